Background: an optimization exercise with open tools, aiming at small area and a short achievable clock period. Do not read the settings as production practice.
Where RTL was checked, it was by simulation tests only, not by an equivalence proof against the original.
The runs stand in the order in which they began. Some may have run side by side, so a run need not build on the results above it, and the first need not be the original design.
The series may have gaps, and a smaller design here may also do less where the tests do not look.
The RTL of runs 2 and 3 was laid out without a check of its function.
Power and IR drop assume default switching activity.

[design.v]
module riscv_data_mem #(
    parameter int unsigned DEPTH_WORDS = 64,
    parameter logic [31:0] MMIO_BASE   = 32'h0000_0400
) (
    input  logic        clk,
    input  logic        reset,
    input  logic        MemWrite,
    input  logic [2:0]  funct3,
    input  logic [31:0] Mem_WrAddr,
    input  logic [31:0] Mem_WrData,
    output logic [31:0] ReadData,
    output logic        misaligned,
    output logic [7:0]  led,
    output logic        timer_irq
);
    localparam int unsigned AW        = $clog2(DEPTH_WORDS);
    localparam logic [31:0] RAM_BYTES = 32'(DEPTH_WORDS * 4);
    localparam logic [31:0] A_LO      = MMIO_BASE;
    localparam logic [31:0] A_HI      = MMIO_BASE + 32'd4;
    localparam logic [31:0] A_CMP     = MMIO_BASE + 32'd8;
    localparam logic [31:0] A_STAT    = MMIO_BASE + 32'd12;
    localparam logic [31:0] A_LED     = MMIO_BASE + 32'd16;
    logic [31:0]   r_mem [DEPTH_WORDS];
    logic [63:0]   r_mtime;
    logic [31:0]   r_mtimecmp;
    logic [7:0]    r_led;
    logic          r_irq;
    logic          w_is_ram;
    logic [AW-1:0] w_ram_idx;
    logic          w_sel_lo;
    logic          w_sel_hi;
    logic          w_sel_cmp;
    logic          w_sel_stat;
    logic          w_sel_led;
    logic          w_is_half;
    logic          w_is_word;
    logic          w_store;
    logic          w_mmio_we;
    logic [31:0]   w_word;
    logic [7:0]    w_byte;
    logic [15:0]   w_half;
    logic [3:0]    w_be;
    logic [31:0]   w_wdata;
    assign w_is_ram   = Mem_WrAddr < RAM_BYTES;
    assign w_ram_idx  = Mem_WrAddr[AW+1:2];
    assign w_sel_lo   = Mem_WrAddr[31:2] == A_LO[31:2];
    assign w_sel_hi   = Mem_WrAddr[31:2] == A_HI[31:2];
    assign w_sel_cmp  = Mem_WrAddr[31:2] == A_CMP[31:2];
    assign w_sel_stat = Mem_WrAddr[31:2] == A_STAT[31:2];
    assign w_sel_led  = Mem_WrAddr[31:2] == A_LED[31:2];
    assign w_is_half  = funct3[1:0] == 2'b01;
    assign w_is_word  = funct3 == 3'b010;
    assign misaligned = (w_is_half && Mem_WrAddr[0])
                     || (w_is_word && (Mem_WrAddr[1:0] != 2'b00));
    assign w_store   = MemWrite && !misaligned && !reset;
    assign w_mmio_we = w_store && w_is_word;
    always_comb begin
        w_word = '0;
        if (w_is_ram)        w_word = r_mem[w_ram_idx];
        else if (w_sel_lo)   w_word = r_mtime[31:0];
        else if (w_sel_hi)   w_word = r_mtime[63:32];
        else if (w_sel_cmp)  w_word = r_mtimecmp;
        else if (w_sel_stat) w_word = {31'd0, r_irq};
        else if (w_sel_led)  w_word = {24'd0, r_led};
    end
    always_comb begin
        w_byte = w_word[7:0];
        case (Mem_WrAddr[1:0])
            2'd1:    w_byte = w_word[15:8];
            2'd2:    w_byte = w_word[23:16];
            2'd3:    w_byte = w_word[31:24];
            default: w_byte = w_word[7:0];
        endcase
    end
    assign w_half = Mem_WrAddr[1] ? w_word[31:16] : w_word[15:0];
    always_comb begin
        ReadData = '0;
        if (!misaligned) begin
            case (funct3)
                3'b000:  ReadData = {{24{w_byte[7]}}, w_byte};
                3'b001:  ReadData = {{16{w_half[15]}}, w_half};
                3'b010:  ReadData = w_word;
                3'b100:  ReadData = {24'd0, w_byte};
                3'b101:  ReadData = {16'd0, w_half};
                default: ReadData = '0;
            endcase
        end
    end
    always_comb begin
        w_be    = 4'b0000;
        w_wdata = Mem_WrData;
        case (funct3)
            3'b000: begin
                w_be    = 4'b0001 << Mem_WrAddr[1:0];
                w_wdata = {4{Mem_WrData[7:0]}};
            end
            3'b001: begin
                w_be    = Mem_WrAddr[1] ? 4'b1100 : 4'b0011;
                w_wdata = {2{Mem_WrData[15:0]}};
            end
            3'b010: w_be = 4'b1111;
            default: w_be = 4'b0000;
        endcase
    end
    always_ff @(posedge clk) begin
        if (w_store && w_is_ram) begin
            for (int b = 0; b < 4; b++) begin
                if (w_be[b]) r_mem[w_ram_idx][8*b +: 8] <= w_wdata[8*b +: 8];
            end
        end
    end
    always_ff @(posedge clk or posedge reset) begin
        if (reset) begin
            r_mtime    <= '0;
            r_mtimecmp <= 32'hFFFF_FFFF;
            r_led      <= '0;
            r_irq      <= 1'b0;
        end else begin
            if (w_mmio_we && w_sel_lo)
                r_mtime <= {r_mtime[63:32], Mem_WrData};
            else if (w_mmio_we && w_sel_hi)
                r_mtime <= {Mem_WrData, r_mtime[31:0]};
            else
                r_mtime <= r_mtime + 64'd1;
            if (w_mmio_we && w_sel_cmp) r_mtimecmp <= Mem_WrData;
            if (w_mmio_we && w_sel_led) r_led      <= Mem_WrData[7:0];
            if (r_mtime[31:0] == r_mtimecmp)
                r_irq <= 1'b1;
            else if (w_mmio_we && w_sel_stat && Mem_WrData[0])
                r_irq <= 1'b0;
        end
    end
    assign led       = r_led;
    assign timer_irq = r_irq;
endmodule
[run.sh]
#!/bin/bash
# synth_recipe.tcl (not shown) runs the flow's synth.tcl, then flattens the netlist and writes it again
# the make line also repeats each setting of config.mk as NAME=value (left out here)
make -C /OpenROAD-flow-scripts/flow DESIGN_CONFIG=/design/flow/config.mk WORK_HOME=/design/flow/orfs CLKGATE_MAP_FILE= SYNTH_SCRIPT=/design/flow/synth_recipe.tcl finish
[config.mk]
export PLATFORM = sky130hd
export DESIGN_NAME = riscv_data_mem
export DESIGN_NICKNAME = riscv_data_mem
export VERILOG_FILES = /design/flow/design.v
export SDC_FILE = /design/flow/constraint.sdc
export NUM_CORES = 4
export LEC_CHECK = 0
export CAP_MARGIN = 20
export CORE_MARGIN = 2
export CORE_UTILIZATION = 40
export SETUP_SLACK_MARGIN = 0.5
export SLEW_MARGIN = 20
[constraint.sdc]
create_clock -name core_clock -period 7.0 [get_ports {clk}]
set_input_delay 1.4000 -clock core_clock [delete_from_list [all_inputs] [get_ports {clk}]]
set_output_delay 1.4000 -clock core_clock [all_outputs]
set_load 0.01 [all_outputs]
==> results.ini, run 1 <==
[drt]
ant_nets=0
drc=0
viasPerCell=6.46
drt-wirelength-per-cell_um=38.0
dr.pass1.iters=8
drt_iter0_markers=9755
drt-total-wl_um=337000
route.vias.total=57248

[sta]
layout_min_cycle_time_ns=6.63
rsz0062_at_grt=yes
clock-skew-final_ns=0.0187
final.period_utilization_pct=94.8
hold_violations=0
final_max_slew_viol_count=0
fmax_mhz=151
finalSetupViolCount=0
tightest_slew_ns=1.26
relSlewSlack_pct=15.8

[yosys]
synth_area_leaders=edfxtp_1, mux4_2, mux2_2
yosys.area.top_type=edfxtp_1
synth_fa_ha_area_share_pct=0.0144
synth_comb_area_leader=compound AO/OA/AOI/OAI gates
synth_cells=5343
async_reset_ff_share_pct=4.88
syn-cell-area_um2=87200
syn_nets=5414
synth_xor_xnor_area_share_pct=0.492
synth_edf_count=2048
synth_area_per_cell_um2=16.3
synth-compound-area-share_pct=9.60
yosysSeqAreaShare_pct=73.6
yosysTopAreaCellShare_pct=70.5
yosys_warnings=1
synth.distinct_cells=105
yosys.area_share.simple_pct=5.59
ys_dominant_reg_cell=edfxtp_1
ys_ff_latch=2153
yosys-mux-area-fraction_pct=8.13

[worst_hold_path]
holdCritPathClass=register to register
whs_path_depth=1
whs_endpoint=r_led[0]$_DFFE_PP0P_
hold_start=r_led[0]$_DFFE_PP0P_

[critical_path]
arrival_ns=5.23
start_kind=input port
worstReg2RegStart=r_mtime[2]$_DFFE_PP0P_
crit_required_ns=5.60
timing_worst_setup_path_type=input port to primary output
ff2ff_path_depth=8
cp-end-kind=primary output
cp-startpoint=Mem_WrAddr[7]
rrSetupSlack_ns=3.64
worstReg2RegEnd=r_mtime[63]$_DFFE_PP0N_
critPathMaxFanout=16

[placed_design]
gp_congestion=1.01
dpl.cell_count=8409
port_buffers=111
dp_hpwl_um=226000

[floorplanning]
coreArea_um2=217000
placementRows=171
die_h_um=471
initial_core_util_pct=40.2
die_area_um2=222000
die_w_um=471
ioPinCount=112

[finish]
fillers=18527
fin_cells=8861
nNetsFinal=5874
regArea_um2=64200
drive_gt1_share_pct=23.4
multi_input_area_um2=21500
syn_to_final_growth_pct=17.3
final_util_pct=47.2

[global_route]
grt_first_pass_wirelength_um=454000
grt_max_degree=101
grt-ovfl-total=0
grt_pass1_vias=53905
track_usage_pct=29.6
antenna_found_initial=21

[power]
peakVddDrop_v=0.000277
p_leak_nw=33.0
power_density_nw_per_um2=269

[cts]
clkTransAtPathRegs_ns=0.06
clock_sinks=2153
cts_buffers=215
cts_buffer_depth=3
cts_tree=done
clock-root-buffer=clkbuf_16
clk_latency_ns=0.91
htree_levels=4

[run_status]
outcome=timing/DRC/antenna clean

[flow_run]
drv_cap=0

per-stage QoR:
stage               setup slack, ns  instance area [um2]  setup TNS, ns  hold slack (ns)  power, W
CTS                           0.457               102000              0            0.553    0.0275
global placement             -0.786                94400          -6.99            0.539    0.0161
global route                  0.408               102000              0            0.574    0.0281
floorplan                     0.828                87200              0            0.506    0.0152
detailed placement           -0.462                94500          -6.39            0.539    0.0162
finish                        0.366               102000              0            0.553    0.0275
logic make-up (layout without fill, tap and decap cells):
family	after synthesis	count (layout)
muxes	493	493
adders and majority gates	1	1
other	0	19
and+or+nand+nor	1036	1037
AOI/OAI and AO/OA	1201	1201
buffers and inverters	410	1054
xor gates and xnor gates	49	49
DFF	2153	2153
final cells by class:
cell class,count,area share [%]
well taps,2854,3.49
multi-input cells,2781,21.0
diodes,19,0.0465
repair buffers,629,5.84
inverters,23,0.0942
flip-flops and latches,2153,62.7
clock inverters,128,1.27
clock buffers,274,5.53
how the worst max path moves through the flow:
stage / endpoint / slack, ns / cells past startpoint
global route: ReadData[14] / 0.41 / 12
CTS: ReadData[15] / 0.46 / 16
global placement: ReadData[6] / -0.79 / 13
finish: ReadData[8] / 0.37 / 11
floorplan: r_mem[10][16]$_DFFE_PP_ / 0.83 / 6
detailed placement: ReadData[15] / -0.46 / 12
Yosys cell counts, drive strengths merged (7+ instances only):
master      n
or4b       11
a221oi     24
o221ai    178
and4       12
edfxtp   2048
buf       214
nor2      428
mux2      235
o22a       21
nand3      71
or3        13
mux4      145
nor2b      29
mux2i     113
or2        17
a21oi     185
a2bb2oi    15
or4        17
nand4b      7
o41ai      13
and2       11
nor3       28
a222oi     33
inv        21
a2111oi     7
nand2b     16
dfrtp      73
nand4      40
a22oi      48
a22o        8
or3b        8
nand2     254
clkbuf    173
o31ai      21
o2111ai    15
o211ai     11
o22ai     361
dfstp      32
o21ai     145
a31oi      10
nor4       35
a211o       7
and3       16
a211oi     32
xor2       46
where the power goes:
part            switching (W)  leakage [nW]  total [W]  internal (W)
sequential     0.000000000234          19.6     0.0142        0.0142
clock                 0.00511          3.36     0.0115       0.00640
combinational         0.00129          10.0    0.00182      0.000528
total                 0.00641          33.0     0.0275        0.0211
critical path, stage by stage:
cell	delay (ns)
clkdlybuf4s50_1	0.60
or3_4	0.21
buf_12	0.18
nor3_4	0.08
buf_4	0.19
a222oi_1	0.93
o32ai_1	0.32
buf_4	0.25
a22oi_1	0.42
a21oi_1	0.13
clkdlybuf4s50_1	0.50
layout by cell type, fill, tap and decap left out, types with 48 or more instances in the layout:
cell	count
dfrtp_1	73
o22ai_1	358
clkbuf_1	55
mux2i_1	112
a21oi_1	172
clkdlybuf4s50_1	82
buf_12	67
clkinv_1	48
clkbuf_16	217
nand2_1	245
nand3_1	68
mux2_2	235
o21ai_0	131
o221ai_1	177
buf_4	429
mux4_2	135
edfxtp_1	2048
nor2_1	412
metal layers:
metal / track usage, % / share of wire (%) / wire [um] / up-vias
met5: 0 / 0.059 / 200 / -
met3: 7.99 / 12 / 41100 / 838
met1: 39.8 / 38 / 127000 / 29426
met2: 43.2 / 43 / 146000 / 4318
li1: - / - / - / 22642
met4: 17.1 / 6.6 / 22100 / 24
state kept, by name, summed over array words and instances (netlist names):
signal / flops
r_led: 8
r_mtime: 64
r_mtimecmp: 32
r_irq: 1
r_mem: 2048
what timing repair did:
action	CTS	global route
setup buffers	20	2
gates resized for setup	94	34
hold endpoints to repair	0	0
pin swaps	23	10
setup endpoints to repair	32	21
hold buffers	0	0
gates cloned	3	2
==> run 2: changes to the inputs <==
==> design.v (replaced) <==
module riscv_data_mem (
    input  logic        clk,
    input  logic        reset,
    input  logic        MemWrite,
    input  logic [2:0]  funct3,
    input  logic [31:0] Mem_WrAddr,
    input  logic [31:0] Mem_WrData,
    output logic [31:0] ReadData,
    output logic        misaligned,
    output logic [7:0]  led,
    output logic        timer_irq
);
    logic [31:0] r_mem [64];
    logic [63:0] r_mtime;
    logic [31:0] r_mtimecmp;
    logic [7:0]  r_led;
    logic        r_irq;
    logic        hi_zero, is_ram, is_mmio;
    logic        sel_lo, sel_hi, sel_cmp, sel_stat, sel_led;
    assign hi_zero  = Mem_WrAddr[31:11] == '0;
    assign is_ram   = hi_zero && Mem_WrAddr[10:8] == 3'b000;
    assign is_mmio  = hi_zero && Mem_WrAddr[10:5] == 6'b100000;
    assign sel_lo   = is_mmio && Mem_WrAddr[4:2] == 3'd0;
    assign sel_hi   = is_mmio && Mem_WrAddr[4:2] == 3'd1;
    assign sel_cmp  = is_mmio && Mem_WrAddr[4:2] == 3'd2;
    assign sel_stat = is_mmio && Mem_WrAddr[4:2] == 3'd3;
    assign sel_led  = is_mmio && Mem_WrAddr[4:2] == 3'd4;
    logic is_byte, is_half, is_word;
    assign is_byte = funct3[1:0] == 2'b00;
    assign is_half = funct3[1:0] == 2'b01;
    assign is_word = funct3 == 3'b010;
    assign misaligned = (is_half && Mem_WrAddr[0])
                     || (is_word && (Mem_WrAddr[1:0] != 2'b00));
    logic [63:0] rsel;
    rd_decode u_rdec (.idx(Mem_WrAddr[7:2]), .sel(rsel));
    logic [31:0] ram_word;
    for (genvar k = 0; k < 32; k++) begin : g_rd
        logic [63:0] col;
        for (genvar w = 0; w < 64; w++) begin : g_col
            assign col[w] = r_mem[w][k];
        end
        rd_mux64 u_mux (.sel(rsel), .d(col), .y(ram_word[k]));
    end
    logic [31:0] mmio_word;
    assign mmio_word = ({32{sel_lo}}  & r_mtime[31:0])
                     | ({32{sel_hi}}  & r_mtime[63:32])
                     | ({32{sel_cmp}} & r_mtimecmp)
                     | {31'd0, sel_stat & r_irq}
                     | {24'd0, {8{sel_led}} & r_led};
    rd_format u_fmt (
        .funct3(funct3), .lane(Mem_WrAddr[1:0]), .misaligned(misaligned),
        .is_ram(is_ram), .ram_word(ram_word), .mmio_word(mmio_word),
        .rdata(ReadData)
    );
    logic        store, mmio_we;
    logic [3:0]  be;
    logic [31:0] wdata;
    logic [7:0]  wa, wb;
    assign store   = MemWrite && !misaligned && !reset;
    assign mmio_we = store && is_word;
    always_comb begin
        case (funct3)
            3'b000:  be = 4'b0001 << Mem_WrAddr[1:0];
            3'b001:  be = Mem_WrAddr[1] ? 4'b1100 : 4'b0011;
            3'b010:  be = 4'b1111;
            default: be = 4'b0000;
        endcase
        wdata[7:0]   = Mem_WrData[7:0];
        wdata[15:8]  = funct3[1:0] == 2'b00 ? Mem_WrData[7:0] : Mem_WrData[15:8];
        wdata[23:16] = funct3[1:0] == 2'b10 ? Mem_WrData[23:16] : Mem_WrData[7:0];
        wdata[31:24] = funct3[1:0] == 2'b10 ? Mem_WrData[31:24]
                     : funct3[1:0] == 2'b01 ? Mem_WrData[15:8] : Mem_WrData[7:0];
        for (int i = 0; i < 8; i++) begin
            wa[i] = store && is_ram && (Mem_WrAddr[7:5] == 3'(i));
            wb[i] = Mem_WrAddr[4:2] == 3'(i);
        end
    end
    always_ff @(posedge clk) begin
        for (int w = 0; w < 64; w++)
            for (int b = 0; b < 4; b++)
                if (wa[w / 8] && wb[w % 8] && be[b]) r_mem[w][8*b +: 8] <= wdata[8*b +: 8];
    end
    always_ff @(posedge clk or posedge reset) begin
        if (reset) begin
            r_mtime    <= '0;
            r_mtimecmp <= 32'hFFFF_FFFF;
            r_led      <= '0;
            r_irq      <= 1'b0;
        end else begin
            if (mmio_we && sel_lo)
                r_mtime <= {r_mtime[63:32], Mem_WrData};
            else if (mmio_we && sel_hi)
                r_mtime <= {Mem_WrData, r_mtime[31:0]};
            else
                r_mtime <= r_mtime + 64'd1;
            if (mmio_we && sel_cmp) r_mtimecmp <= Mem_WrData;
            if (mmio_we && sel_led) r_led      <= Mem_WrData[7:0];
            if (r_mtime[31:0] == r_mtimecmp)
                r_irq <= 1'b1;
            else if (mmio_we && sel_stat && Mem_WrData[0])
                r_irq <= 1'b0;
        end
    end
    assign led       = r_led;
    assign timer_irq = r_irq;
endmodule
module rd_decode (
    input  logic [5:0]  idx,
    output logic [63:0] sel
);
    logic [7:0] pa, pb;
    always_comb begin
        for (int i = 0; i < 8; i++) begin
            pa[i] = idx[5:3] == 3'(i);
            pb[i] = idx[2:0] == 3'(i);
        end
        for (int w = 0; w < 64; w++) sel[w] = pa[w / 8] && pb[w % 8];
    end
endmodule
module rd_mux64 (
    input  logic [63:0] sel,
    input  logic [63:0] d,
    output logic        y
);
    assign y = |(sel & d);
endmodule
module rd_format (
    input  logic [2:0]  funct3,
    input  logic [1:0]  lane,
    input  logic        misaligned,
    input  logic        is_ram,
    input  logic [31:0] ram_word,
    input  logic [31:0] mmio_word,
    output logic [31:0] rdata
);
    logic ok, lb, lh, lw, sb, sh;
    logic [3:0] l0;       
    logic       l1_1, l1_3;  
    logic [3:0] sx;       
    logic [3:0] r_l0, r_sx;
    logic       r_l1_1, r_l1_3, r_lw;
    logic [31:0] w;
    assign ok = !misaligned && (funct3 == 3'b000 || funct3 == 3'b001 || funct3 == 3'b010
                                || funct3 == 3'b100 || funct3 == 3'b101);
    assign lb = ok && funct3[1:0] == 2'b00;
    assign lh = ok && funct3[1:0] == 2'b01;
    assign lw = ok && funct3[1:0] == 2'b10;
    assign sb = lb && !funct3[2];
    assign sh = lh && !funct3[2];
    always_comb begin
        for (int i = 0; i < 4; i++) l0[i] = ok && lane == 2'(i);
        l1_1  = lw || (lh && !lane[1]);
        l1_3  = lh && lane[1];
        sx[0] = sb && lane == 2'd0;
        sx[1] = (sb && lane == 2'd1) || (sh && !lane[1]);
        sx[2] = sb && lane == 2'd2;
        sx[3] = (sb && lane == 2'd3) || (sh && lane[1]);
        r_l0   = l0 & {4{is_ram}};
        r_sx   = sx & {4{is_ram}};
        r_l1_1 = l1_1 && is_ram;
        r_l1_3 = l1_3 && is_ram;
        r_lw   = lw && is_ram;
    end
    logic [31:0] m;
    logic        msgn;
    assign w    = mmio_word;
    assign msgn = |(sx & {w[31], w[23], w[15], w[7]});
    always_comb begin
        for (int k = 0; k < 8; k++)
            m[k] = |(l0 & {w[24+k], w[16+k], w[8+k], w[k]});
        for (int k = 8; k < 16; k++)
            m[k] = (l1_1 && w[k]) || (l1_3 && w[k+16]) || (lb && msgn);
        for (int k = 16; k < 32; k++)
            m[k] = (lw && w[k]) || msgn;
    end
    logic rsgn;
    assign rsgn = |(r_sx & {ram_word[31], ram_word[23], ram_word[15], ram_word[7]});
    always_comb begin
        for (int k = 0; k < 8; k++)
            rdata[k] = m[k] || |(r_l0 & {ram_word[24+k], ram_word[16+k], ram_word[8+k], ram_word[k]});
        for (int k = 8; k < 16; k++)
            rdata[k] = m[k] || (r_l1_1 && ram_word[k]) || (r_l1_3 && ram_word[k+16]) || (lb && rsgn);
        for (int k = 16; k < 32; k++)
            rdata[k] = m[k] || (r_lw && ram_word[k]) || rsgn;
    end
endmodule
--- a/config.mk
+++ b/config.mk
@@ -8,5 +8,5 @@
 export CAP_MARGIN = 20
 export CORE_MARGIN = 2
-export CORE_UTILIZATION = 40
-export SETUP_SLACK_MARGIN = 0.5
+export CORE_UTILIZATION = 65
+export SETUP_SLACK_MARGIN = 3
 export SLEW_MARGIN = 20
==> run 2 against run 1 <==
Non-clock buffer count is 387 higher; clock skew is 0.027 ns higher; area after synthesis is 4.6% lower; critical path depth is 6 higher; total power is 2.7% lower; worst hold slack better by 0.00056 ns; first-iteration DRC count is 81% higher; critical endpoint is now ReadData[14]; maximum frequency is 5.8% higher; sequential power hardly changed; combinational power is 24% lower.
==> results.ini, run 2 <==
[power]
p_leak_nw=36.4  ; was 33.0 nW
peakVddDrop_v=0.000350  ; was 0.000277 V
power_density_nw_per_um2=247  ; was 269 nW/um2

[critical_path]
critPathMostFrequentCell=buf_12
cp-end-kind=primary output  ; unchanged
timing_worst_setup_path_type=input port to primary output  ; unchanged
slowest_stage=a2111oi_1  ; was a222oi_1
arrival_ns=4.87  ; was 5.23 ns
worstReg2RegStart=r_mtime[0]$_DFFE_PP0P_  ; was r_mtime[2]$_DFFE_PP0P_
worstPathCellList=buf_12, buf_12, and2_4, buf_12, buf_6, and3_1, a2111oi_1, and4_1, nand4_1, buf_4, a32oi_2, a21oi_2, nor2_4, buf_12, buf_8, o221ai_2, buf_2  ; was clkdlybuf4s50_1, or3_4, buf_12, nor3_4, buf_4, a222oi_1, o32ai_1, buf_4, a22oi_1, a21oi_1, clkdlybuf4s50_1
cp-startpoint=Mem_WrAddr[3]  ; was Mem_WrAddr[7]
critPathMaxFanout=39  ; was 16
cp_slowest_stage_delay_ns=0.59  ; was 0.93 ns
crit_required_ns=5.60  ; about the same
start_kind=input port  ; unchanged

[floorplanning]
ioPinCount=112  ; unchanged
placementRows=131  ; was 171
coreArea_um2=127000  ; was 217000 um2
die_w_um=362  ; was 471 um
die_h_um=362  ; was 471 um
initial_core_util_pct=65.3  ; was 40.2%
die_area_um2=131000  ; was 222000 um2

[cts]
cts_buffer_depth=3  ; unchanged
clock_sinks=2153  ; unchanged
cts_buffers=201  ; was 215
cts_tree=done  ; unchanged
clock-root-buffer=clkbuf_16  ; unchanged
clk_latency_ns=0.89  ; was 0.91 ns
clkTransAtPathRegs_ns=0.06  ; about the same
htree_levels=4  ; unchanged

[run_status]
outcome=timing/DRC/antenna clean  ; unchanged

[sta]
relSlewSlack_pct=18.5  ; was 15.8%
tightest_slew_ns=1.22  ; was 1.26 ns
finalSetupTns_ns=0  ; unchanged
layout_min_cycle_time_ns=6.27  ; was 6.63 ns
final_max_slew_viol_count=0  ; unchanged
setup_slack_ns=0.730  ; was 0.366 ns
clock-skew-final_ns=0.0453  ; was 0.0187 ns
finalSetupViolCount=0  ; unchanged
rsz0062_at_grt=yes  ; unchanged
fmax_mhz=159  ; was 151 MHz
hold_violations=0  ; unchanged
hold_slack_ns=0.553  ; about the same
final.period_utilization_pct=89.6  ; was 94.8%

[yosys]
syn-cell-area_um2=83200  ; was 87200 um2
yosysSeqAreaShare_pct=77.1  ; was 73.6%
async_reset_ff_share_pct=4.88  ; unchanged
ys_dominant_reg_cell=edfxtp_1  ; unchanged
ys_top_cells_by_count=edfxtp_1, a22oi_1, nand2_1  ; was edfxtp_1, nor2_1, o22ai_1
yosysTopAreaCellShare_pct=73.9  ; was 70.5%
synth_area_per_cell_um2=15.3  ; was 16.3 um2
synth.distinct_cells=62  ; was 105
yosysMostFrequentCell=edfxtp_1  ; unchanged
yosys_warnings=4  ; was 1
synth_cells=5425  ; was 5343
syn_nets=5496  ; was 5414
yosys.area.top_type=edfxtp_1  ; unchanged
synth_edf_count=2048  ; unchanged
synth_area_leaders=edfxtp_1, a22oi_1, nand2_1  ; was edfxtp_1, mux4_2, mux2_2
ys_ff_latch=2153  ; unchanged

[global_route]
antenna_found_initial=27  ; was 21
grt_pass1_vias=57737  ; was 53905
grt-ovfl-total=0  ; unchanged
grt_first_pass_wirelength_um=480000  ; was 454000 um
grt_max_degree=75  ; was 101
track_usage_pct=55.0  ; was 29.6%

[finish]
drive_gt1_share_pct=31.3  ; was 23.4%
mostFrequentLayoutCell=edfxtp_1  ; unchanged
fin_cells=8163  ; was 8861
nNetsFinal=6368  ; was 5874
regMostFlops=r_mem  ; unchanged
largest_register_ffs=2048  ; unchanged
syn_to_final_growth_pct=30.2  ; was 17.3%
reg_top3=r_mem x2048, r_mtime x64, r_mtimecmp x32  ; unchanged
final_cell_mix=edfxtp_1, a22oi_1, nand2_1  ; was edfxtp_1, buf_4, nor2_1

[placed_design]
dp_hpwl_um=228000  ; was 226000 um
dp_slack_ns=-0.173  ; was -0.462 ns
port_buffers=111  ; unchanged
dpl.cell_count=7299  ; was 8409
gp_congestion=1.04  ; was 1.01

[worst_hold_path]
holdCritPathClass=register to register  ; unchanged
hold_start=r_led[5]$_DFFE_PP0P_  ; was r_led[0]$_DFFE_PP0P_

[drt]
drt-total-wl_um=394000  ; was 337000 um
drc=0  ; unchanged
dr.pass1.iters=20  ; was 8
drt_iter0_markers=17624  ; was 9755
viasPerCell=8.29  ; was 6.46
drt-wirelength-per-cell_um=48.3  ; was 38.0 um
route.vias.total=67671  ; was 57248
ant_nets=0  ; unchanged

[flow_run]
drv_cap=0  ; unchanged

run 2: cell types whose count changed after synthesis, sizes merged, moves of 117 or more:
cell,delta
nand4,+118
o22ai,-345
nand2,+248
a22oi,+858
buf,-119
mux2,-182
nand3,+133
mux4,-145
o221ai,-170
a21oi,-117
run 2: report_power, final:
part | switching (W) | internal (W) | total, W
Sequential | 0.000000000110 | 0.0142 | 0.0142
Combinational | 0.000997 | 0.000383 | 0.00138
Clock | 0.00516 | 0.00603 | 0.0112
run 2: stage by stage:
| stage | util, % | cell area, um2 | power, W |
|---|---|---|---|
| 6_report | 85.1 | 108000 | 0.0268 |
| 5_1_grt | 85.0 | 108000 | 0.0270 |
| 4_1_cts | 80.5 | 103000 | 0.0262 |
| 3_5_place_dp | 72.6 | 92500 | 0.0155 |
| 3_3_place_gp | 72.6 | 92500 | 0.0155 |
| 2_1_floorplan | - | 86400 | 0.0149 |
run 2: per-layer routing:
metal	track usage (%)	wire [um]	up-vias	share of wire [%]
li1	-	-	23510	-
met1	68.1	112000	31945	28
met2	73.9	152000	9191	39
met3	30.4	83600	2955	21
met4	36.7	44000	70	11
met5	0.962	2650	-	0.67
run 2: final cells by class:
type,count,area (um2)
antenna,31,77.6
sequential,2153,64200
tap,1662,2080
timing repair buffer,1016,13300
fill,5536,19000
timing repair inverter,1,5.00
clock inverter,134,1310
clock buffer,242,5200
multi-input combinational,2902,22100
inverter,22,86.3
run 2: cell families (layout without fill, tap and decap cells):
family / count (synthesis) / in the layout / synth area share, %
xor gates and xnor gates: 40 / 40 / 0.421
and+or+nand+nor: 1575 / 1576 / 9.03
AOI/OAI and AO/OA: 1215 / 1215 / 10.6
other: 0 / 31 / 0
muxes: 70 / 70 / 0.922
buffers and inverters: 371 / 1415 / 1.85
adders and majority gates: 1 / 1 / 0.0150
DFF: 2153 / 2153 / 77.1
run 2: what timing repair did:
item	CTS	global route
pin swaps	182	315
hold buffers	0	0
setup buffers	136	289
endpoints found under the setup margin	2181	2165
gates resized for setup	526	205
gates cloned	22	10
run 2: path summary, 6_finish.rpt:
| kind | endpoint | slack, ns | depth (start not counted) |
|---|---|---|---|
| worst max register to register | r_mtime[62]$_DFFE_PP0N_ | 3.44 | 10 |
| min in group asynchronous | r_mtime[54]$_DFFE_PP0N_ | 1.13 | 2 |
| worst max-delay path | ReadData[14] | 0.73 | 17 |
| worst min register to register | r_led[5]$_DFFE_PP0P_ | 0.55 | 1 |
| max in group asynchronous | r_mtime[14]$_DFFE_PP0P_ | 4.28 | 3 |
| worst min-delay path | r_led[5]$_DFFE_PP0P_ | 0.55 | 1 |
run 2: critical path: cells and delay by family:
family                 cells  cell delay [ns]
AOI/OAI and AO/OA          4             1.00
buffers and inverters      8             1.31
and+or+nand+nor            5             1.10
==> run 3: changes to the inputs <==
--- a/design.v
+++ b/design.v
@@ -109,11 +109,17 @@
     output logic [63:0] sel
 );
-    logic [7:0] pa, pb;
-    always_comb begin
-        for (int i = 0; i < 8; i++) begin
-            pa[i] = idx[5:3] == 3'(i);
-            pb[i] = idx[2:0] == 3'(i);
-        end
-        for (int w = 0; w < 64; w++) sel[w] = pa[w / 8] && pb[w % 8];
+    logic [5:0] idx_n;
+    logic [7:0] pa_n, pb_n;
+    for (genvar i = 0; i < 6; i++) begin : g_inv
+        c_inv u_c (.a(idx[i]), .y(idx_n[i]));
+    end
+    for (genvar i = 0; i < 8; i++) begin : g_pre
+        c_nand3 u_a (.a(i & 1 ? idx[3] : idx_n[3]), .b(i & 2 ? idx[4] : idx_n[4]),
+                     .c(i & 4 ? idx[5] : idx_n[5]), .y(pa_n[i]));
+        c_nand3 u_b (.a(i & 1 ? idx[0] : idx_n[0]), .b(i & 2 ? idx[1] : idx_n[1]),
+                     .c(i & 4 ? idx[2] : idx_n[2]), .y(pb_n[i]));
+    end
+    for (genvar w = 0; w < 64; w++) begin : g_sel
+        c_nor2 u_c (.a(pa_n[w / 8]), .b(pb_n[w % 8]), .y(sel[w]));
     end
 endmodule
@@ -123,5 +129,26 @@
     output logic        y
 );
-    assign y = |(sel & d);
+    logic [31:0] t;
+    logic [7:0]  u;
+    logic [3:0]  v;
+    for (genvar i = 0; i < 32; i++) begin : g_l1
+        c_aoi22 u_c (.a(sel[2*i]), .b(d[2*i]), .c(sel[2*i+1]), .d(d[2*i+1]), .y(t[i]));
+    end
+    for (genvar i = 0; i < 8; i++) begin : g_l2
+        c_nand4 u_c (.a(t[4*i]), .b(t[4*i+1]), .c(t[4*i+2]), .d(t[4*i+3]), .y(u[i]));
+    end
+    for (genvar i = 0; i < 4; i++) begin : g_l3
+        c_nor2 u_c (.a(u[2*i]), .b(u[2*i+1]), .y(v[i]));
+    end
+    c_nand4 u_l4 (.a(v[0]), .b(v[1]), .c(v[2]), .d(v[3]), .y(y));
+endmodule
+module c_aoi22 (input logic a, b, c, d, output logic y);
+    assign y = !((a && b) || (c && d));
+endmodule
+module c_nand4 (input logic a, b, c, d, output logic y);
+    assign y = !(a && b && c && d);
+endmodule
+module c_nor2 (input logic a, b, output logic y);
+    assign y = !(a || b);
 endmodule
 module rd_format (
@@ -135,8 +162,9 @@
 );
     logic ok, lb, lh, lw, sb, sh;
-    logic [3:0] l0;       
-    logic       l1_1, l1_3;  
-    logic [3:0] sx;       
-    logic [3:0] r_l0, r_sx;
+    logic [3:0] l0;           
+    logic       l1_1, l1_3;   
+    logic [3:0] sx;           
+    logic [3:0] sxb;          
+    logic [3:0] r_l0, r_sx, r_sxb;
     logic       r_l1_1, r_l1_3, r_lw;
     logic [31:0] w;
@@ -149,18 +177,22 @@
     assign sh = lh && !funct3[2];
     always_comb begin
-        for (int i = 0; i < 4; i++) l0[i] = ok && lane == 2'(i);
+        for (int i = 0; i < 4; i++) begin
+            l0[i]  = ok && lane == 2'(i);
+            sxb[i] = sb && lane == 2'(i);
+        end
         l1_1  = lw || (lh && !lane[1]);
         l1_3  = lh && lane[1];
-        sx[0] = sb && lane == 2'd0;
-        sx[1] = (sb && lane == 2'd1) || (sh && !lane[1]);
-        sx[2] = sb && lane == 2'd2;
-        sx[3] = (sb && lane == 2'd3) || (sh && lane[1]);
+        sx[0] = sxb[0];
+        sx[1] = sxb[1] || (sh && !lane[1]);
+        sx[2] = sxb[2];
+        sx[3] = sxb[3] || (sh && lane[1]);
         r_l0   = l0 & {4{is_ram}};
         r_sx   = sx & {4{is_ram}};
+        r_sxb  = sxb & {4{is_ram}};
         r_l1_1 = l1_1 && is_ram;
         r_l1_3 = l1_3 && is_ram;
         r_lw   = lw && is_ram;
     end
-    logic [31:0] m;
+    logic [31:0] m, m_n;
     logic        msgn;
     assign w    = mmio_word;
@@ -173,14 +205,44 @@
         for (int k = 16; k < 32; k++)
             m[k] = (lw && w[k]) || msgn;
-    end
-    logic rsgn;
-    assign rsgn = |(r_sx & {ram_word[31], ram_word[23], ram_word[15], ram_word[7]});
-    always_comb begin
-        for (int k = 0; k < 8; k++)
-            rdata[k] = m[k] || |(r_l0 & {ram_word[24+k], ram_word[16+k], ram_word[8+k], ram_word[k]});
-        for (int k = 8; k < 16; k++)
-            rdata[k] = m[k] || (r_l1_1 && ram_word[k]) || (r_l1_3 && ram_word[k+16]) || (lb && rsgn);
-        for (int k = 16; k < 32; k++)
-            rdata[k] = m[k] || (r_lw && ram_word[k]) || rsgn;
-    end
-endmodule
+        m_n = ~m;
+    end
+    logic sa_n, sb_n, ta_n, tb_n;
+    logic [2:0] sg_n;     
+    logic       sgb_n;    
+    c_aoi22 u_sa (.a(r_sx[0]),  .b(ram_word[7]),  .c(r_sx[1]),  .d(ram_word[15]), .y(sa_n));
+    c_aoi22 u_sb (.a(r_sx[2]),  .b(ram_word[23]), .c(r_sx[3]),  .d(ram_word[31]), .y(sb_n));
+    c_aoi22 u_ta (.a(r_sxb[0]), .b(ram_word[7]),  .c(r_sxb[1]), .d(ram_word[15]), .y(ta_n));
+    c_aoi22 u_tb (.a(r_sxb[2]), .b(ram_word[23]), .c(r_sxb[3]), .d(ram_word[31]), .y(tb_n));
+    for (genvar i = 0; i < 3; i++) begin : g_sg
+        c_and2 u_c (.a(sa_n), .b(sb_n), .y(sg_n[i]));
+    end
+    c_and2 u_sgb (.a(ta_n), .b(tb_n), .y(sgb_n));
+    for (genvar k = 0; k < 8; k++) begin : g_b0
+        logic p_n, q_n;
+        c_aoi22 u_p (.a(r_l0[0]), .b(ram_word[k]),    .c(r_l0[1]), .d(ram_word[k+8]),  .y(p_n));
+        c_aoi22 u_q (.a(r_l0[2]), .b(ram_word[k+16]), .c(r_l0[3]), .d(ram_word[k+24]), .y(q_n));
+        c_nand3 u_y (.a(p_n), .b(q_n), .c(m_n[k]), .y(rdata[k]));
+    end
+    for (genvar k = 8; k < 16; k++) begin : g_b1
+        logic p_n;
+        c_aoi22 u_p (.a(r_l1_1), .b(ram_word[k]), .c(r_l1_3), .d(ram_word[k+16]), .y(p_n));
+        c_nand3 u_y (.a(p_n), .b(sgb_n), .c(m_n[k]), .y(rdata[k]));
+    end
+    for (genvar k = 16; k < 32; k++) begin : g_hi
+        logic p_n;
+        c_nand2 u_p (.a(r_lw), .b(ram_word[k]), .y(p_n));
+        c_nand3 u_y (.a(p_n), .b(sg_n[(k - 16) / 6]), .c(m_n[k]), .y(rdata[k]));
+    end
+endmodule
+module c_inv (input logic a, output logic y);
+    assign y = !a;
+endmodule
+module c_nand2 (input logic a, b, output logic y);
+    assign y = !(a && b);
+endmodule
+module c_nand3 (input logic a, b, c, output logic y);
+    assign y = !(a && b && c);
+endmodule
+module c_and2 (input logic a, b, output logic y);
+    assign y = a && b;
+endmodule
--- a/config.mk
+++ b/config.mk
@@ -11,2 +11,3 @@
 export SETUP_SLACK_MARGIN = 3
 export SLEW_MARGIN = 20
+export SYNTH_HIERARCHICAL = 1
==> run 3 against run 2 <==
Maximum frequency grew 7.8%; sequential power barely moved; register-to-register slack improved by 0.50 ns; clock power fell by 4%; first-iteration DRC count decreased by 51%; clock-buffer cell count increased by 16; critical endpoint unchanged; highest routed layer unchanged; synthesized cell count down 9.0%; critical path depth down 2; worst hold slack better by 0.011 ns; setup slack improved by 0.46 ns; routed wire length decreased by 31%.
==> results.ini, run 3 <==
[placed_design]
port_buffers=111  ; unchanged
dp_hpwl_um=169000  ; was 228000 um
gp_congestion=0.971  ; was 1.04

[cts]
clk_latency_ns=0.85  ; was 0.89 ns
clock-root-buffer=clkbuf_16  ; unchanged
clock_sinks=2153  ; unchanged
cts_tree=done  ; unchanged
cts_buffer_depth=3  ; unchanged
cts_buffers=205  ; was 201
hold_buffers=0  ; unchanged
htree_levels=4  ; unchanged
clkTransAtPathRegs_ns=0.06  ; about the same

[power]
combPwrFrac_pct=4.9  ; was 5.2%
peakVddDrop_v=0.000232  ; was 0.000350 V
p_switching_w=0.00574  ; was 0.00616 W
internal_power_w=0.0206  ; about the same
power_density_nw_per_um2=253  ; was 247 nW/um2
p_leak_nw=32.1  ; was 36.4 nW
switching_share_pct=21.8  ; was 23.0%
pwr-share-clk_pct=41.2  ; was 41.8%
seqPwrFrac_pct=53.9  ; was 53.0%

[finish]
regMostFlops=r_mem  ; unchanged
final_util_pct=78.1  ; was 85.1%
mostFrequentLayoutCell=edfxtp_1  ; unchanged
nNetsFinal=5784  ; was 6368
drive_gt1_share_pct=40.8  ; was 31.3%
reg_top3=r_mem x2048, r_mtime x64, r_mtimecmp x32  ; unchanged
largest_register_ffs=2048  ; unchanged
syn_to_final_growth_pct=19.5  ; was 30.2%
final_cell_mix=edfxtp_1, a22oi_2, buf_4  ; was edfxtp_1, a22oi_1, nand2_1

[sta]
final.period_utilization_pct=83.1  ; was 89.6%
final_max_slew_viol_count=0  ; unchanged
finalSetupViolCount=0  ; unchanged
clock-skew-final_ns=0.0237  ; was 0.0453 ns
rsz0062_at_grt=yes  ; unchanged
hold_slack_ns=0.564  ; was 0.553 ns
tightest_slew_ns=1.23  ; was 1.22 ns
layout_min_cycle_time_ns=5.81  ; was 6.27 ns
hold_violations=0  ; unchanged
relSlewSlack_pct=17.6  ; was 18.5%
fmax_mhz=172  ; was 159 MHz
finalSetupTns_ns=0  ; unchanged

[global_route]
track_usage_pct=39.9  ; was 55.0%
grt_pass1_vias=52877  ; was 57737
antenna_found_initial=10  ; was 27
grt_max_degree=83  ; was 75
grt_first_pass_wirelength_um=383000  ; was 480000 um
grt-ovfl-total=0  ; unchanged

[floorplanning]
die_area_um2=137000  ; was 131000 um2
initial_core_util_pct=65.4  ; was 65.3%
die_w_um=370  ; was 362 um
placementRows=134  ; was 131
coreArea_um2=133000  ; was 127000 um2
ioPinCount=112  ; unchanged
die_h_um=370  ; was 362 um

[critical_path]
cp-startpoint=Mem_WrAddr[7]  ; was Mem_WrAddr[3]
cp_slowest_stage_delay_ns=0.68  ; was 0.59 ns
critPathMaxFanout=7  ; was 39
worstReg2RegStart=r_mtime[14]$_DFFE_PP0P_  ; was r_mtime[0]$_DFFE_PP0P_
timing_worst_setup_path_type=input port to primary output  ; unchanged
arrival_ns=4.41  ; was 4.87 ns
slowest_stage=a222oi_1  ; was a2111oi_1
start_kind=input port  ; unchanged
crit_required_ns=5.60  ; about the same
worstPathCellList=buf_8, buf_8, nor4b_4, and3_4, and3_4, buf_12, a222oi_1, inv_1, mux2i_4, buf_6, o32ai_4, buf_4, a221oi_4, nand3_1, buf_2  ; was buf_12, buf_12, and2_4, buf_12, buf_6, and3_1, a2111oi_1, and4_1, nand4_1, buf_4, a32oi_2, a21oi_2, nor2_4, buf_12, buf_8, o221ai_2, buf_2
cp-end-kind=primary output  ; unchanged

[yosys]
yosys.area.top_type=edfxtp_1  ; unchanged
ys_dominant_reg_cell=edfxtp_1  ; unchanged
synth_cells=4936  ; was 5425
syn-cell-area_um2=87000  ; was 83200 um2
synth_area_leaders=edfxtp_1, a22oi_2, nand4_1  ; was edfxtp_1, a22oi_1, nand2_1
ys_ff_latch=2153  ; unchanged
synth_area_per_cell_um2=17.6  ; was 15.3 um2
async_reset_ff_share_pct=4.88  ; unchanged
synth.distinct_cells=74  ; was 62
syn_nets=5007  ; was 5496
yosysSeqAreaShare_pct=73.7  ; was 77.1%
ys_top_cells_by_count=edfxtp_1, a22oi_2, nor2_1  ; was edfxtp_1, a22oi_1, nand2_1
yosysMostFrequentCell=edfxtp_1  ; unchanged
yosys_warnings=9  ; was 4
synth_edf_count=2048  ; unchanged
yosysTopAreaCellShare_pct=70.7  ; was 73.9%

[flow_run]
drv_cap=0  ; unchanged

[drt]
viasPerCell=7.18  ; was 8.29
drt-total-wl_um=273000  ; was 394000 um
drt-wirelength-per-cell_um=35.7  ; was 48.3 um
drt_iter0_markers=8616  ; was 17624
route.vias.total=55008  ; was 67671
ant_nets=0  ; unchanged
drc=0  ; unchanged
dr.pass1.iters=8  ; was 20

[worst_hold_path]
holdCritPathClass=register to register  ; unchanged
hold_start=r_mtime[63]$_DFFE_PP0N_  ; was r_led[5]$_DFFE_PP0P_

[run_status]
outcome=timing/DRC/antenna clean  ; unchanged

[run 3: cell count changes after synthesis, sizes merged, moves of 31 or more]
cell,change
buf,-59
nor2,+133
nand4,+160
nand2,-359
nor4,-62
nand3,-103
a22oi,+177
nor3,-71
clkbuf,-181
and3,-42
a21oi,-31
o21ai,-62
[run 3: area by class of cell]
class                           instances  area [um2]
Antenna cell                            5        12.5
Inverter                               45         184
Multi-Input combinational cell       2653       24400
Tap cell                             1768        2210
Timing Repair Buffer                  655        6510
Fill cell                            7329       29100
Clock buffer                          258        5400
Sequential cell                      2153       64200
Clock inverter                        125        1110
[run 3: final timing paths]
check | end | depth (start not counted) | slack, ns
setup / recovery | ReadData[14] | 15 | 1.19
hold / removal | r_mtime[63]$_DFFE_PP0N_ | 2 | 0.56
setup reg to reg | r_mtime[47]$_DFFE_PP0N_ | 6 | 3.94
hold reg to reg | r_mtime[63]$_DFFE_PP0N_ | 2 | 0.56
max in group asynchronous | r_mtime[15]$_DFFE_PP0P_ | 3 | 5.00
min in group asynchronous | r_led[1]$_DFFE_PP0P_ | 2 | 0.88
[run 3: routing by layer]
| layer | GRT usage, % | vias to the layer above | share of wire [%] | wire length (um) |
|---|---|---|---|---|
| li1 | - | 22277 | - | - |
| met1 | 54.2 | 27827 | 36 | 97700 |
| met2 | 59.5 | 4051 | 45 | 123000 |
| met3 | 11.5 | 849 | 13 | 35700 |
| met4 | 20.1 | 4 | 6.3 | 17100 |
| met5 | 0 | - | 0.0099 | 27 |
[run 3: critical path, delay by kind of cell]
family	cells	cell delay (ns)
AOI/OAI and AO/OA	3	1.12
buffers and inverters	7	1.06
muxes	1	0.25
and+or+nand+nor	4	0.57
[run 3: kinds of logic after synthesis]
kind of cell,Yosys count,synth area share (%)
compound gates,1297,17.2
xor+xnor,33,0.332
simple gates,1214,6.96
flops,2153,73.7
buf+inv,154,0.730
mux,84,1.05
fa+ha+maj,1,0.0144
[run 3: power groups by stage]
stage	Clock (W)	Sequential, W	Combinational [W]
floorplan	0	0.0145	0.000386
finish	0.0108	0.0142	0.00129
detailed placement	0	0.0145	0.00105
global route	0.0114	0.0142	0.00130
global placement	0	0.0145	0.00103
CTS	0.0108	0.0142	0.00119
[run 3: per-module statistics from Yosys (local to each module, per instance), a selection]
module	flip-flops and latches	cells inside
riscv_data_mem	2153	3229
rd_format	0	101
c_aoi22	0	1
c_and2	0	1
c_nand4	0	1
c_nand3	0	1
c_inv	0	1
c_nand2	0	1
c_nor2	0	1
[run 3: timing repair]
action	in CTS	in global routing
setup buffers	267	41
endpoints found under the setup margin	2137	1938
gates resized for setup	585	177
hold endpoints to repair	0	0
cloned	31	1
pin swaps	197	147
[run 3: per-stage QoR]
stage / cell area [um2] / power [W] / instances / worst slack, ns
2_1_floorplan: 87200 / 0.0149 / 4936 / 1.58
3_3_place_gp: 92300 / 0.0155 / 6926 / -0.271
3_5_place_dp: 92500 / 0.0155 / 6933 / -0.247
4_1_cts: 103000 / 0.0262 / 7614 / 1.38
5_1_grt: 104000 / 0.0269 / 7657 / 1.23
6_report: 104000 / 0.0263 / 7662 / 1.19
==> run 4: changes to the inputs <==
--- a/design.v
+++ b/design.v
@@ -32,6 +32,8 @@
     assign misaligned = (is_half && Mem_WrAddr[0])
                      || (is_word && (Mem_WrAddr[1:0] != 2'b00));
-    logic [63:0] rsel;
-    rd_decode u_rdec (.idx(Mem_WrAddr[7:2]), .sel(rsel));
+    logic [63:0] rsel [4];
+    for (genvar c = 0; c < 4; c++) begin : g_dec
+        rd_decode u_rdec (.idx(Mem_WrAddr[7:2]), .sel(rsel[c]));
+    end
     logic [31:0] ram_word;
     for (genvar k = 0; k < 32; k++) begin : g_rd
@@ -40,15 +42,20 @@
             assign col[w] = r_mem[w][k];
         end
-        rd_mux64 u_mux (.sel(rsel), .d(col), .y(ram_word[k]));
+        rd_mux64 u_mux (.sel(rsel[k / 8]), .d(col), .y(ram_word[k]));
     end
     logic [31:0] mmio_word;
-    assign mmio_word = ({32{sel_lo}}  & r_mtime[31:0])
-                     | ({32{sel_hi}}  & r_mtime[63:32])
-                     | ({32{sel_cmp}} & r_mtimecmp)
-                     | {31'd0, sel_stat & r_irq}
-                     | {24'd0, {8{sel_led}} & r_led};
+    always_comb begin
+        case (Mem_WrAddr[4:2])
+            3'd0:    mmio_word = r_mtime[31:0];
+            3'd1:    mmio_word = r_mtime[63:32];
+            3'd2:    mmio_word = r_mtimecmp;
+            3'd3:    mmio_word = {31'd0, r_irq};
+            3'd4:    mmio_word = {24'd0, r_led};
+            default: mmio_word = '0;
+        endcase
+    end
     rd_format u_fmt (
         .funct3(funct3), .lane(Mem_WrAddr[1:0]), .misaligned(misaligned),
-        .is_ram(is_ram), .ram_word(ram_word), .mmio_word(mmio_word),
+        .is_ram(is_ram), .is_mmio(is_mmio), .ram_word(ram_word), .mmio_word(mmio_word),
         .rdata(ReadData)
     );
@@ -129,17 +136,25 @@
     output logic        y
 );
-    logic [31:0] t;
-    logic [7:0]  u;
-    logic [3:0]  v;
-    for (genvar i = 0; i < 32; i++) begin : g_l1
-        c_aoi22 u_c (.a(sel[2*i]), .b(d[2*i]), .c(sel[2*i+1]), .d(d[2*i+1]), .y(t[i]));
-    end
-    for (genvar i = 0; i < 8; i++) begin : g_l2
+    logic [63:0] t;
+    logic [15:0] u;
+    logic [7:0]  v;
+    logic [3:0]  x;
+    logic [1:0]  z;
+    for (genvar i = 0; i < 64; i++) begin : g_l1
+        c_nand2 u_c (.a(sel[i]), .b(d[i]), .y(t[i]));
+    end
+    for (genvar i = 0; i < 16; i++) begin : g_l2
         c_nand4 u_c (.a(t[4*i]), .b(t[4*i+1]), .c(t[4*i+2]), .d(t[4*i+3]), .y(u[i]));
     end
-    for (genvar i = 0; i < 4; i++) begin : g_l3
+    for (genvar i = 0; i < 8; i++) begin : g_l3
         c_nor2 u_c (.a(u[2*i]), .b(u[2*i+1]), .y(v[i]));
     end
-    c_nand4 u_l4 (.a(v[0]), .b(v[1]), .c(v[2]), .d(v[3]), .y(y));
+    for (genvar i = 0; i < 4; i++) begin : g_l4
+        c_nand2 u_c (.a(v[2*i]), .b(v[2*i+1]), .y(x[i]));
+    end
+    for (genvar i = 0; i < 2; i++) begin : g_l5
+        c_nor2 u_c (.a(x[2*i]), .b(x[2*i+1]), .y(z[i]));
+    end
+    c_nand2 u_l6 (.a(z[0]), .b(z[1]), .y(y));
 endmodule
 module c_aoi22 (input logic a, b, c, d, output logic y);
@@ -157,4 +172,5 @@
     input  logic        misaligned,
     input  logic        is_ram,
+    input  logic        is_mmio,
     input  logic [31:0] ram_word,
     input  logic [31:0] mmio_word,
@@ -194,16 +210,35 @@
         r_lw   = lw && is_ram;
     end
-    logic [31:0] m, m_n;
-    logic        msgn;
-    assign w    = mmio_word;
-    assign msgn = |(sx & {w[31], w[23], w[15], w[7]});
+    logic [31:0] fm, m_n;
+    logic        fsgn, fsgnb, mq;
+    logic [3:0]  f_l0, f_sx, f_sxb;
+    logic        f_l1_1, f_l1_3, f_lw;
+    always_comb begin
+        for (int i = 0; i < 4; i++) begin
+            f_l0[i]  = lane == 2'(i);
+            f_sxb[i] = funct3 == 3'b000 && lane == 2'(i);
+        end
+        f_l1_1 = funct3[1] || !lane[1];
+        f_l1_3 = !funct3[1] && lane[1];
+        f_lw   = funct3[1];
+        f_sx[0] = f_sxb[0];
+        f_sx[1] = f_sxb[1] || (funct3 == 3'b001 && !lane[1]);
+        f_sx[2] = f_sxb[2];
+        f_sx[3] = f_sxb[3] || (funct3 == 3'b001 && lane[1]);
+    end
+    assign w     = mmio_word;
+    assign fsgn  = |(f_sx & {w[31], w[23], w[15], w[7]});
+    assign fsgnb = |(f_sxb & {w[31], w[23], w[15], w[7]});
     always_comb begin
         for (int k = 0; k < 8; k++)
-            m[k] = |(l0 & {w[24+k], w[16+k], w[8+k], w[k]});
+            fm[k] = |(f_l0 & {w[24+k], w[16+k], w[8+k], w[k]});
         for (int k = 8; k < 16; k++)
-            m[k] = (l1_1 && w[k]) || (l1_3 && w[k+16]) || (lb && msgn);
+            fm[k] = funct3[1:0] == 2'b00 ? fsgnb : (f_l1_1 && w[k]) || (f_l1_3 && w[k+16]);
         for (int k = 16; k < 32; k++)
-            m[k] = (lw && w[k]) || msgn;
-        m_n = ~m;
+            fm[k] = (f_lw && w[k]) || fsgn;
+    end
+    assign mq = is_mmio && ok;
+    for (genvar k = 0; k < 32; k++) begin : g_mq
+        c_nand2 u_c (.a(mq), .b(fm[k]), .y(m_n[k]));
     end
     logic sa_n, sb_n, ta_n, tb_n;
==> run 4 against run 3 <==
Still clean on timing, DRC and antenna; via count increased by 11%; final cell count is 23% higher; clock power is 6% higher; register-to-register slack about the same; total power up 2.4%; maximum frequency rose by 5.8%; area after synthesis is 1.1% lower; sequential cell count unchanged; clock skew decreased by 0.0075 ns; synthesized cell count rose by 40%; critical endpoint is now ReadData[12]; largest power group unchanged.
==> results.ini, run 4 <==
[global_route]
grt_pass1_vias=58245  ; was 52877
busiest_layer=met2  ; unchanged
antenna_found_initial=4  ; was 10
grtUsageMet1_pct=54.9  ; was 54.2%
grt_max_degree=72  ; was 83
track_usage_pct=38.0  ; was 39.9%
grt-ovfl-total=0  ; unchanged
grt.met2_usage_pct=56.5  ; was 59.5%
grt_first_pass_wirelength_um=376000  ; was 383000 um
grtUsageMet3_pct=8.34  ; was 11.5%

[sta]
clock-skew-final_ns=0.0162  ; was 0.0237 ns
final_max_slew_viol_count=0  ; unchanged
fmax_mhz=182  ; was 172 MHz
tightest_slew_ns=1.21  ; was 1.23 ns
hold_violations=0  ; unchanged
layout_min_cycle_time_ns=5.49  ; was 5.81 ns
rsz0062_at_grt=yes  ; unchanged
finalSetupTns_ns=0  ; unchanged
finalSetupViolCount=0  ; unchanged
relSlewSlack_pct=19.4  ; was 17.6%
final.period_utilization_pct=78.5  ; was 83.1%

[critical_path]
rrSetupSlack_ns=3.95  ; was 3.94 ns
critPathMaxFanout=8  ; was 7
arrival_ns=4.09  ; was 4.41 ns
ff2ff_path_depth=6  ; unchanged
worstReg2RegEnd=r_mtime[54]$_DFFE_PP0N_  ; was r_mtime[47]$_DFFE_PP0N_
timing_worst_setup_path_type=input port to primary output  ; unchanged
crit_required_ns=5.60  ; about the same
worstReg2RegStart=r_mtime[24]$_DFFE_PP0P_  ; was r_mtime[14]$_DFFE_PP0P_
cp-end-kind=primary output  ; unchanged
start_kind=input port  ; unchanged

[yosys]
synth_area_per_cell_um2=12.5  ; was 17.6 um2
async_reset_ff_share_pct=4.88  ; unchanged
synth_edf_count=2048  ; unchanged
ys_top_cells_by_count=nand2_1, edfxtp_1, nor2_1  ; was edfxtp_1, a22oi_2, nor2_1
synth.distinct_cells=72  ; was 74
synth_comb_area_leader=simple AND/OR/NAND/NOR gates  ; was compound AO/OA/AOI/OAI gates
ys_ff_latch=2153  ; unchanged
yosysSeqAreaShare_pct=74.6  ; was 73.7%
synth-compound-area-share_pct=2.41  ; was 17.2%
syn_nets=6960  ; was 5007
yosysTopAreaCellShare_pct=71.5  ; was 70.7%
ys_dominant_reg_cell=edfxtp_1  ; unchanged
synth_area_leaders=edfxtp_1, nand2_1, nor2_1  ; was edfxtp_1, a22oi_2, nand4_1
yosys-mux-area-fraction_pct=1.49  ; was 1.05%
syn-cell-area_um2=86100  ; was 87000 um2
synth_fa_ha_area_share_pct=0.0145  ; was 0.0144%
synth_cells=6889  ; was 4936
synth_xor_xnor_area_share_pct=0.326  ; was 0.332%
yosys.area.top_type=edfxtp_1  ; unchanged
yosysMostFrequentCell=nand2_1  ; was edfxtp_1
yosys.area_share.simple_pct=20.5  ; was 6.96%
yosys_warnings=11  ; was 9

[finish]
largest_register_ffs=2048  ; unchanged
fillers=7836  ; was 7329
reg_top3=r_mem x2048, r_mtime x64, r_mtimecmp x32  ; unchanged
final_cell_area_um2=103000  ; was 104000 um2
syn_to_final_growth_pct=19.2  ; was 19.5%
mostFrequentLayoutCell=nand2_1  ; was edfxtp_1
regMostFlops=r_mem  ; unchanged
drive_gt1_share_pct=19.4  ; was 40.8%
final_cell_mix=nand2_1, edfxtp_1, nor2_1  ; was edfxtp_1, a22oi_2, buf_4
antenna_cells=0  ; was 5
nNetsFinal=7556  ; was 5784

[placed_design]
placed_cell_area_um2=91200  ; was 92500 um2
gp_congestion=1.03  ; was 0.971
port_buffers=111  ; unchanged
dp_hpwl_um=164000  ; was 169000 um

[power]
power_density_nw_per_um2=263  ; was 253 nW/um2
p_leak_nw=34.5  ; was 32.1 nW
peakVddDrop_v=0.000276  ; was 0.000232 V

[floorplanning]
coreArea_um2=131000  ; was 133000 um2
placementRows=133  ; was 134
die_w_um=368  ; was 370 um
ioPinCount=112  ; unchanged
initial_core_util_pct=65.5  ; was 65.4%
die_h_um=368  ; was 370 um
die_area_um2=135000  ; was 137000 um2

[cts]
clock_sinks=2153  ; unchanged
clkTransAtPathRegs_ns=0.06  ; about the same
clk_latency_ns=0.83  ; was 0.85 ns
cts_tree=done  ; unchanged
hold_buffers=0  ; unchanged
clock-root-buffer=clkbuf_16  ; unchanged
cts_buffers=205  ; unchanged
cts_buffer_depth=3  ; unchanged
htree_levels=4  ; unchanged

[run_status]
outcome=timing/DRC/antenna clean  ; unchanged

[drt]
route.vias.total=60880  ; was 55008
drc=0  ; unchanged
drt-total-wl_um=259000  ; was 273000 um
viasPerCell=6.46  ; was 7.18
drt-wirelength-per-cell_um=27.5  ; was 35.7 um
ant_nets=0  ; unchanged
drt_iter0_markers=9283  ; was 8616
dr.pass1.iters=6  ; was 8

[worst_hold_path]
whs_path_depth=2  ; unchanged
hold_start=r_mtimecmp[7]$_DFFE_PP1P_  ; was r_mtime[63]$_DFFE_PP0N_
holdCritPathClass=register to register  ; unchanged
whs_endpoint=r_mtimecmp[7]$_DFFE_PP1P_  ; was r_mtime[63]$_DFFE_PP0N_

[flow_run]
drv_cap=0  ; unchanged

run 4: final cells by class:
class                           count  area, um2  area share [%]
Sequential cell                  2153      64200            62.5
Multi-Input combinational cell   4591      24300            23.7
Clock buffer                      241       5380            5.25
Timing Repair Buffer              498       4810            4.69
Tap cell                         1755       2200            2.14
Clock inverter                    144       1580            1.54
Inverter                           36        165           0.161
run 4: cell families after synthesis:
family                   Yosys count
multiplexers                     111
buffers and inverters            145
flip-flops                      2153
adder cells (fa/ha/maj)            1
AND/OR/NAND/NOR                 4148
AO/OA/AOI/OAI                    299
XOR/XNOR                          32
run 4: routing by layer:
| metal | wire, um | part of all wire (%) |
|---|---|---|
| met3 | 32300 | 12 |
| met1 | 98100 | 38 |
| met2 | 116000 | 45 |
| met4 | 12200 | 4.7 |
| met5 | 20 | 0.0077 |
run 4: what timing repair did:
item | in CTS | in global routing
gates resized for setup | 832 | 182
setup buffers | 118 | 39
cloned | 5 | 1
pin swaps | 133 | 79
endpoints found under the setup margin | 1986 | 1358
run 4: report_power, final:
part            switching (W)  internal (W)  total (W)
clock                 0.00487       0.00657     0.0114
sequential     0.000000000279        0.0142     0.0142
combinational         0.00101      0.000319    0.00133
total                 0.00588        0.0211     0.0270
run 4: worst max-delay path: stages:
cell	delay [ns]
buf_16	0.13
buf_16	0.17
clkinvlp_4	0.23
nand3_4	0.19
buf_12	0.16
nor2_2	0.09
nand2_1	0.08
nand4_1	0.08
nor2_1	0.20
nand2_2	0.13
nor2_4	0.15
nand2_4	0.13
a22oi_2	0.21
and2_4	0.28
buf_4	0.15
nand3_4	0.12
buf_6	0.16
run 4: worst max path at each step:
stage / startpoint / end / slack (ns) / depth (start not counted)
after floorplan: Mem_WrAddr[27] / ReadData[0] / 2.30 / 9
after global placement: Mem_WrAddr[3] / ReadData[12] / 0.47 / 14
after detailed placement: Mem_WrAddr[3] / ReadData[8] / 0.40 / 14
after CTS: Mem_WrAddr[4] / ReadData[22] / 1.72 / 17
after global routing: Mem_WrAddr[4] / ReadData[8] / 1.54 / 17
final: Mem_WrAddr[4] / ReadData[12] / 1.51 / 17
run 4: Yosys stat by module (local to each module, per instance), a selection:
module / copies in the design / area, um2 / cells / flip-flops and latches
c_inv: 24 / 3.75 / 1 / 0
rd_format: 1 / 667 / 79 / 0
c_nor2: 576 / 3.75 / 1 / 0
c_nand4: 512 / 6.26 / 1 / 0
c_nand2: 2256 / 3.75 / 1 / 0
c_aoi22: 28 / 12.5 / 1 / 0
c_nand3: 96 / 5.00 / 1 / 0
c_and2: 4 / 6.26 / 1 / 0
riscv_data_mem: 1 / 70600 / 3314 / 2153
run 4: per-stage QoR:
step	util (%)	worst slack (ns)	power [W]	cells	hold WS, ns
6_report	78.0	1.51	0.0270	9418	0.501
2_1_floorplan	-	2.30	0.0149	6889	0.474
4_1_cts	77.3	1.72	0.0269	9377	0.503
3_3_place_gp	69.3	0.475	0.0155	8869	0.488
3_5_place_dp	69.4	0.400	0.0155	8869	0.493
5_1_grt	78.0	1.54	0.0275	9418	0.518
==> run 5: changes to the inputs <==
--- a/design.v
+++ b/design.v
@@ -116,18 +116,47 @@
     output logic [63:0] sel
 );
-    logic [5:0] idx_n;
-    logic [7:0] pa_n, pb_n;
-    for (genvar i = 0; i < 6; i++) begin : g_inv
-        c_inv u_c (.a(idx[i]), .y(idx_n[i]));
-    end
-    for (genvar i = 0; i < 8; i++) begin : g_pre
-        c_nand3 u_a (.a(i & 1 ? idx[3] : idx_n[3]), .b(i & 2 ? idx[4] : idx_n[4]),
-                     .c(i & 4 ? idx[5] : idx_n[5]), .y(pa_n[i]));
-        c_nand3 u_b (.a(i & 1 ? idx[0] : idx_n[0]), .b(i & 2 ? idx[1] : idx_n[1]),
-                     .c(i & 4 ? idx[2] : idx_n[2]), .y(pb_n[i]));
-    end
+    logic [7:0] pa, pb;    
+    rd_predec u_a (.b(idx[5:3]), .p(pa));
+    rd_predec u_b (.b(idx[2:0]), .p(pb));
     for (genvar w = 0; w < 64; w++) begin : g_sel
-        c_nor2 u_c (.a(pa_n[w / 8]), .b(pb_n[w % 8]), .y(sel[w]));
-    end
+        localparam int G = w / 8;
+        localparam int J = w % 8;
+        localparam bit GH = (G == 0 || G == 1 || G == 2 || G == 4);
+        localparam bit JH = (J == 0 || J == 1 || J == 2 || J == 4);
+        if (GH && JH) begin : g_hh
+            c_and2 u_c (.a(pa[G]), .b(pb[J]), .y(sel[w]));
+        end else if (GH) begin : g_hl
+            c_nor2b u_c (.a(pb[J]), .b_n(pa[G]), .y(sel[w]));
+        end else if (JH) begin : g_lh
+            c_nor2b u_c (.a(pa[G]), .b_n(pb[J]), .y(sel[w]));
+        end else begin : g_ll
+            c_nor2 u_c (.a(pa[G]), .b(pb[J]), .y(sel[w]));
+        end
+    end
+endmodule
+module rd_predec (
+    input  logic [2:0] b,
+    output logic [7:0] p
+);
+    c_nor3  u_0 (.a(b[0]), .b(b[1]), .c(b[2]), .y(p[0]));
+    c_nor3b u_1 (.a(b[1]), .b(b[2]), .c_n(b[0]), .y(p[1]));
+    c_nor3b u_2 (.a(b[0]), .b(b[2]), .c_n(b[1]), .y(p[2]));
+    c_nor3b u_4 (.a(b[0]), .b(b[1]), .c_n(b[2]), .y(p[4]));
+    c_nand3b u_3 (.a_n(b[2]), .b(b[0]), .c(b[1]), .y(p[3]));
+    c_nand3b u_5 (.a_n(b[1]), .b(b[0]), .c(b[2]), .y(p[5]));
+    c_nand3b u_6 (.a_n(b[0]), .b(b[1]), .c(b[2]), .y(p[6]));
+    c_nand3  u_7 (.a(b[0]), .b(b[1]), .c(b[2]), .y(p[7]));
+endmodule
+module c_nor3 (input logic a, b, c, output logic y);
+    assign y = !(a || b || c);
+endmodule
+module c_nor3b (input logic a, b, c_n, output logic y);
+    assign y = !(a || b || !c_n);
+endmodule
+module c_nand3b (input logic a_n, b, c, output logic y);
+    assign y = !(!a_n && b && c);
+endmodule
+module c_nor2b (input logic a, b_n, output logic y);
+    assign y = !(a || !b_n);
 endmodule
 module rd_mux64 (
@@ -270,7 +299,4 @@
     end
 endmodule
-module c_inv (input logic a, output logic y);
-    assign y = !a;
-endmodule
 module c_nand2 (input logic a, b, output logic y);
     assign y = !(a && b);
--- a/config.mk
+++ b/config.mk
@@ -12,2 +12,3 @@
 export SLEW_MARGIN = 20
 export SYNTH_HIERARCHICAL = 1
+export TNS_END_PERCENT = 10
==> run 5 against run 4 <==
Core utilization fell by 0.83 points; clock skew up 0.012 ns; sequential cell count is the same; largest power group unchanged.
==> results.ini, run 5 <==
[placed_design]
dpl.cell_count=8833  ; was 8869
gp_congestion=1.03  ; about the same
dp_hpwl_um=168000  ; was 164000 um
dp_slack_ns=0.379  ; was 0.400 ns
port_buffers=111  ; unchanged

[drt]
route.vias.total=60799  ; was 60880
drt-wirelength-per-cell_um=28.3  ; was 27.5 um
drc=0  ; unchanged
dr.pass1.iters=7  ; was 6
drt_iter0_markers=8402  ; was 9283
viasPerCell=6.46  ; about the same
drt-total-wl_um=266000  ; was 259000 um
ant_nets=0  ; unchanged

[cts]
clock-root-buffer=clkbuf_16  ; unchanged
cts_buffers=204  ; was 205
cts_buffer_depth=3  ; unchanged
clock_sinks=2153  ; unchanged
htree_levels=4  ; unchanged
clk_latency_ns=0.83  ; about the same
clkTransAtPathRegs_ns=0.06  ; about the same
cts_tree=done  ; unchanged

[run_status]
outcome=timing/DRC/antenna clean  ; unchanged

[critical_path]
crit_required_ns=5.60  ; about the same
cp-end-kind=primary output  ; unchanged
ff2ff_path_depth=7  ; was 6
arrival_ns=4.01  ; was 4.09 ns
start_kind=input port  ; unchanged
timing_worst_setup_path_type=input port to primary output  ; unchanged
critPathMaxFanout=8  ; unchanged

[global_route]
track_usage_pct=38.0  ; about the same
grt_max_degree=69  ; was 72
grt-ovfl-total=0  ; unchanged
grt_pass1_vias=57821  ; was 58245
grt_first_pass_wirelength_um=377000  ; was 376000 um
antenna_found_initial=18  ; was 4

[sta]
setup_slack_ns=1.59  ; was 1.51 ns
clock-skew-final_ns=0.0279  ; was 0.0162 ns
hold_slack_ns=0.504  ; was 0.501 ns
fmax_mhz=185  ; was 182 MHz
final_max_slew_viol_count=0  ; unchanged
rsz0062_at_grt=yes  ; unchanged
hold_violations=0  ; unchanged
tightest_slew_ns=1.12  ; was 1.21 ns
finalSetupTns_ns=0  ; unchanged
layout_min_cycle_time_ns=5.41  ; was 5.49 ns
finalSetupViolCount=0  ; unchanged
final.period_utilization_pct=77.3  ; was 78.5%
relSlewSlack_pct=24.8  ; was 19.4%

[finish]
final_cell_mix=nand2_1, edfxtp_1, nor2_1  ; unchanged
drive_gt1_share_pct=18.7  ; was 19.4%
fin_cells=9406  ; was 9418
regMostFlops=r_mem  ; unchanged
syn_to_final_growth_pct=17.7  ; was 19.2%
nNetsFinal=7547  ; was 7556
reg_top3=r_mem x2048, r_mtime x64, r_mtimecmp x32  ; unchanged
mostFrequentLayoutCell=nand2_1  ; unchanged
largest_register_ffs=2048  ; unchanged

[yosys]
synth_area_leaders=edfxtp_1, nand2_1, nand4_1  ; was edfxtp_1, nand2_1, nor2_1
syn_nets=6936  ; was 6960
yosysMostFrequentCell=nand2_1  ; unchanged
synth_area_per_cell_um2=12.8  ; was 12.5 um2
synth_edf_count=2048  ; unchanged
ys_top_cells_by_count=nand2_1, edfxtp_1, nor2_1  ; unchanged
syn-cell-area_um2=87700  ; was 86100 um2
yosys_warnings=11  ; unchanged
yosysSeqAreaShare_pct=73.2  ; was 74.6%
async_reset_ff_share_pct=4.88  ; unchanged
yosys.area.top_type=edfxtp_1  ; unchanged
ys_ff_latch=2153  ; unchanged
ys_dominant_reg_cell=edfxtp_1  ; unchanged
yosysTopAreaCellShare_pct=70.1  ; was 71.5%
synth_cells=6865  ; was 6889
synth.distinct_cells=75  ; was 72

[floorplanning]
initial_core_util_pct=65.6  ; was 65.5%
die_w_um=371  ; was 368 um
die_area_um2=138000  ; was 135000 um2
coreArea_um2=134000  ; was 131000 um2
placementRows=134  ; was 133
ioPinCount=112  ; unchanged
die_h_um=371  ; was 368 um

[worst_hold_path]
holdCritPathClass=register to register  ; unchanged
whs_path_depth=2  ; unchanged

[power]
peakVddDrop_v=0.000243  ; was 0.000276 V
p_leak_nw=34.8  ; was 34.5 nW
finalPower_w=0.0263  ; was 0.0270 W
power_density_nw_per_um2=255  ; was 263 nW/um2

[flow_run]
drv_cap=0  ; unchanged

## run 5: cell count changes after synthesis, sizes merged
cell	change
and2	+64
nor3	+8
nand3b	+24
nand3	-56
nor2	-192
nor2b	+128
inv	-24
nor3b	+24
## run 5: metrics by stage
step / util [%] / instance area (um2)
after floorplan: - / 88200
after global placement: 69.3 / 92600
after detailed placement: 69.4 / 92700
after CTS: 76.0 / 102000
after global routing: 77.2 / 103000
final: 77.2 / 103000
## run 5: modules after synthesis (local to each module, per instance), a selection
module / cells inside / flip-flops and latches
c_nor3: 1 / 0
c_nand3: 1 / 0
c_nand3b: 1 / 0
c_and2: 1 / 0
c_aoi22: 1 / 0
c_nor2: 1 / 0
c_nor3b: 1 / 0
c_nor2b: 1 / 0
## run 5: where the power goes
group | internal [W] | leakage, nW | switching [W]
combinational | 0.000397 | 12.1 | 0.00103
sequential | 0.0142 | 19.7 | 0.000000000261
clock | 0.00599 | 3.09 | 0.00465
## run 5: cells by family after synthesis
| kind of cell | count (synthesis) | synth area share [%] |
|---|---|---|
| buffers and inverters | 121 | 0.585 |
| multiplexers | 111 | 1.46 |
| adder cells (fa/ha/maj) | 1 | 0.0143 |
| AND/OR/NAND/NOR | 4148 | 22.1 |
| flip-flops | 2153 | 73.2 |
| AO/OA/AOI/OAI | 299 | 2.37 |
| XOR/XNOR | 32 | 0.320 |
## run 5: critical path, stage by stage
cell	delay, ns
buf_16	0.15
buf_12	0.16
nand3b_1	0.14
buf_6	0.22
nor2_2	0.12
nand2_1	0.08
nand4_1	0.11
nor2_2	0.18
nand2_2	0.09
nor2_4	0.16
nand2_4	0.13
buf_6	0.15
a22oi_2	0.17
and2_4	0.23
buf_12	0.16
buf_6	0.11
nand3_4	0.05
buf_6	0.13
## run 5: per-layer routing
| layer | vias to the layer above | share of wire [%] | global-route usage (%) |
|---|---|---|---|
| li1 | 26118 | - | - |
| met1 | 29809 | 37 | 52.9 |
| met2 | 4147 | 45 | 56.7 |
| met3 | 709 | 14 | 11.6 |
| met4 | 16 | 4.6 | 15.1 |
| met5 | - | 0.035 | 0 |
## run 5: final timing paths
check	slack [ns]	endpoint	start
min in group asynchronous	1.16	r_mtime[57]$_DFFE_PP0N_	reset
min reg2reg	0.50	r_mtimecmp[7]$_DFFE_PP1P_	r_mtimecmp[7]$_DFFE_PP1P_
max in group asynchronous	4.55	r_mtime[6]$_DFFE_PP0P_	reset
max reg2reg	3.58	r_mtime[58]$_DFFE_PP0N_	r_mtime[0]$_DFFE_PP0P_
max	1.59	ReadData[28]	Mem_WrAddr[5]
min	0.50	r_mtimecmp[7]$_DFFE_PP1P_	r_mtimecmp[7]$_DFFE_PP1P_
## run 5: area by class of cell
type,instances,area (um2)
inverter,12,47.5
tap,1768,2210
sequential,2153,64200
multi-input combinational,4591,25000
clock buffer,264,5430
timing repair buffer,514,5390
antenna,6,15.0
clock inverter,98,898
fill,7952,30400
## run 5: repair_timing
item,CTS,global route
cloned,5,6
gates resized for setup,620,237
endpoints found under the setup margin,1783,1862
hold buffers,0,0
setup buffers,111,83
pin swaps,81,117
==> run 6: changes to the inputs <==
--- a/config.mk
+++ b/config.mk
@@ -9,4 +9,7 @@
 export CORE_MARGIN = 2
 export CORE_UTILIZATION = 65
+export CTS_BUF_LIST = sky130_fd_sc_hd__clkbuf_16
+export CTS_CLUSTER_DIAMETER = 60
+export CTS_CLUSTER_SIZE = 20
 export SETUP_SLACK_MARGIN = 3
 export SLEW_MARGIN = 20
==> run 6 against run 5 <==
Sequential power is essentially flat; final cell count shrank 0.92%; first-iteration DRC count increased by 3.1%; clock skew rose by 0.00084 ns; maximum frequency shrank 0.71%; clock power decreased by 17%.
==> results.ini, run 6 <==
[run_status]
outcome=timing/DRC/antenna clean  ; unchanged

[finish]
drive_gt1_share_pct=19.0  ; was 18.7%
final_cell_mix=nand2_1, edfxtp_1, nor2_1  ; unchanged
largest_register_ffs=2048  ; unchanged
nNetsFinal=7528  ; was 7547
final_util_pct=76.4  ; was 77.2%
syn_to_final_growth_pct=16.4  ; was 17.7%
regMostFlops=r_mem  ; unchanged
mostFrequentLayoutCell=nand2_1  ; unchanged
reg_top3=r_mem x2048, r_mtime x64, r_mtimecmp x32  ; unchanged

[cts]
clk_latency_ns=0.81  ; was 0.83 ns
cts_buffer_depth=3  ; unchanged
htree_levels=4  ; unchanged
hold_buffers=0  ; unchanged
clock_sinks=2153  ; unchanged
cts_tree=done  ; unchanged
clock-root-buffer=clkbuf_16  ; unchanged
cts_buffers=147  ; was 204
clkTransAtPathRegs_ns=0.07  ; was 0.06 ns

[floorplanning]
ioPinCount=112  ; unchanged
die_area_um2=138000  ; unchanged
placementRows=134  ; unchanged
initial_core_util_pct=65.6  ; unchanged
die_w_um=371  ; unchanged
die_h_um=371  ; unchanged
coreArea_um2=134000  ; unchanged

[sta]
hold_slack_ns=0.507  ; was 0.504 ns
final_max_slew_viol_count=0  ; unchanged
rsz0062_at_grt=yes  ; unchanged
layout_min_cycle_time_ns=5.45  ; was 5.41 ns
clock-skew-final_ns=0.0287  ; was 0.0279 ns
relSlewSlack_pct=23.9  ; was 24.8%
tightest_slew_ns=1.13  ; was 1.12 ns
finalSetupTns_ns=0  ; unchanged
final.period_utilization_pct=77.8  ; was 77.3%
hold_violations=0  ; unchanged
finalSetupViolCount=0  ; unchanged
fmax_mhz=184  ; was 185 MHz

[yosys]
syn-cell-area_um2=87700  ; unchanged
synth_area_leaders=edfxtp_1, nand2_1, nand4_1  ; unchanged
ys_top_cells_by_count=nand2_1, edfxtp_1, nor2_1  ; unchanged
yosysTopAreaCellShare_pct=70.1  ; unchanged
synth_edf_count=2048  ; unchanged
synth_cells=6865  ; unchanged
async_reset_ff_share_pct=4.88  ; unchanged
yosys_warnings=11  ; unchanged
syn_nets=6936  ; unchanged
ys_dominant_reg_cell=edfxtp_1  ; unchanged
yosys.area.top_type=edfxtp_1  ; unchanged
synth_area_per_cell_um2=12.8  ; unchanged
synth.distinct_cells=75  ; unchanged
yosysMostFrequentCell=nand2_1  ; unchanged
yosysSeqAreaShare_pct=73.2  ; unchanged
ys_ff_latch=2153  ; unchanged

[power]
internal_power_w=0.0190  ; was 0.0206 W
p_switching_w=0.00543  ; was 0.00568 W
switching_share_pct=22.2  ; was 21.6%
combPwrFrac_pct=5.9  ; was 5.4%
p_leak_nw=34.3  ; was 34.8 nW
power_density_nw_per_um2=239  ; was 255 nW/um2
peakVddDrop_v=0.000251  ; was 0.000243 V
seqPwrFrac_pct=58.1  ; was 54.1%
pwr-share-clk_pct=36.0  ; was 40.5%

[global_route]
grt.met2_usage_pct=56.4  ; was 56.7%
track_usage_pct=38.1  ; was 38.0%
grt_first_pass_wirelength_um=377000  ; about the same
grt_max_degree=69  ; unchanged
grtUsageMet3_pct=10.8  ; was 11.6%
antenna_found_initial=17  ; was 18
busiest_layer=met2  ; unchanged
grt-ovfl-total=0  ; unchanged
grt_pass1_vias=57354  ; was 57821
grtUsageMet1_pct=53.4  ; was 52.9%

[drt]
ant_nets=0  ; unchanged
drt_iter0_markers=8663  ; was 8402
dr.pass1.iters=8  ; was 7
viasPerCell=6.47  ; was 6.46
drt-total-wl_um=265000  ; was 266000 um
route.vias.total=60323  ; was 60799
drc=0  ; unchanged
drt-wirelength-per-cell_um=28.4  ; was 28.3 um

[critical_path]
start_kind=input port  ; unchanged
crit_buf_inv=6  ; was 7
crit_required_ns=5.60  ; about the same
critPathMostFrequentCell=buf_6  ; unchanged
arrival_ns=4.05  ; was 4.01 ns
slowest_stage=and2_4  ; unchanged
cp_slowest_stage_delay_ns=0.35  ; was 0.23 ns
rrSetupSlack_ns=3.66  ; was 3.58 ns
cp-end-kind=primary output  ; unchanged
timing_worst_setup_path_type=input port to primary output  ; unchanged
crit_family=simple AND/OR/NAND/NOR gates  ; unchanged
critPathMaxFanout=8  ; unchanged
worstPathCellList=buf_16, buf_12, nand3b_1, buf_6, nor2_4, nand2_1, nand4_1, nor2_2, nand2_2, nor2_4, nand2_4, buf_6, a22oi_2, and2_4, buf_12, nand3_4, buf_6  ; was buf_16, buf_12, nand3b_1, buf_6, nor2_2, nand2_1, nand4_1, nor2_2, nand2_2, nor2_4, nand2_4, buf_6, a22oi_2, and2_4, buf_12, buf_6, nand3_4, buf_6

[placed_design]
dp_hpwl_um=168000  ; unchanged
gp_congestion=1.03  ; unchanged
port_buffers=111  ; unchanged

[worst_hold_path]
holdCritPathClass=register to register  ; unchanged

[flow_run]
drv_cap=0  ; unchanged

==> run 6: logic make-up after synthesis <==
group	Yosys count	synth area share (%)
AOI/OAI and AO/OA	299	2.37
xor gates and xnor gates	32	0.320
adders and majority gates	1	0.0143
buffers and inverters	121	0.585
DFF	2153	73.2
muxes	111	1.46
and+or+nand+nor	4148	22.1
==> run 6: metal layers <==
layer	wire, um	vias up
met4	12300	14
li1	-	26010
met3	35200	659
met1	98900	29555
met2	118000	4085
met5	102	-
==> run 6: what timing repair did <==
item                        CTS  global route
resized for setup           728           155
setup endpoints to repair  1759          1682
setup buffers               148            80
pin swaps                   157           123
gates cloned                 13             2
==> run 6: final cells by class <==
class,count,area (um2)
Clock buffer,157,3930
Fill cell,8108,31600
Antenna cell,7,17.5
Multi-Input combinational cell,4591,25100
Sequential cell,2153,64200
Timing Repair Buffer,552,5760
Tap cell,1768,2210
Inverter,12,47.5
Clock inverter,79,786
==> run 6: power groups by stage <==
stage / clock, W / sequential, W / combinational, W
2_1_floorplan: 0 / 0.0145 / 0.000460
4_1_cts: 0.00881 / 0.0142 / 0.00134
5_1_grt: 0.00926 / 0.0142 / 0.00148
3_5_place_dp: 0 / 0.0145 / 0.00114
6_report: 0.00878 / 0.0142 / 0.00145
3_3_place_gp: 0 / 0.0145 / 0.00112
==> run 6: worst min-delay path: stages, from the launching register on <==
cell and delay [ns]:
dfstp_2 0.39, nand2_1 0.05, o21ai_0 0.07
==> run 6: per-stage QoR <==
stage / worst slack (ns) / std cells / power, W / cell area [um2]
global route: 1.54 / 9313 / 0.0249 / 102000
finish: 1.55 / 9319 / 0.0244 / 102000
detailed placement: 0.379 / 8833 / 0.0156 / 92700
floorplan: 2.29 / 6865 / 0.0149 / 88200
global placement: 0.312 / 8831 / 0.0156 / 92600
CTS: 1.73 / 9230 / 0.0243 / 101000
==> run 6: path summary, 6_finish.rpt <==
path / start / end / cells past startpoint
worst max-delay path: Mem_WrAddr[5] / ReadData[31] / 17
worst min-delay path: r_mtimecmp[7]$_DFFE_PP1P_ / r_mtimecmp[7]$_DFFE_PP1P_ / 2
worst max register to register: r_mtime[0]$_DFFE_PP0P_ / r_mtime[58]$_DFFE_PP0N_ / 7
worst min register to register: r_mtimecmp[7]$_DFFE_PP1P_ / r_mtimecmp[7]$_DFFE_PP1P_ / 2
max in group asynchronous: reset / r_mtime[35]$_DFFE_PP0N_ / 3
min in group asynchronous: reset / r_mtime[57]$_DFFE_PP0N_ / 2
==> run 6: modules after synthesis (local to each module, per instance), excerpt <==
module	flops+latches	times used
c_and2	0	68
c_aoi22	0	28
c_nand2	0	2256
c_nand3	0	40
c_nand3b	0	24
c_nand4	0	512
c_nor2	0	384
c_nor2b	0	128
c_nor3	0	8
c_nor3b	0	24
rd_format	0	1
riscv_data_mem	2153	1
==> run 7: changes to the inputs <==
==> design.v: back to that of run 4 <==
==> run 7 against run 6 <==
Largest cell class unchanged; via count shrank 0.20%; sequential cell count unchanged; final cell count down 0.88%; sequential power about the same; non-clock buffer count shrank 85; still clean on timing, DRC and antenna; die area shrank 1.8%; combinational power is 6% lower; synthesized cell count grew 0.35%; critical path depth down 1; setup slack lost 0.027 ns; core utilization is 0.54 points lower.
==> results.ini, run 7 <==
[placed_design]
dp_slack_ns=0.190  ; was 0.379 ns
dpl.cell_count=8859  ; was 8833
port_buffers=111  ; unchanged
gp_congestion=1.03  ; about the same
dp_hpwl_um=168000  ; about the same

[cts]
cts_tree=done  ; unchanged
clkTransAtPathRegs_ns=0.07  ; about the same
cts_buffer_depth=3  ; unchanged
clock-root-buffer=clkbuf_16  ; unchanged
clk_latency_ns=0.81  ; about the same
clock_sinks=2153  ; unchanged
hold_buffers=0  ; unchanged
htree_levels=4  ; unchanged
cts_buffers=143  ; was 147

[yosys]
async_reset_ff_share_pct=4.88  ; unchanged
synth_cells=6889  ; was 6865
syn-cell-area_um2=86100  ; was 87700 um2
syn_nets=6960  ; was 6936
yosysSeqAreaShare_pct=74.6  ; was 73.2%
synth_edf_count=2048  ; unchanged
ys_dominant_reg_cell=edfxtp_1  ; unchanged
yosys.area.top_type=edfxtp_1  ; unchanged
yosys_warnings=11  ; unchanged
ys_top_cells_by_count=nand2_1, edfxtp_1, nor2_1  ; unchanged
yosysTopAreaCellShare_pct=71.5  ; was 70.1%
synth_area_per_cell_um2=12.5  ; was 12.8 um2
synth.distinct_cells=72  ; was 75
synth_area_leaders=edfxtp_1, nand2_1, nor2_1  ; was edfxtp_1, nand2_1, nand4_1
ys_ff_latch=2153  ; unchanged
yosysMostFrequentCell=nand2_1  ; unchanged

[sta]
final_max_slew_viol_count=0  ; unchanged
finalSetupTns_ns=0  ; unchanged
hold_slack_ns=0.502  ; was 0.507 ns
layout_min_cycle_time_ns=5.47  ; was 5.45 ns
clock-skew-final_ns=0.0271  ; was 0.0287 ns
relSlewSlack_pct=26.9  ; was 23.9%
fmax_mhz=183  ; was 184 MHz
tightest_slew_ns=1.10  ; was 1.13 ns
finalSetupViolCount=0  ; unchanged
rsz0062_at_grt=yes  ; unchanged
setup_slack_ns=1.53  ; was 1.55 ns
hold_violations=0  ; unchanged
final.period_utilization_pct=78.2  ; was 77.8%

[floorplanning]
die_area_um2=135000  ; was 138000 um2
ioPinCount=112  ; unchanged
die_w_um=368  ; was 371 um
placementRows=133  ; was 134
coreArea_um2=131000  ; was 134000 um2
initial_core_util_pct=65.5  ; was 65.6%
die_h_um=368  ; was 371 um

[drt]
drt_iter0_markers=8890  ; was 8663
drt-total-wl_um=262000  ; was 265000 um
met1_length_um=96500  ; was 98900 um
dr.max_layer_used=met5  ; unchanged
wl_met3_um=32300  ; was 35200 um
route.vias.total=60203  ; was 60323
met2_length_um=118000  ; about the same
ant_nets=0  ; unchanged
viasPerCell=6.52  ; was 6.47
drt-wirelength-per-cell_um=28.3  ; was 28.4 um
dr.pass1.iters=8  ; unchanged
drc=0  ; unchanged

[power]
switching_share_pct=22.3  ; was 22.2%
internal_power_w=0.0187  ; was 0.0190 W
power_density_nw_per_um2=241  ; was 239 nW/um2
p_switching_w=0.00537  ; was 0.00543 W
seqPwrFrac_pct=58.9  ; was 58.1%
combPwrFrac_pct=5.7  ; was 5.9%
p_leak_nw=33.2  ; was 34.3 nW
finalPower_w=0.0240  ; was 0.0244 W
peakVddDrop_v=0.000259  ; was 0.000251 V
pwr-share-clk_pct=35.4  ; was 36.0%

[critical_path]
crit_buf_inv=6  ; unchanged
cp_slowest_stage_delay_ns=0.47  ; was 0.35 ns
arrival_ns=4.07  ; was 4.05 ns
critPathMaxFanout=7  ; was 8
crit_family=simple AND/OR/NAND/NOR gates  ; unchanged
worstPathCellList=buf_16, clkinvlp_4, buf_6, nand3_4, buf_8, nor2_4, buf_6, nand2_1, nand4_1, nor2_2, nand2_2, nor2_4, nand2_4, a22oi_2, nand3_4, buf_6  ; was buf_16, buf_12, nand3b_1, buf_6, nor2_4, nand2_1, nand4_1, nor2_2, nand2_2, nor2_4, nand2_4, buf_6, a22oi_2, and2_4, buf_12, nand3_4, buf_6
slowest_stage=a22oi_2  ; was and2_4
critPathMostFrequentCell=buf_6  ; unchanged
start_kind=input port  ; unchanged
crit_required_ns=5.60  ; about the same
timing_worst_setup_path_type=input port to primary output  ; unchanged
cp-end-kind=primary output  ; unchanged

[finish]
fin_cells=9237  ; was 9319
fillers=8367  ; was 8108
regMostFlops=r_mem  ; unchanged
drive_gt1_share_pct=17.3  ; was 19.0%
mostFrequentLayoutCell=nand2_1  ; unchanged
reg_top3=r_mem x2048, r_mtime x64, r_mtimecmp x32  ; unchanged
nNetsFinal=7463  ; was 7528
syn_to_final_growth_pct=15.8  ; was 16.4%
final_cell_mix=nand2_1, edfxtp_1, nor2_1  ; unchanged
largest_register_ffs=2048  ; unchanged

[worst_hold_path]
holdCritPathClass=register to register  ; unchanged

[global_route]
grt-ovfl-total=0  ; unchanged
grt_first_pass_wirelength_um=372000  ; was 377000 um
antenna_found_initial=21  ; was 17
grt_max_degree=73  ; was 69
grt_pass1_vias=56769  ; was 57354
track_usage_pct=38.0  ; was 38.1%

[run_status]
outcome=timing/DRC/antenna clean  ; unchanged

[flow_run]
drv_cap=0  ; unchanged

==> run 7: worst reg2reg max path, delay by kind of cell, from the launching register on <==
kind | cells | cell delay (ns)
AND/OR/NAND/NOR | 4 | 1.99
flip-flops | 1 | 0.52
AO/OA/AOI/OAI | 2 | 0.35
==> run 7: routing by layer <==
| metal | vias to the layer above | GRT usage [%] |
|---|---|---|
| li1 | 25890 | - |
| met1 | 29510 | 52.7 |
| met2 | 4015 | 57.2 |
| met3 | 766 | 9.68 |
| met4 | 22 | 17.8 |
| met5 | - | 0.534 |
==> run 7: cell type report <==
class | count | area (um2) | share of cell area (%)
clock inverter | 72 | 681 | 0.683
timing repair buffer | 467 | 4600 | 4.61
multi-input combinational | 4591 | 24000 | 24.1
inverter | 36 | 190 | 0.191
antenna | 12 | 30.0 | 0.0301
tap | 1755 | 2200 | 2.20
sequential | 2153 | 64200 | 64.4
clock buffer | 151 | 3780 | 3.79
==> run 7: cell families (layout without fill, tap and decap cells) <==
| group | count (synthesis) | after routing | share of synthesized area (%) |
|---|---|---|---|
| and+or+nand+nor | 4148 | 4148 | 20.5 |
| DFF | 2153 | 2153 | 74.6 |
| AOI/OAI and AO/OA | 299 | 299 | 2.41 |
| buffers and inverters | 145 | 726 | 0.701 |
| muxes | 111 | 111 | 1.49 |
| xor gates and xnor gates | 32 | 32 | 0.326 |
| adders and majority gates | 1 | 1 | 0.0145 |
| other | 0 | 12 | 0 |
==> run 7: final timing paths <==
kind | startpoint | to | slack [ns] | cells after the start
max in group asynchronous | reset | r_mtime[31]$_DFFE_PP0P_ | 4.44 | 3
worst min register to register | r_mtimecmp[7]$_DFFE_PP1P_ | r_mtimecmp[7]$_DFFE_PP1P_ | 0.50 | 2
worst min-delay path | r_mtimecmp[7]$_DFFE_PP1P_ | r_mtimecmp[7]$_DFFE_PP1P_ | 0.50 | 2
worst max-delay path | Mem_WrAddr[2] | ReadData[13] | 1.53 | 16
worst max register to register | r_mtime[24]$_DFFE_PP0P_ | r_mtime[54]$_DFFE_PP0N_ | 4.10 | 6
min in group asynchronous | reset | r_mtime[22]$_DFFE_PP0P_ | 1.25 | 2
==> run 7: power by group through the flow <==
stage	clock [W]	sequential (W)	combinational, W
after global placement	0	0.0145	0.00106
after CTS	0.00854	0.0142	0.00122
final	0.00851	0.0142	0.00136
after global routing	0.00898	0.0142	0.00138
after floorplan	0	0.0145	0.000422
after detailed placement	0	0.0145	0.00107
==> run 7: metrics by stage <==
step	util, %	area, um2
5_1_grt	75.8	99700
3_5_place_dp	69.3	91100
3_3_place_gp	69.3	91100
2_1_floorplan	-	86600
4_1_cts	74.6	98100
6_report	75.8	99700
==> run 7: per-module statistics from Yosys, one instance, submodules excluded, a selection <==
| module | times used | cell area [um2] | cells |
|---|---|---|---|
| c_and2 | 4 | 6.26 | 1 |
| c_aoi22 | 28 | 12.5 | 1 |
| c_inv | 24 | 3.75 | 1 |
| c_nand2 | 2256 | 3.75 | 1 |
| c_nand3 | 96 | 5.00 | 1 |
| c_nand4 | 512 | 6.26 | 1 |
| c_nor2 | 576 | 3.75 | 1 |
| rd_format | 1 | 667 | 79 |
| riscv_data_mem | 1 | 70600 | 3314 |
==> run 7: repair_timing <==
item	4_1_cts	5_1_grt
setup endpoints to repair	2084	1660
gates cloned	5	2
resized for setup	678	263
setup buffers	70	66
pin swaps	95	149
==> run 8: changes to the inputs <==
--- a/design.v
+++ b/design.v
@@ -95,10 +95,8 @@
             r_irq      <= 1'b0;
         end else begin
-            if (mmio_we && sel_lo)
-                r_mtime <= {r_mtime[63:32], Mem_WrData};
-            else if (mmio_we && sel_hi)
-                r_mtime <= {Mem_WrData, r_mtime[31:0]};
-            else
-                r_mtime <= r_mtime + 64'd1;
+            if (mmio_we && sel_lo)      r_mtime[31:0] <= Mem_WrData;
+            else if (!(mmio_we && sel_hi)) r_mtime[31:0] <= r_mtime[31:0] + 32'd1;
+            if (mmio_we && sel_hi)      r_mtime[63:32] <= Mem_WrData;
+            else if (!(mmio_we && sel_lo)) r_mtime[63:32] <= r_mtime[63:32] + {31'd0, &r_mtime[31:0]};
             if (mmio_we && sel_cmp) r_mtimecmp <= Mem_WrData;
             if (mmio_we && sel_led) r_led      <= Mem_WrData[7:0];
==> run 8 against run 7 <==
Routed wire length is 1.9% lower; first-iteration DRC count rose by 2.8%; sequential power about the same; via count shrank 1.2%; final cell count fell by 0.35%; critical path depth grew 2; setup slack improved by 0.078 ns; global-route usage fell by 0.39 points.
==> results.ini, run 8 <==
[run_status]
outcome=timing/DRC/antenna clean  ; unchanged

[yosys]
synth_area_per_cell_um2=12.5  ; about the same
yosysTopAreaCellShare_pct=71.8  ; was 71.5%
ys_dominant_reg_cell=edfxtp_1  ; unchanged
ys_ff_latch=2153  ; unchanged
synth.distinct_cells=69  ; was 72
synth_edf_count=2048  ; unchanged
yosys_warnings=11  ; unchanged
yosysMostFrequentCell=nand2_1  ; unchanged
yosys.area.top_type=edfxtp_1  ; unchanged
ys_top_cells_by_count=nand2_1, edfxtp_1, nor2_1  ; unchanged
synth_area_leaders=edfxtp_1, nand2_1, nor2_1  ; unchanged
syn-cell-area_um2=85700  ; was 86100 um2
synth_cells=6845  ; was 6889
syn_nets=6918  ; was 6960
yosysSeqAreaShare_pct=74.9  ; was 74.6%
async_reset_ff_share_pct=4.88  ; unchanged

[sta]
relSlewSlack_pct=26.2  ; was 26.9%
hold_violations=0  ; unchanged
final_max_slew_viol_count=0  ; unchanged
layout_min_cycle_time_ns=5.40  ; was 5.47 ns
hold_slack_ns=0.515  ; was 0.502 ns
finalSetupViolCount=0  ; unchanged
setup_slack_ns=1.60  ; was 1.53 ns
finalSetupTns_ns=0  ; unchanged
clock-skew-final_ns=0.0239  ; was 0.0271 ns
tightest_slew_ns=1.10  ; about the same
final.period_utilization_pct=77.1  ; was 78.2%
fmax_mhz=185  ; was 183 MHz
rsz0062_at_grt=yes  ; unchanged

[drt]
drt-wirelength-per-cell_um=27.9  ; was 28.3 um
drt-total-wl_um=257000  ; was 262000 um
drc=0  ; unchanged
dr.pass1.iters=9  ; was 8
drt_iter0_markers=9140  ; was 8890
viasPerCell=6.46  ; was 6.52
route.vias.total=59455  ; was 60203
ant_nets=0  ; unchanged

[critical_path]
worstReg2RegEnd=r_mtime[61]$_DFFE_PP0P_  ; was r_mtime[54]$_DFFE_PP0N_
critPathMaxFanout=8  ; was 7
ff2ff_path_depth=14  ; was 6
timing_worst_setup_path_type=input port to primary output  ; unchanged
rrSetupSlack_ns=2.88  ; was 4.10 ns
start_kind=input port  ; unchanged
cp-end-kind=primary output  ; unchanged
worstReg2RegStart=r_mtime[0]$_DFFE_PP0P_  ; was r_mtime[24]$_DFFE_PP0P_
arrival_ns=4.00  ; was 4.07 ns
crit_required_ns=5.60  ; about the same

[worst_hold_path]
whs_path_depth=2  ; unchanged
holdCritPathClass=register to register  ; unchanged
whs_endpoint=r_mtimecmp[7]$_DFFE_PP1P_  ; unchanged
hold_start=r_mtimecmp[7]$_DFFE_PP1P_  ; unchanged

[power]
peakVddDrop_v=0.000283  ; was 0.000259 V
p_leak_nw=33.2  ; about the same
seqPwrFrac_pct=58.8  ; was 58.9%
internal_power_w=0.0187  ; about the same
power_density_nw_per_um2=242  ; was 241 nW/um2
switching_share_pct=22.4  ; was 22.3%
p_switching_w=0.00539  ; was 0.00537 W
pwr-share-clk_pct=35.5  ; was 35.4%
combPwrFrac_pct=5.7  ; about the same

[finish]
mostFrequentLayoutCell=nand2_1  ; unchanged
fin_cells=9205  ; was 9237
drive_gt1_share_pct=17.5  ; was 17.3%
nNetsFinal=7430  ; was 7463
final_cell_mix=nand2_1, edfxtp_1, nor2_1  ; unchanged
regMostFlops=r_mem  ; unchanged
final_cell_area_um2=99700  ; about the same
fillers=8313  ; was 8367
reg_top3=r_mem x2048, r_mtime x64, r_mtimecmp x32  ; unchanged
largest_register_ffs=2048  ; unchanged
syn_to_final_growth_pct=16.4  ; was 15.8%

[floorplanning]
die_w_um=367  ; was 368 um
ioPinCount=112  ; unchanged
initial_core_util_pct=65.4  ; was 65.5%
die_h_um=367  ; was 368 um
placementRows=133  ; unchanged
coreArea_um2=131000  ; about the same
die_area_um2=135000  ; about the same

[cts]
clk_latency_ns=0.81  ; about the same
clkTransAtPathRegs_ns=0.08  ; was 0.07 ns
clock-root-buffer=clkbuf_16  ; unchanged
hold_buffers=0  ; unchanged
cts_tree=done  ; unchanged
clock_sinks=2153  ; unchanged
htree_levels=4  ; unchanged
cts_buffers=145  ; was 143
cts_buffer_depth=3  ; unchanged

[global_route]
grt_first_pass_wirelength_um=368000  ; was 372000 um
busiest_layer=met2  ; unchanged
track_usage_pct=37.6  ; was 38.0%
grt_max_degree=73  ; unchanged
grt.met2_usage_pct=54.9  ; was 57.2%
grtUsageMet3_pct=10.8  ; was 9.68%
antenna_found_initial=28  ; was 21
grt_pass1_vias=56747  ; was 56769
grt-ovfl-total=0  ; unchanged
grtUsageMet1_pct=52.8  ; was 52.7%

[placed_design]
port_buffers=111  ; unchanged
dp_hpwl_um=162000  ; was 168000 um
gp_congestion=1.01  ; was 1.03
dp_slack_ns=0.169  ; was 0.190 ns
dpl.cell_count=8768  ; was 8859
placed_cell_area_um2=90100  ; was 91100 um2

[flow_run]
drv_cap=0  ; unchanged

## run 8: modules after synthesis (local to each module, per instance), a selection
| module | flip-flops and latches | cells |
|---|---|---|
| c_nand2 | 0 | 1 |
| c_nand3 | 0 | 1 |
| c_and2 | 0 | 1 |
| c_aoi22 | 0 | 1 |
| c_nor2 | 0 | 1 |
| c_nand4 | 0 | 1 |
| c_inv | 0 | 1 |
| riscv_data_mem | 2153 | 3270 |
| rd_format | 0 | 79 |
## run 8: worst max-delay path by stage
stage	start	to	slack [ns]	cells past startpoint
final	Mem_WrAddr[5]	ReadData[15]	1.60	18
after global routing	Mem_WrAddr[2]	ReadData[14]	1.57	17
after CTS	Mem_WrAddr[5]	ReadData[14]	1.72	17
after detailed placement	Mem_WrAddr[3]	ReadData[12]	0.17	14
after global placement	Mem_WrAddr[3]	ReadData[8]	0.25	14
after floorplan	funct3[1]	r_mem[0][24]$_DFFE_PP_	2.29	5
## run 8: power by group through the flow
stage               clock, W  combinational [W]  sequential [W]
floorplan                  0           0.000420          0.0145
finish               0.00855            0.00136          0.0142
global placement           0            0.00103          0.0145
global route         0.00903            0.00140          0.0142
CTS                  0.00859            0.00126          0.0142
detailed placement         0            0.00104          0.0145
## run 8: critical path: stages
cell and delay (ns):
buf_12 0.12, buf_12 0.17, clkinvlp_4 0.16, buf_12 0.16, nand3_4 0.19, buf_6 0.14
nor2_4 0.05, nand2_1 0.07, nand4_1 0.12, nor2_2 0.19, nand2_2 0.12, nor2_4 0.12
nand2_4 0.09, a22oi_2 0.16, and2_4 0.32, buf_6 0.16, nand3_4 0.07, buf_6 0.14
## run 8: timing repair
action	CTS	global route
cloned	6	1
gates resized for setup	911	130
pin swaps	196	115
setup buffers	115	73
setup endpoints to repair	1831	1908
## run 8: cell type report
type                            count  area (um2)  share of cell area (%)
Antenna cell                        9        22.5                  0.0226
Clock buffer                      153        3830                    3.84
Clock inverter                     78         691                   0.692
Inverter                           39         194                   0.194
Multi-Input combinational cell   4549       23900                    24.0
Sequential cell                  2153       64200                    64.3
Tap cell                         1755        2200                    2.20
Timing Repair Buffer              469        4710                    4.72
## run 8: cells by family (layout without fill, tap and decap cells)
family	count (synthesis)	count (layout)	share of synthesized area (%)
multiplexers	111	111	1.49
other	0	9	0
flip-flops	2153	2153	74.9
buffers and inverters	143	739	0.692
XOR/XNOR	32	32	0.327
adder cells (fa/ha/maj)	3	3	0.0438
AND/OR/NAND/NOR	4102	4102	20.3
AO/OA/AOI/OAI	301	301	2.28
## run 8: per-stage QoR
step           total power (W)  util (%)
3_5_place_dp            0.0155      68.7
4_1_cts                 0.0240      75.1
2_1_floorplan           0.0149         -
5_1_grt                 0.0246      76.1
3_3_place_gp            0.0155      68.7
6_report                0.0241      76.1
## run 8: layer usage
layer  wire [um]  vias up
li1            -    25642
met1       97200    29122
met2      113000     3940
met3       32900      715
met4       13000       36
met5         218        -
==> run 9: changes to the inputs <==
--- a/design.v
+++ b/design.v
@@ -32,6 +32,6 @@
     assign misaligned = (is_half && Mem_WrAddr[0])
                      || (is_word && (Mem_WrAddr[1:0] != 2'b00));
-    logic [63:0] rsel [4];
-    for (genvar c = 0; c < 4; c++) begin : g_dec
+    logic [63:0] rsel [8];
+    for (genvar c = 0; c < 8; c++) begin : g_dec
         rd_decode u_rdec (.idx(Mem_WrAddr[7:2]), .sel(rsel[c]));
     end
@@ -42,5 +42,5 @@
             assign col[w] = r_mem[w][k];
         end
-        rd_mux64 u_mux (.sel(rsel[k / 8]), .d(col), .y(ram_word[k]));
+        rd_mux64 u_mux (.sel(rsel[k / 4]), .d(col), .y(ram_word[k]));
     end
     logic [31:0] mmio_word;
==> run 9 against run 8 <==
Core utilization decreased by 0.25 points; clock-buffer cell count is the same; area after synthesis grew 1.6%; via count rose by 4.8%; critical path depth decreased by 1.
==> results.ini, run 9 <==
[run_status]
outcome=timing/DRC/antenna clean  ; unchanged

[floorplanning]
coreArea_um2=133000  ; was 131000 um2
placementRows=134  ; was 133
die_w_um=370  ; was 367 um
ioPinCount=112  ; unchanged
die_area_um2=137000  ; was 135000 um2
initial_core_util_pct=65.3  ; was 65.4%
die_h_um=370  ; was 367 um

[global_route]
grt_pass1_vias=59240  ; was 56747
grt_max_degree=73  ; unchanged
antenna_found_initial=27  ; was 28
track_usage_pct=39.0  ; was 37.6%
grt-ovfl-total=0  ; unchanged
grt_first_pass_wirelength_um=384000  ; was 368000 um

[critical_path]
ff2ff_path_depth=12  ; was 14
rrSetupSlack_ns=2.79  ; was 2.88 ns
critPathMostFrequentCell=buf_6
cp_slowest_stage_delay_ns=0.40  ; was 0.32 ns
worstReg2RegEnd=r_mtime[61]$_DFFE_PP0P_  ; unchanged
crit_family=simple AND/OR/NAND/NOR gates  ; unchanged
crit_required_ns=5.60  ; about the same
cp-end-kind=primary output  ; unchanged
slowest_stage=a22oi_2  ; was and2_4
crit_buf_inv=6  ; was 7
worstPathCellList=buf_16, buf_16, clkinvlp_4, nand3_4, buf_6, nor2_1, nand2_1, nand4_1, nor2_1, nand2_2, nor2_4, nand2_4, a22oi_2, and2_4, buf_6, nand3_4, buf_6  ; was buf_12, buf_12, clkinvlp_4, buf_12, nand3_4, buf_6, nor2_4, nand2_1, nand4_1, nor2_2, nand2_2, nor2_4, nand2_4, a22oi_2, and2_4, buf_6, nand3_4, buf_6
start_kind=input port  ; unchanged
critPathMaxFanout=6  ; was 8
worstReg2RegStart=r_mtime[7]$_DFFE_PP0P_  ; was r_mtime[0]$_DFFE_PP0P_
arrival_ns=4.23  ; was 4.00 ns
timing_worst_setup_path_type=input port to primary output  ; unchanged

[sta]
finalSetupViolCount=0  ; unchanged
rsz0062_at_grt=yes  ; unchanged
relSlewSlack_pct=27.7  ; was 26.2%
hold_violations=0  ; unchanged
setup_slack_ns=1.37  ; was 1.60 ns
layout_min_cycle_time_ns=5.63  ; was 5.40 ns
tightest_slew_ns=1.08  ; was 1.10 ns
hold_slack_ns=0.509  ; was 0.515 ns
clock-skew-final_ns=0.0161  ; was 0.0239 ns
final.period_utilization_pct=80.4  ; was 77.1%
final_max_slew_viol_count=0  ; unchanged
finalSetupTns_ns=0  ; unchanged
fmax_mhz=178  ; was 185 MHz

[finish]
drive_gt1_share_pct=15.1  ; was 17.5%
mostFrequentLayoutCell=nand2_1  ; unchanged
final_cell_mix=nand2_1, edfxtp_1, nor2_1  ; unchanged
regMostFlops=r_mem  ; unchanged
largest_register_ffs=2048  ; unchanged
fillers=8359  ; was 8313
regArea_um2=64200  ; about the same
syn_to_final_growth_pct=16.0  ; was 16.4%
nNetsFinal=7758  ; was 7430
reg_top3=r_mem x2048, r_mtime x64, r_mtimecmp x32  ; unchanged
multi_input_area_um2=24900  ; was 23900 um2

[power]
power_density_nw_per_um2=241  ; was 242 nW/um2
finalPower_w=0.0243  ; was 0.0241 W
p_leak_nw=33.7  ; was 33.2 nW
peakVddDrop_v=0.000309  ; was 0.000283 V

[cts]
htree_levels=4  ; unchanged
clkTransAtPathRegs_ns=0.08  ; about the same
cts_buffers=146  ; was 145
clock_sinks=2153  ; unchanged
cts_buffer_depth=3  ; unchanged
cts_tree=done  ; unchanged
clock-root-buffer=clkbuf_16  ; unchanged
clk_latency_ns=0.81  ; about the same

[yosys]
yosys.area.top_type=edfxtp_1  ; unchanged
ys_top_cells_by_count=nand2_1, edfxtp_1, nor2_1  ; unchanged
ys_ff_latch=2153  ; unchanged
syn-cell-area_um2=87100  ; was 85700 um2
ys_dominant_reg_cell=edfxtp_1  ; unchanged
synth_cells=7189  ; was 6845
yosysTopAreaCellShare_pct=70.6  ; was 71.8%
yosysMostFrequentCell=nand2_1  ; unchanged
async_reset_ff_share_pct=4.88  ; unchanged
synth.distinct_cells=69  ; unchanged
yosysSeqAreaShare_pct=73.7  ; was 74.9%
synth_area_leaders=edfxtp_1, nand2_1, nor2_1  ; unchanged
synth_edf_count=2048  ; unchanged
synth_area_per_cell_um2=12.1  ; was 12.5 um2
syn_nets=7262  ; was 6918
yosys_warnings=11  ; unchanged

[drt]
drt_iter0_markers=10165  ; was 9140
drt-wirelength-per-cell_um=28.1  ; was 27.9 um
ant_nets=0  ; unchanged
drt-total-wl_um=269000  ; was 257000 um
route.vias.total=62304  ; was 59455
drc=0  ; unchanged
viasPerCell=6.52  ; was 6.46
dr.pass1.iters=9  ; unchanged

[placed_design]
dp_hpwl_um=172000  ; was 162000 um
gp_congestion=1.00  ; was 1.01
port_buffers=111  ; unchanged
dp_slack_ns=0.291  ; was 0.169 ns

[flow_run]
drv_cap=0  ; unchanged

[worst_hold_path]
holdCritPathClass=register to register  ; unchanged
whs_path_depth=2  ; unchanged
whs_endpoint=r_mtimecmp[7]$_DFFE_PP1P_  ; unchanged
hold_start=r_mtimecmp[7]$_DFFE_PP1P_  ; unchanged

run 9: cell count changes after synthesis, sizes merged:
cell	change
inv	+24
nor2	+256
nand3	+64
run 9: worst reg2reg max path: cells and delay by family (launching register included):
| kind | cells | cell delay [ns] |
|---|---|---|
| DFF | 1 | 0.58 |
| adders and majority gates | 1 | 0.35 |
| buffers and inverters | 1 | 0.08 |
| and+or+nand+nor | 10 | 3.15 |
run 9: worst max-delay path by stage:
stage	startpoint	end	slack, ns	cells after the start
2_1_floorplan	funct3[1]	r_mem[0][24]$_DFFE_PP_	2.29	5
3_3_place_gp	Mem_WrAddr[4]	ReadData[0]	0.34	13
3_5_place_dp	Mem_WrAddr[4]	ReadData[0]	0.29	13
4_1_cts	Mem_WrAddr[2]	ReadData[12]	1.67	14
5_1_grt	Mem_WrAddr[4]	ReadData[0]	1.43	14
6_report	Mem_WrAddr[2]	ReadData[16]	1.37	17
run 9: modules after synthesis (local to each module, per instance), excerpt:
module / copies in the design / cell area (um2)
c_nand3: 160 / 5.00
rd_format: 1 / 667
c_inv: 48 / 3.75
c_and2: 4 / 6.26
c_nor2: 832 / 3.75
c_nand2: 2256 / 3.75
c_aoi22: 28 / 12.5
riscv_data_mem: 1 / 70300
c_nand4: 512 / 6.26
run 9: metrics by stage:
step / std cells / instance area [um2] / util [%]
finish: 9555 / 101000 / 75.8
global route: 9547 / 101000 / 75.8
CTS: 9496 / 100000 / 75.0
detailed placement: 9119 / 91400 / 68.6
global placement: 9119 / 91400 / 68.6
floorplan: 7189 / 87400 / -
run 9: cell families after synthesis:
| logic type | share of synthesized area (%) |
|---|---|
| adder cells (fa/ha/maj) | 0.0431 |
| buffers and inverters | 0.784 |
| AND/OR/NAND/NOR | 21.5 |
| XOR/XNOR | 0.322 |
| flip-flops | 73.7 |
| multiplexers | 1.47 |
| AO/OA/AOI/OAI | 2.25 |
run 9: timing repair:
action | 4_1_cts | 5_1_grt
pin swaps | 141 | 116
cloned | 7 | 0
setup buffers | 129 | 50
endpoints found under the setup margin | 1828 | 2061
gates resized for setup | 715 | 138
hold buffers | 0 | 0
run 9: area by class of cell:
class,count,share of cell area (%)
flip-flops and latches,2153,63.5
multi-input cells,4870,24.6
repair buffers,451,4.78
clock buffers,153,3.79
well taps,1768,2.19
clock inverters,88,0.801
inverters,63,0.307
diodes,9,0.0223
run 9: routing by layer:
layer	share of wire (%)	vias up	routed length (um)	GRT usage, %
li1	-	26755	-	-
met5	0.071	-	192	0
met3	14	830	38000	10.9
met4	5.3	32	14300	18.4
met1	37	30188	99200	55.2
met2	44	4499	117000	56.8
run 9: power breakdown:
group	internal (W)	total (W)	leakage (nW)	switching (W)
sequential	0.0142	0.0142	19.7	0.0000000000742
clock	0.00430	0.00870	2.30	0.00440
combinational	0.000369	0.00146	11.8	0.00109
total	0.0188	0.0243	33.7	0.00549

==> separate check: timing with driven ports <==
The results above use ideal ports. As a check the final layouts listed here were re-extracted and re-timed, cells and wires unchanged.
Step 1 sets driving cells, clkbuf_16 on the clock port and buf_2 on the other inputs (assumed; they add their load-dependent delay and slew).
Step 2 also shifts input and output timing later by t, the mid clock arrival at the registers, as if the neighbouring blocks saw the same clock.
Slacks: no drivers / after step 1 / after step 2; pairs: no drivers / after step 1.
run | t, ns | setup WS [ns] | slew at the worst register clock pin (ns) | worst slew at a driven data input, ns | cell pins on the clock port's net
run 1 | 0.972 | 0.366 / 0.309 / 0.309 | 0.07 / 0.07 | 0.13 | 1
run 2 | 0.963 | 0.730 / 0.676 / 0.676 | 0.08 / 0.08 | 0.18 | 1
run 3 | 0.920 | 1.186 / 1.030 / 1.030 | 0.08 / 0.08 | 0.15 | 1
run 4 | 0.904 | 1.505 / 1.354 / 1.354 | 0.07 / 0.07 | 0.26 | 1
run 5 | 0.901 | 1.592 / 1.235 / 1.235 | 0.07 / 0.07 | 0.42 | 1
run 6 | 0.885 | 1.553 / 1.221 / 1.221 | 0.08 / 0.08 | 0.44 | 1
run 7 | 0.889 | 1.526 / 1.256 / 1.256 | 0.08 / 0.08 | 0.32 | 1
run 8 | 0.883 | 1.604 / 1.314 / 1.314 | 0.09 / 0.09 | 0.33 | 1
run 9 | 0.881 | 1.369 / 1.155 / 1.155 | 0.09 / 0.09 | 0.27 | 1
After both steps setup and hold are still met in every run listed. For run 5, which loses most, drivers alone change the setup slack by -0.357 ns; drivers and shift together by -0.357 ns.
